Context: an optimization exercise on an open-source flow, tuned for small area. The choices shown serve that exercise and are no tape-out recipe. In this exercise RTL edits were held to simulation tests only and were not proved equivalent to the original. Runs are listed by start time; runs that overlapped did not see each other's results, and the first one shown may already differ from the original design. The series may have gaps, and a smaller design here may also do less where the tests do not look. Power and IR drop assume default switching activity.

`flow/run.sh`:
```
#!/bin/bash
# synth_recipe.tcl (not shown) runs the flow's synth.tcl, then flattens the netlist and writes it again
# the make line also repeats each setting of config.mk as NAME=value (left out here)
make -C /OpenROAD-flow-scripts/flow DESIGN_CONFIG=/design/flow/config.mk WORK_HOME=/design/flow/orfs CLKGATE_MAP_FILE= SYNTH_SCRIPT=/design/flow/synth_recipe.tcl finish
```
`flow/constraint.sdc`:
```
create_clock -name core_clock -period 10.0 [get_ports {clk_debug}]
set_input_delay 2.0000 -clock core_clock [delete_from_list [all_inputs] [get_ports {clk_debug}]]
set_output_delay 2.0000 -clock core_clock [all_outputs]
set_load 0.01 [all_outputs]
```
`flow/design.v`:
```
`default_nettype none
package ap_regs_pkg;
   localparam int NUM_APS    = 4;       
   localparam int AUX_ADDR_W = 12;      
   localparam int DATA_W     = 32;      
   localparam logic [AUX_ADDR_W-1:0] AP_AUX_BASE = 12'h220;
   localparam int AP_REG_VALUE = 0;     
   localparam int AP_REG_MASK  = 1;     
   localparam int AP_REG_CTRL  = 2;     
   localparam int AC_W          = 6;
   localparam int AC_MODE_LSB   = 0;    
   localparam int AC_TARGET_LSB = 2;    
   localparam int AC_ACTION     = 4;    
   localparam int AC_PAIR       = 5;    
   typedef logic [1:0] ap_idx_t;
endpackage
`default_nettype wire
`default_nettype none
package ap_match_pkg;
   localparam logic [1:0] MODE_OFF = 2'd0;
   localparam logic [1:0] MODE_EQ  = 2'd1;    
   localparam logic [1:0] MODE_NE  = 2'd2;    
   localparam logic [1:0] TGT_PC         = 2'd0;    
   localparam logic [1:0] TGT_MEM_ADDR   = 2'd1;    
   localparam logic [1:0] TGT_STORE_DATA = 2'd2;    
   localparam logic [1:0] TGT_AUX_ADDR   = 2'd3;    
   localparam int PC_W = 32;
endpackage
`default_nettype wire
`timescale 1ns/1ns
`default_nettype none
import ap_regs_pkg::*;
module aux_write_arbiter
(
   input  wire logic                  i_cap_write,    
   input  wire logic [1:0]           i_cap_idx,
   input  wire logic [DATA_W-1:0]     i_cap_data,
   input  wire logic                  i_h_write,      
   input  wire logic [AUX_ADDR_W-1:0] i_h_addr,
   input  wire logic [DATA_W-1:0]     i_h_data,
   input  wire logic                  i_en,           
   input  wire logic                  i_aux_write,    
   input  wire logic [AUX_ADDR_W-1:0] i_aux_addr,
   input  wire logic [DATA_W-1:0]     i_aux_data,
   output logic                       o_wr_en,
   output logic [AUX_ADDR_W-1:0]      o_wr_addr,
   output logic [DATA_W-1:0]          o_wr_data
);
   logic [AUX_ADDR_W-1:0] cap_addr;
   assign cap_addr = AP_AUX_BASE + {i_cap_idx, 1'b0} + {1'b0, i_cap_idx} + AP_REG_VALUE[AUX_ADDR_W-1:0];
   always_comb
   begin
      o_wr_en   = i_aux_write;    
      o_wr_addr = i_aux_addr;
      o_wr_data = i_aux_data;
      if (i_cap_write)
      begin
         o_wr_en   = 1'b1;
         o_wr_addr = cap_addr;
         o_wr_data = i_cap_data;
      end
      else if (i_h_write && i_en)    
      begin
         o_wr_en   = 1'b1;
         o_wr_addr = i_h_addr;
         o_wr_data = i_h_data;
      end
   end
endmodule
`default_nettype wire
`timescale 1ns/1ns
`default_nettype none
import ap_regs_pkg::*;
module ap_register_bank
(
   input  wire logic                  clk_debug,
   input  wire logic                  rst_a,
   input  wire logic                  i_wr_en,
   input  wire logic [AUX_ADDR_W-1:0] i_wr_addr,
   input  wire logic [DATA_W-1:0]     i_wr_data,
   input  wire logic [AUX_ADDR_W-1:0] i_rd_addr,
   output logic [NUM_APS*DATA_W-1:0]  o_value,
   output logic [NUM_APS*DATA_W-1:0]  o_mask,
   output logic [NUM_APS*AC_W-1:0]    o_ctrl,
   output logic [NUM_APS-1:0]         o_written,    
   output logic [DATA_W-1:0]          o_rd_data
);
   logic [DATA_W-1:0] value_r [NUM_APS];
   logic [DATA_W-1:0] mask_r  [NUM_APS];
   logic [AC_W-1:0]   ctrl_r  [NUM_APS];
   logic [NUM_APS-1:0] sel_v, sel_m, sel_c;    
   logic [AUX_ADDR_W-1:0] a_v [NUM_APS];       
   logic [AUX_ADDR_W-1:0] a_m [NUM_APS];
   logic [AUX_ADDR_W-1:0] a_c [NUM_APS];
   for (genvar g = 0; g < NUM_APS; g++)
   begin : g_addr
      localparam int OFS = 3 * g;
      assign a_v[g] = AP_AUX_BASE + OFS[AUX_ADDR_W-1:0] + AP_REG_VALUE[AUX_ADDR_W-1:0];
      assign a_m[g] = AP_AUX_BASE + OFS[AUX_ADDR_W-1:0] + AP_REG_MASK[AUX_ADDR_W-1:0];
      assign a_c[g] = AP_AUX_BASE + OFS[AUX_ADDR_W-1:0] + AP_REG_CTRL[AUX_ADDR_W-1:0];
   end
   always_comb
   begin
      for (int i = 0; i < NUM_APS; i++)
      begin
         sel_v[i] = i_wr_en && (i_wr_addr == a_v[i]);
         sel_m[i] = i_wr_en && (i_wr_addr == a_m[i]);
         sel_c[i] = i_wr_en && (i_wr_addr == a_c[i]);
      end
   end
   assign o_written = sel_v | sel_m | sel_c;    
   always_ff @(posedge clk_debug or posedge rst_a)
   begin
      if (rst_a)
      begin
         for (int i = 0; i < NUM_APS; i++)
         begin
            value_r[i] <= '0;
            mask_r[i]  <= '0;
            ctrl_r[i]  <= '0;
         end
      end
      else
      begin
         for (int i = 0; i < NUM_APS; i++)
         begin
            if (sel_v[i]) value_r[i] <= i_wr_data;
            if (sel_m[i]) mask_r[i]  <= i_wr_data;
            if (sel_c[i]) ctrl_r[i]  <= i_wr_data[AC_W-1:0];    
         end
      end
   end
   always_comb
   begin
      o_rd_data = '0;    
      for (int i = 0; i < NUM_APS; i++)
      begin
         o_value[i*DATA_W +: DATA_W] = value_r[i];
         o_mask[i*DATA_W +: DATA_W]  = mask_r[i];
         o_ctrl[i*AC_W +: AC_W]      = ctrl_r[i];
         if (i_rd_addr == a_v[i])
            o_rd_data = value_r[i];
         if (i_rd_addr == a_m[i])
            o_rd_data = mask_r[i];
         if (i_rd_addr == a_c[i])
            o_rd_data = DATA_W'(ctrl_r[i]);    
      end
   end
endmodule
`default_nettype wire
`timescale 1ns/1ns
`default_nettype none
import ap_regs_pkg::*;
import ap_match_pkg::*;
module ap_comparator
(
   input  wire logic [DATA_W-1:0]     i_value,
   input  wire logic [DATA_W-1:0]     i_mask,
   input  wire logic [AC_W-1:0]       i_ctrl,
   input  wire logic [PC_W-1:0]       i_pc,
   input  wire logic                  i_pc_valid,
   input  wire logic [DATA_W-1:0]     i_mem_addr,
   input  wire logic                  i_mload,
   input  wire logic                  i_mstore,
   input  wire logic [DATA_W-1:0]     i_store_data,
   input  wire logic [AUX_ADDR_W-1:0] i_aux_addr,
   input  wire logic                  i_aux_read,
   input  wire logic                  i_aux_write,
   input  wire logic                  i_en,
   output logic                       o_hit,
   output logic [DATA_W-1:0]          o_source     
);
   logic [1:0] mode, target;
   logic       strobe;        
   logic       match;         
   logic       mode_hit;
   assign mode   = i_ctrl[AC_MODE_LSB +: 2];
   assign target = i_ctrl[AC_TARGET_LSB +: 2];
   always_comb
   begin
      case (target)
         TGT_PC:
         begin
            o_source = i_pc;
            strobe   = i_pc_valid;
         end
         TGT_MEM_ADDR:
         begin
            o_source = i_mem_addr;
            strobe   = i_mload | i_mstore;
         end
         TGT_STORE_DATA:
         begin
            o_source = i_store_data;
            strobe   = i_mstore;
         end
         TGT_AUX_ADDR:
         begin
            o_source = DATA_W'(i_aux_addr);    
            strobe   = i_aux_read | i_aux_write;
         end
         default:
         begin
            o_source = '0;
            strobe   = 1'b0;
         end
      endcase
   end
   assign match = ((o_source ^ i_value) & ~i_mask) == '0;
   always_comb
   begin
      case (mode)
         MODE_EQ:  mode_hit = match;
         MODE_NE:  mode_hit = !match;
         MODE_OFF: mode_hit = 1'b0;
         default:  mode_hit = 1'b0;    
      endcase
   end
   assign o_hit = i_en & strobe & mode_hit;
endmodule
`default_nettype wire
`timescale 1ns/1ns
`default_nettype none
import ap_regs_pkg::*;
module ap_hit_qualifier
(
   input  wire logic                      clk_debug,
   input  wire logic                      rst_a,
   input  wire logic [NUM_APS-1:0]        i_raw_hit,
   input  wire logic [NUM_APS*DATA_W-1:0] i_source,
   input  wire logic [NUM_APS*AC_W-1:0]   i_ctrl,
   input  wire logic [NUM_APS-1:0]        i_written,     
   input  wire logic                      i_actionhalt,  
   output logic                           o_brk,
   output logic                           o_swi,
   output logic [NUM_APS-1:0]             o_status,
   output logic                           o_cap_write,
   output logic [1:0]                     o_cap_idx,
   output logic [DATA_W-1:0]              o_cap_data
);
   logic [NUM_APS-1:0] pair, action;    
   logic [NUM_APS-1:0] qual;            
   logic [NUM_APS-1:0] status_r;
   always_comb
   begin
      for (int i = 0; i < NUM_APS; i++)
      begin
         pair[i]   = i_ctrl[i*AC_W + AC_PAIR];
         action[i] = i_ctrl[i*AC_W + AC_ACTION];
      end
      for (int i = 0; i < NUM_APS; i++)
      begin
         if (pair[(i + NUM_APS - 1) % NUM_APS])
            qual[i] = 1'b0;    
         else if (pair[i])
            qual[i] = i_raw_hit[i] & i_raw_hit[(i + 1) % NUM_APS];    
         else
            qual[i] = i_raw_hit[i];
      end
   end
   assign o_brk = |(qual & ~action);
   assign o_swi = |(qual & action);
   always_ff @(posedge clk_debug or posedge rst_a)
   begin
      if (rst_a)
         status_r <= '0;
      else
         status_r <= (status_r & ~i_written) | qual;
   end
   assign o_status = status_r;
   always_comb
   begin
      o_cap_idx = '0;
      for (int i = NUM_APS - 1; i >= 0; i--)
         if (qual[i]) o_cap_idx = 2'(i);
   end
   assign o_cap_write = |qual & ~i_actionhalt;    
   assign o_cap_data  = i_source[o_cap_idx*DATA_W +: DATA_W];
endmodule
`default_nettype wire
`timescale 1ns/1ns
`default_nettype none
import ap_regs_pkg::*;
import ap_match_pkg::*;
module actionpoint_unit
(
   input  wire logic                  clk_debug,
   input  wire logic                  rst_a,
   input  wire logic                  i_en,           
   input  wire logic                  i_actionhalt,   
   input  wire logic                  i_aux_write,
   input  wire logic                  i_aux_read,
   input  wire logic [AUX_ADDR_W-1:0] i_aux_addr,
   input  wire logic [DATA_W-1:0]     i_aux_data,
   input  wire logic                  i_h_write,
   input  wire logic [AUX_ADDR_W-1:0] i_h_addr,
   input  wire logic [DATA_W-1:0]     i_h_data,
   input  wire logic [AUX_ADDR_W-1:0] i_rd_addr,
   input  wire logic [PC_W-1:0]       i_pc,
   input  wire logic                  i_pc_valid,
   input  wire logic [DATA_W-1:0]     i_mem_addr,
   input  wire logic                  i_mload,
   input  wire logic                  i_mstore,
   input  wire logic [DATA_W-1:0]     i_store_data,
   output logic [DATA_W-1:0]          o_rd_data,
   output logic                       o_brk,
   output logic                       o_swi,
   output logic [NUM_APS-1:0]         o_status
);
   logic                      wr_en;
   logic [AUX_ADDR_W-1:0]     wr_addr;
   logic [DATA_W-1:0]         wr_data;
   logic [NUM_APS*DATA_W-1:0] value, mask, source;
   logic [NUM_APS*AC_W-1:0]   ctrl;
   logic [NUM_APS-1:0]        written, raw_hit;
   logic                      cap_write;
   logic [1:0]                cap_idx;
   logic [DATA_W-1:0]         cap_data;
   aux_write_arbiter u_arb (
      .i_cap_write(cap_write), .i_cap_idx(cap_idx), .i_cap_data(cap_data),
      .i_h_write(i_h_write), .i_h_addr(i_h_addr), .i_h_data(i_h_data), .i_en(i_en),
      .i_aux_write(i_aux_write), .i_aux_addr(i_aux_addr), .i_aux_data(i_aux_data),
      .o_wr_en(wr_en), .o_wr_addr(wr_addr), .o_wr_data(wr_data)
   );
   ap_register_bank u_bank (
      .clk_debug(clk_debug), .rst_a(rst_a),
      .i_wr_en(wr_en), .i_wr_addr(wr_addr), .i_wr_data(wr_data), .i_rd_addr(i_rd_addr),
      .o_value(value), .o_mask(mask), .o_ctrl(ctrl), .o_written(written),
      .o_rd_data(o_rd_data)
   );
   for (genvar g = 0; g < NUM_APS; g++)
   begin : g_cmp
      ap_comparator u_cmp (
         .i_value(value[g*DATA_W +: DATA_W]), .i_mask(mask[g*DATA_W +: DATA_W]),
         .i_ctrl(ctrl[g*AC_W +: AC_W]),
         .i_pc(i_pc), .i_pc_valid(i_pc_valid),
         .i_mem_addr(i_mem_addr), .i_mload(i_mload), .i_mstore(i_mstore),
         .i_store_data(i_store_data),
         .i_aux_addr(i_aux_addr), .i_aux_read(i_aux_read), .i_aux_write(i_aux_write),
         .i_en(i_en),
         .o_hit(raw_hit[g]), .o_source(source[g*DATA_W +: DATA_W])
      );
   end
   ap_hit_qualifier u_qual (
      .clk_debug(clk_debug), .rst_a(rst_a),
      .i_raw_hit(raw_hit), .i_source(source), .i_ctrl(ctrl), .i_written(written),
      .i_actionhalt(i_actionhalt),
      .o_brk(o_brk), .o_swi(o_swi), .o_status(o_status),
      .o_cap_write(cap_write), .o_cap_idx(cap_idx), .o_cap_data(cap_data)
   );
endmodule
`default_nettype wire
```
`flow/config.mk`:
```
export PLATFORM = sky130hd
export DESIGN_NAME = actionpoint_unit
export DESIGN_NICKNAME = actionpoint_unit
export VERILOG_FILES = /design/flow/design.v
export SDC_FILE = /design/flow/constraint.sdc
export NUM_CORES = 4
export LEC_CHECK = 0
export CAP_MARGIN = 20
export CORE_MARGIN = 2
export CORE_UTILIZATION = 40
export SLEW_MARGIN = 20
```
==> flow_summary.yaml, run 1 <==
drt:
  wl_um: 129000
  wl_per_cell_um: 38.3
  vias_per_cell: 7.11
  first_iter_violations: 4070
  ant_nets: 0
  drc_errors: 0
  drtPass1Iterations: 6
  vias: 23949
cells_and_area:
  nets: 2793
  final_area_mm2: 0.0273
  num-fill-cells: 5324
  drive_gt1_share_pct: 14.6
  final_util_pct: 48.4
  syn_to_final_growth_pct: 19.3
floorplan:
  die_w_um: 243
  ios: 244
  fp.dieArea_mm2: 0.0592
  num_rows: 87
  core_area_mm2: 0.0565
  die_h_um: 243
  initial_core_util_pct: 40.6
placement:
  dp_hpwl_um: 93200
  gp_congestion: 1.10
  postPlaceCellArea_mm2: 0.0261
  numPortBuffers: 243
  pre_cts_slack_ns: 1.19
sta:
  clock_skew_ns: 0.0332
  max_clock_freq_mhz: 110
  rsz0062_at_grt: "no"
  setup_viol: 0
  max_slew_margin_pct: 23.3
  finalMaxSlewViolations: 0
  finalHoldViolCount: 0
  tightest_slew_ns: 1.15
  period_minus_slack_ns: 9.13
  fin_ws_ns: 0.870
  timing.setup.tns_ns: 0
  period_share_pct: 91.3
worst_hold_path:
  hold_class: "register to register"
critical_path:
  startpoint_type: "input port"
  arrival_ns: 7.13
  path_max_fanout: 5
  end_kind: "output port"
  critPathRequiredTime_ns: 8.00
  critPathKind: "input port to output port"
power:
  p_leak_nw: 11.0
  powerDensity_mw_per_mm2: 132
  vdd_drop_max_v: 0.000105
logic_synthesis:
  ys_ff_latch: 284
  syn_avg_cell_area_um2: 9.56
  synth_flop_cell: "dfrtp_1"
  async_flop_share_pct: 100
  synth_cells: 2398
  yosys_warnings: 10
  yosysUniqueCellTypes: 110
  synth_edf_count: 0
  yosysSeqAreaShare_pct: 31.0
  syn_area_mm2: 0.0229
  syn_nets: 2606
clocking:
  clock_sink_count: 284
  cts_root_buffer: "clkbuf_16"
  clkTransAtPathRegs_ns: 0.06
  htreeDepth: 2
  worstSkewPairLatency_ns: 0.57
  cts_tree: "done"
  numCtsBuffers: 36
  holdBufCountCts: 0
  cts_setup_buffers: 0
  max-clock-path-buffers: 3
  cts_resized: 0
global_route:
  grt_pass1_wl_um: 178000
  antenna_found_initial: 6
  grt_pass1_vias: 22992
  grt_max_degree: 103
  gr-total-overflow: 0
  track_usage_pct: 42.3
job:
  cap_violations: 0
status:
  status: "finished clean"
==> registers in the layout (all words and copies together) (netlist names) <==
| register | count |
|---|---|
| u_bank.mask_r | 128 |
| u_bank.value_r | 128 |
| u_bank.ctrl_r | 24 |
| u_qual.status_r | 4 |
==> layout make-up <==
cell class | count | area [um2] | area share (%)
diodes | 2 | 5.00 | 0.0183
clock inverters | 13 | 156 | 0.572
multi-input cells | 1890 | 14800 | 54.0
inverters | 49 | 191 | 0.700
clock buffers | 51 | 1060 | 3.87
flip-flops and latches | 284 | 7130 | 26.1
well taps | 756 | 946 | 3.46
repair buffers | 324 | 3090 | 11.3
==> metal layers <==
layer | routed length [um] | part of all wire [%] | up-vias | global-route usage [%]
li1 | - | - | 9465 | -
met1 | 48600 | 38 | 11698 | 54.9
met2 | 52800 | 41 | 2185 | 60.9
met3 | 18100 | 14 | 593 | 14.6
met4 | 9410 | 7.3 | 8 | 24.5
met5 | 88 | 0.068 | - | 0.572
==> power by group <==
group	internal [mW]	leakage [nW]	switching, mW	total [mW]
clock network	0.817	0.596	0.565	1.38
logic	0.336	6.46	0.530	0.866
registers	1.22	3.90	0.141	1.36
total	2.37	11.0	1.24	3.61
==> placed cells by master, fill, tap and decap left out, types with 10 or more instances in the layout <==
cell,instances
nor4_1,12
nor3_1,37
a211oi_1,45
o31ai_1,14
o221ai_1,10
nand4_1,11
nor3b_1,22
nand2b_1,45
o211ai_1,37
nor2b_1,62
a222oi_1,58
mux2_2,118
buf_4,77
inv_1,43
mux2_1,84
mux2i_1,218
nand2_1,156
xnor2_1,68
dfrtp_1,276
mux2_4,16
o22ai_1,57
clkdlybuf4s50_1,242
nand3_1,24
nor2_2,10
o21bai_1,13
clkbuf_16,37
mux4_2,16
a22oi_1,47
xor2_1,109
a21oi_1,51
nor2_1,111
a221oi_1,18
o21ai_0,190
==> worst max-delay path: stages <==
cell and delay, ns:
clkdlybuf4s50_1 0.49, mux4_2 0.52, xnor2_1 0.36, o22ai_1 0.23, a2111oi_1 0.95, o211ai_1 0.31, o311a_1 0.49, nor3_1 0.43
nor2_1 0.15, buf_4 0.20, a222oi_1 0.24, o21ai_0 0.21, clkdlybuf4s50_1 0.54
==> path summary, 6_finish.rpt <==
path / end / cells past startpoint / slack (ns) / from
max in group asynchronous: u_bank.ctrl_r[2][3] / 3 / 6.37 / rst_a
setup / recovery: o_swi / 13 / 0.87 / i_aux_addr[8]
hold / removal: u_bank.value_r[1][1] / 1 / 0.50 / u_bank.value_r[1][1]
hold reg to reg: u_bank.value_r[1][1] / 1 / 0.50 / u_bank.value_r[1][1]
setup reg to reg: u_bank.mask_r[3][21] / 20 / 2.10 / u_bank.ctrl_r[1][2]
min in group asynchronous: u_bank.value_r[0][10] / 2 / 1.99 / rst_a
==> cells in the mapped netlist, types with 10 or more instances <==
library cell	count	share of area, %
dfrtp_1	284	31
mux2i_1	219	9.6
o21ai_0	190	4.1
nand2_1	156	2.6
mux2_2	118	5.8
nor2_1	118	1.9
xor2_1	109	4.2
clkbuf_1	90	1.5
mux2_1	84	4.1
xnor2_1	68	2.6
nor2b_1	64	1.7
a222oi_1	58	2.5
o22ai_1	57	1.6
a21oi_1	51	1.1
a22oi_1	47	1.5
a211oi_1	46	1.5
inv_1	45	0.74
nand2b_1	45	1.2
buf_2	41	0.90
nor3_1	39	0.85
o211ai_1	37	1.2
nand3_1	24	0.52
nor3b_1	22	0.72
a221oi_1	18	0.69
buf_6	18	0.88
mux2_4	16	1.0
mux4_2	16	1.6
buf_4	14	0.46
o31ai_1	14	0.46
o21bai_1	13	0.43
nor4_1	12	0.33
nand4_1	11	0.30
o221ai_1	10	0.38
==> stage by stage <==
| step | std cells | total power, mW | hold slack (ns) |
|---|---|---|---|
| after floorplan | 2398 | 1.76 | 0.458 |
| after global placement | 3303 | 2.19 | 0.467 |
| after detailed placement | 3303 | 2.20 | 0.484 |
| after CTS | 3367 | 3.56 | 0.497 |
| after global routing | 3367 | 3.68 | 0.518 |
| final | 3369 | 3.61 | 0.503 |
==> cells by family (layout without fill, tap and decap cells) <==
kind of cell | Yosys count | after routing | synth area share, %
AOI/OAI and AO/OA | 691 | 691 | 22.1
and+or+nand+nor | 562 | 562 | 12.7
muxes | 458 | 458 | 22.4
DFF | 284 | 284 | 31.0
buffers and inverters | 224 | 437 | 4.86
xor gates and xnor gates | 177 | 177 | 6.76
adders and majority gates | 2 | 2 | 0.109
other | 0 | 2 | 0
==> inputs of run 2 (changes only) <==
==> flow/design.v (replaced) <==
`default_nettype none
package ap_regs_pkg;
   localparam int NUM_APS    = 4;       
   localparam int AUX_ADDR_W = 12;      
   localparam int DATA_W     = 32;      
   localparam logic [AUX_ADDR_W-1:0] AP_AUX_BASE = 12'h220;
   localparam int AP_REG_VALUE = 0;     
   localparam int AP_REG_MASK  = 1;     
   localparam int AP_REG_CTRL  = 2;     
   localparam int AC_W          = 6;
   localparam int AC_MODE_LSB   = 0;    
   localparam int AC_TARGET_LSB = 2;    
   localparam int AC_ACTION     = 4;    
   localparam int AC_PAIR       = 5;    
   typedef logic [1:0] ap_idx_t;
endpackage
`default_nettype wire
`default_nettype none
package ap_match_pkg;
   localparam logic [1:0] MODE_OFF = 2'd0;
   localparam logic [1:0] MODE_EQ  = 2'd1;    
   localparam logic [1:0] MODE_NE  = 2'd2;    
   localparam logic [1:0] TGT_PC         = 2'd0;    
   localparam logic [1:0] TGT_MEM_ADDR   = 2'd1;    
   localparam logic [1:0] TGT_STORE_DATA = 2'd2;    
   localparam logic [1:0] TGT_AUX_ADDR   = 2'd3;    
   localparam int PC_W = 32;
endpackage
`default_nettype wire
`timescale 1ns/1ns
`default_nettype none
import ap_regs_pkg::*;
import ap_match_pkg::*;
module actionpoint_unit
(
   input  wire logic                  clk_debug,
   input  wire logic                  rst_a,
   input  wire logic                  i_en,           
   input  wire logic                  i_actionhalt,   
   input  wire logic                  i_aux_write,
   input  wire logic                  i_aux_read,
   input  wire logic [AUX_ADDR_W-1:0] i_aux_addr,
   input  wire logic [DATA_W-1:0]     i_aux_data,
   input  wire logic                  i_h_write,
   input  wire logic [AUX_ADDR_W-1:0] i_h_addr,
   input  wire logic [DATA_W-1:0]     i_h_data,
   input  wire logic [AUX_ADDR_W-1:0] i_rd_addr,
   input  wire logic [PC_W-1:0]       i_pc,
   input  wire logic                  i_pc_valid,
   input  wire logic [DATA_W-1:0]     i_mem_addr,
   input  wire logic                  i_mload,
   input  wire logic                  i_mstore,
   input  wire logic [DATA_W-1:0]     i_store_data,
   output logic [DATA_W-1:0]          o_rd_data,
   output logic                       o_brk,
   output logic                       o_swi,
   output logic [NUM_APS-1:0]         o_status
);
   logic [DATA_W-1:0] value_r [NUM_APS];
   logic [DATA_W-1:0] mask_r  [NUM_APS];
   logic [AC_W-1:0]   ctrl_r  [NUM_APS];
   logic [NUM_APS-1:0] status_r;
   logic              regs_live;    
   logic                  host_w, hc_we, hc_in_map;
   logic [AUX_ADDR_W-1:0] hc_addr;
   logic [DATA_W-1:0]     hc_data;
   logic [3*NUM_APS-1:0]  hc_sel;       
   assign host_w    = i_h_write & i_en;    
   assign hc_we     = host_w | i_aux_write;
   assign hc_addr   = host_w ? i_h_addr : i_aux_addr;
   assign hc_data   = host_w ? i_h_data : i_aux_data;
   assign hc_in_map = hc_we & (hc_addr[AUX_ADDR_W-1:4] == AP_AUX_BASE[AUX_ADDR_W-1:4]);
   logic [DATA_W-1:0]  src [NUM_APS];
   logic [3:0]         tsel [NUM_APS];    
   logic [NUM_APS-1:0] strobe, match, raw, pair, action, qual, cap_sel, written;
   logic               cap;
   always_comb
   begin
      for (int i = 0; i < NUM_APS; i++)
      begin
         tsel[i] = 4'b0001 << ctrl_r[i][AC_TARGET_LSB +: 2];
         src[i]  = ({DATA_W{tsel[i][TGT_PC]}}         & i_pc) |
                   ({DATA_W{tsel[i][TGT_MEM_ADDR]}}   & i_mem_addr) |
                   ({DATA_W{tsel[i][TGT_STORE_DATA]}} & i_store_data) |
                   ({DATA_W{tsel[i][TGT_AUX_ADDR]}}   & DATA_W'(i_aux_addr));
         strobe[i] = (tsel[i][TGT_PC]         & i_pc_valid) |
                     (tsel[i][TGT_MEM_ADDR]   & (i_mload | i_mstore)) |
                     (tsel[i][TGT_STORE_DATA] & i_mstore) |
                     (tsel[i][TGT_AUX_ADDR]   & (i_aux_read | i_aux_write));
         match[i] = &((src[i] ~^ value_r[i]) | mask_r[i]);    
         raw[i]   = i_en & strobe[i] &
                    ((ctrl_r[i][1:0] == MODE_EQ) ? match[i] :
                     (ctrl_r[i][1:0] == MODE_NE) ? !match[i] : 1'b0);
         pair[i]   = ctrl_r[i][AC_PAIR];
         action[i] = ctrl_r[i][AC_ACTION];
      end
      for (int i = 0; i < NUM_APS; i++)
      begin
         if (pair[(i + NUM_APS - 1) % NUM_APS])
            qual[i] = 1'b0;    
         else if (pair[i])
            qual[i] = raw[i] & raw[(i + 1) % NUM_APS];
         else
            qual[i] = raw[i];
      end
      cap_sel[0] = qual[0];
      cap_sel[1] = qual[1] & ~qual[0];
      cap_sel[2] = qual[2] & ~|qual[1:0];
      cap_sel[3] = qual[3] & ~|qual[2:0];
      cap_sel    = cap_sel & {NUM_APS{~i_actionhalt}};
      cap        = |cap_sel;
      for (int k = 0; k < 3 * NUM_APS; k++)
         hc_sel[k] = ~cap & hc_in_map & (hc_addr[3:0] == 4'(k));
      for (int i = 0; i < NUM_APS; i++)
         written[i] = cap_sel[i] | hc_sel[3*i] | hc_sel[3*i+1] | hc_sel[3*i+2];
   end
   assign o_brk = |(qual & ~action);
   assign o_swi = |(qual & action);
   always_ff @(posedge clk_debug or posedge rst_a)
   begin
      if (rst_a)
         regs_live <= 1'b0;
      else
         regs_live <= 1'b1;
   end
   logic [DATA_W-1:0] wdata;
   always_comb
   begin
      wdata = cap ? '0 : hc_data;
      for (int i = 0; i < NUM_APS; i++)
         wdata = wdata | ({DATA_W{cap_sel[i]}} & src[i]);
   end
   always_ff @(posedge clk_debug)
   begin
      for (int i = 0; i < NUM_APS; i++)
      begin
         value_r[i] <= ({DATA_W{cap_sel[i] | hc_sel[3*i]}} & wdata) |
                       ({DATA_W{regs_live & ~cap_sel[i] & ~hc_sel[3*i]}} & value_r[i]);
         mask_r[i]  <= ({DATA_W{hc_sel[3*i+1]}} & hc_data) |
                       ({DATA_W{regs_live & ~hc_sel[3*i+1]}} & mask_r[i]);
      end
   end
   always_ff @(posedge clk_debug or posedge rst_a)
   begin
      if (rst_a)
      begin
         for (int i = 0; i < NUM_APS; i++)
            ctrl_r[i] <= '0;
         status_r <= '0;
      end
      else
      begin
         for (int i = 0; i < NUM_APS; i++)
            if (hc_sel[3*i+2]) ctrl_r[i] <= hc_data[AC_W-1:0];    
         status_r <= (status_r & ~written) | qual;    
      end
   end
   assign o_status = status_r;
   logic                 rd_in_map;
   logic [3*NUM_APS-1:0] rd_sel;
   assign rd_in_map = i_rd_addr[AUX_ADDR_W-1:4] == AP_AUX_BASE[AUX_ADDR_W-1:4];
   always_comb
   begin
      for (int k = 0; k < 3 * NUM_APS; k++)
         rd_sel[k] = rd_in_map & (i_rd_addr[3:0] == 4'(k));
      o_rd_data = '0;    
      for (int i = 0; i < NUM_APS; i++)
         o_rd_data = o_rd_data |
                     ({DATA_W{rd_sel[3*i]   & regs_live}} & value_r[i]) |
                     ({DATA_W{rd_sel[3*i+1] & regs_live}} & mask_r[i]) |
                     ({DATA_W{rd_sel[3*i+2]}} & DATA_W'(ctrl_r[i]));
   end
endmodule
`default_nettype wire
==> flow/flow/run.sh (new file) <==
#!/bin/bash
# Own layout flow: the standard flow (standard.sh) with
#  - an area-oriented ABC mapping script in place of ORFS's (everything else
#    in synthesis, including synth_recipe.tcl, is unchanged),
#  - the smallest buffer for the port buffers,
#  - small clock buffers and no dummy loads in CTS.
# Each tool's full output is in the ORFS logs under orfs/logs and in flow_*.log here.
set -euo pipefail
W=$PWD
F=$W/flow
cat > $W/my_synth.tcl <<EOT
proc abc {args} {
  set i [lsearch \$args -script]
  if {\$i >= 0} { lset args [expr {\$i + 1}] $F/area.abc }
  puts "abc with area script: \$args"
  yosys abc {*}\$args
}
source $W/synth_recipe.tcl
EOT
bash standard.sh \
  SYNTH_SCRIPT=$W/my_synth.tcl \
  ABC_AREA=1 \
  "BUFFER_PORTS_ARGS=-buffer_cell sky130_fd_sc_hd__buf_1" \
  "CTS_ARGS=-sink_clustering_enable -sink_clustering_size 8 -sink_clustering_max_diameter 50 -repair_clock_nets -dont_use_dummy_load -buf_list sky130_fd_sc_hd__clkbuf_4" \
  SLEW_MARGIN=10 CAP_MARGIN=10 \
  finish > $W/flow_make.log 2>&1
==> flow/flow/area.abc (new file) <==
strash
dc2
dch -f
amap
topo
==> flow/standard.sh (new file) <==
#!/bin/bash
# synth_recipe.tcl (not shown) runs the flow's synth.tcl, then flattens the netlist and writes it again
# the make line also repeats each setting of config.mk as NAME=value (left out here)
make -C /OpenROAD-flow-scripts/flow DESIGN_CONFIG=/design/flow/config.mk WORK_HOME=/design/flow/orfs CLKGATE_MAP_FILE= SYNTH_SCRIPT=/design/flow/synth_recipe.tcl "${@:-finish}"
removed: flow/run.sh
==> run 2 against run 1 <==
Against the previous run:
- still clean
- routed wire length shrank 34%
- setup slack gained 0.75 ns
- clock skew grew 0.093 ns
- worst hold slack lost 0.019 ns
- die area shrank 34%
- highest routed layer unchanged
==> flow_summary.yaml, run 2 <==
clocking:
  numCtsBuffers: 44
  htreeDepth: 2
  clkTransAtPathRegs_ns: 0.09
  clock_sink_count: 285
  cts_setup_buffers: 0
  cts_resized: 0
  max-clock-path-buffers: 3
  worstSkewPairLatency_ns: 0.76
  cts_root_buffer: "clkbuf_4"
  cts_tree: "done"
  holdBufCountCts: 0
critical_path:
  r2r-start: "ctrl_r[2][3]"
  critPathKind: "input port to register"
  crit_top_cell: "nor2_1"
  r2r-end: "value_r[0][9]"
  critPathRequiredTime_ns: 10.52
  path_max_fanout: 22
  arrival_ns: 8.90
  critPathMaxStageDelay_ns: 0.99
  worstPathCellList: "buf_1, clkinv_1, nor2_1, a221oi_1, a21boi_0, o21ai_0, a21oi_1, a2111oi_1, nand4_1, nor2_1, a21oi_1, nor4_1, o211ai_1, nand2b_1, nand2b_1, nor2_1, buf_4, nor4_1, o21ai_0, o31ai_1, clkinv_1, nand2_1, buf_12, o22ai_1"
  rrSetupSlack_ns: 1.89
  critPathSlowestCell: "a2111oi_1"
  startpoint_type: "input port"
  reg2regPathDepth: 22
  end_kind: "register"
drt:
  vias: 19375
  wl_um: 85600
  drc_errors: 0
  drtPass1Iterations: 11
  first_iter_violations: 3185
  ant_nets: 0
  vias_per_cell: 7.22
  wl_per_cell_um: 31.9
global_route:
  grt_pass1_vias: 17994
  grt_max_degree: 40
  gr-total-overflow: 0
  grt_pass1_wl_um: 121000
  antenna_found_initial: 5
  track_usage_pct: 42.4
power:
  powerDensity_mw_per_mm2: 117
  p_leak_nw: 5.24
  vdd_drop_max_v: 0.0000562
logic_synthesis:
  synth_area_leaders: "dfxtp_1 (34%), o22ai_1 (20%), clkinv_1 (8.6%)"
  yosysSeqAreaShare_pct: 39.1
  syn_nets: 2073
  yosysUniqueCellTypes: 33
  yosysTopAreaCellShare_pct: 34.2
  yosys_warnings: 6
  synth_cells: 1867
  synth_flop_cell: "dfxtp_1"
  synth_largest_area_cell: "dfxtp_1"
  synth_most_common_cell: "o22ai_1"
  synth_edf_count: 0
  netlist_top_cells_count: "o22ai_1 (473), clkinv_1 (344), dfxtp_1 (256)"
  syn_area_mm2: 0.0150
  async_flop_share_pct: 10.2
  ys_ff_latch: 285
  syn_avg_cell_area_um2: 8.02
floorplan:
  ios: 244
  initial_core_util_pct: 40.8
  die_h_um: 197
  core_area_mm2: 0.0367
  fp.dieArea_mm2: 0.0390
  die_w_um: 197
  num_rows: 70
sta:
  max_clock_freq_mhz: 119
  timing.setup.tns_ns: 0
  period_minus_slack_ns: 8.38
  rsz0062_at_grt: "no"
  tightest_slew_ns: 1.27
  max_slew_margin_pct: 12.9
  finalMaxSlewViolations: 0
  finalHoldViolCount: 0
  setup_viol: 0
  clock_skew_ns: 0.126
  period_share_pct: 83.8
  fin_ws_ns: 1.62
cells_and_area:
  top_regs: "mask_r x128, value_r x128, ctrl_r x24"
  nets: 2422
  final_common_cell: "o22ai_1"
  final-seq-area_mm2: 0.00585
  syn_to_final_growth_pct: 16.0
  drive_gt1_share_pct: 5.69
  num-fill-cells: 3774
  multi_input_area_mm2: 0.00792
  final_cell_mix: "o22ai_1 (473), clkinv_1 (339), dfxtp_1 (256)"
job:
  cap_violations: 0
placement:
  pre_cts_slack_ns: 1.41
  gp_congestion: 1.01
  numPortBuffers: 243
  dp_hpwl_um: 53700
worst_hold_path:
  worstHoldEndpoint: "mask_r[1][26]"
  min_path_cells: 2
  hp-start: "mask_r[1][26]"
  hold_class: "register to register"
status:
  status: "finished clean"
## run 2: worst max path at each step
stage,startpoint,end,slack [ns],depth (start not counted)
finish,i_aux_addr[10],value_r[0][9],1.62,24
global route,i_aux_addr[10],value_r[3][0],1.38,26
CTS,i_aux_addr[10],value_r[3][2],2.07,26
detailed placement,i_aux_addr[10],value_r[0][8],1.41,24
global placement,i_aux_addr[10],value_r[0][11],1.21,24
floorplan,i_aux_addr[10],value_r[2][0],2.68,21
## run 2: cell families (layout without fill, tap and decap cells)
family	count (synthesis)	count (layout)	synth area share, %
AO/OA/AOI/OAI	914	914	42.3
buffers and inverters	344	691	8.62
flip-flops	285	285	39.1
other	1	3	0.0250
AND/OR/NAND/NOR	323	323	10.0
## run 2: final cells by class
cell class	count	area share, %
Antenna cell	2	0.0288
Clock buffer	44	1.90
Inverter	344	7.44
Multi-Input combinational cell	1238	45.6
Sequential cell	285	33.7
Tap cell	468	3.37
Timing Repair Buffer	303	7.94
## run 2: worst max-delay path, delay by kind of cell
kind | cells | cell delay [ns]
AOI/OAI and AO/OA | 10 | 3.04
buffers and inverters | 5 | 1.31
and+or+nand+nor | 9 | 2.50
## run 2: power breakdown
group	leakage [nW]	switching [mW]	internal, mW
Clock	0.202	0.435	0.202
Sequential	2.35	0.00168	1.14
Combinational	2.68	0.187	0.0724
## run 2: metal layers
metal	vias up	wire length, um	part of all wire, %	GRT usage [%]
met3	455	13200	15	12.4
met2	1816	34700	41	62.0
met5	-	45	0.053	0
li1	8249	-	-	-
met4	6	6630	7.7	28.1
met1	8849	30900	36	54.2
## run 2: stage by stage
stage / hold WS (ns) / instances / power [mW] / util (%) / area (um2)
after floorplan: 0.457 / 1867 / 1.28 / - / 15000
after global placement: 0.466 / 2633 / 1.41 / 46.3 / 17000
after detailed placement: 0.472 / 2637 / 1.41 / 46.4 / 17000
after CTS: 0.485 / 2681 / 2.01 / 47.3 / 17400
after global routing: 0.507 / 2683 / 2.08 / 47.3 / 17400
final: 0.484 / 2684 / 2.04 / 47.3 / 17400
==> inputs of run 3 (changes only) <==
--- a/flow/flow/run.sh
+++ b/flow/flow/run.sh
@@ -21,6 +21,6 @@
   SYNTH_SCRIPT=$W/my_synth.tcl \
   ABC_AREA=1 \
   "BUFFER_PORTS_ARGS=-buffer_cell sky130_fd_sc_hd__buf_1" \
-  "CTS_ARGS=-sink_clustering_enable -sink_clustering_size 8 -sink_clustering_max_diameter 50 -repair_clock_nets -dont_use_dummy_load -buf_list sky130_fd_sc_hd__clkbuf_4" \
+  "CTS_ARGS=-sink_clustering_enable -sink_clustering_size 12 -sink_clustering_max_diameter 60 -repair_clock_nets -dont_use_dummy_load -buf_list sky130_fd_sc_hd__clkbuf_8" \
   SLEW_MARGIN=10 CAP_MARGIN=10 \
   finish > $W/flow_make.log 2>&1
==> run 3 against run 2 <==
Against the previous run:
- cell count shrank 0.52%
- routed wire length shrank 0.30%
- die area unchanged
- clock-buffer cell count fell by 13
- register-to-register slack lost 0.03 ns
- total power rose by 3.3%
- largest cell class unchanged
- highest routed layer unchanged
==> flow_summary.yaml, run 3 <==
cells_and_area:
  syn_to_final_growth_pct: 16.6
  final_cell_mix: "o22ai_1 (473), clkinv_1 (339), dfxtp_1 (256)"
  final-seq-area_mm2: 0.00585
  num-fill-cells: 3746
  nets: 2409
  final_common_cell: "o22ai_1"
  drive_gt1_share_pct: 5.13
  multi_input_area_mm2: 0.00792
  top_regs: "mask_r x128, value_r x128, ctrl_r x24"
  final_area_mm2: 0.0175
logic_synthesis:
  async_flop_share_pct: 10.2
  syn_area_mm2: 0.0150
  synth_largest_area_cell: "dfxtp_1"
  synth_flop_cell: "dfxtp_1"
  yosysTopAreaCellShare_pct: 34.2
  syn_nets: 2073
  synth_edf_count: 0
  synth_most_common_cell: "o22ai_1"
  yosys_warnings: 6
  netlist_top_cells_count: "o22ai_1 (473), clkinv_1 (344), dfxtp_1 (256)"
  synth_area_leaders: "dfxtp_1 (34%), o22ai_1 (20%), clkinv_1 (8.6%)"
  yosysSeqAreaShare_pct: 39.1
  syn_avg_cell_area_um2: 8.02
  synth_cells: 1867
  ys_ff_latch: 285
  yosysUniqueCellTypes: 33
drt:
  vias: 19320
  wl_met3_um: 13000
  vias_per_cell: 7.24
  wl_per_cell_um: 31.9
  drc_errors: 0
  ant_nets: 0
  first_iter_violations: 3353
  wl_um: 85300
  met1Wirelength_um: 30800
  drtPass1Iterations: 10
  highest_layer: "met5"
  dr_wl_met2_um: 35200
sta:
  clock_skew_ns: 0.0675
  rsz0062_at_grt: "no"
  timing.setup.tns_ns: 0
  fin_ws_ns: 1.65
  setup_viol: 0
  finalHoldViolCount: 0
  max_slew_margin_pct: 12.6
  period_minus_slack_ns: 8.35
  tightest_slew_ns: 1.28
  period_share_pct: 83.5
  max_clock_freq_mhz: 120
  finalMaxSlewViolations: 0
critical_path:
  critPathMaxStageDelay_ns: 0.90
  path_max_fanout: 22
  end_kind: "register"
  reg2regPathDepth: 22
  worstPathCellList: "buf_1, clkinv_1, nor2_1, a221oi_1, a21boi_0, o21ai_0, a21oi_1, a2111oi_1, nand4_1, nor2_1, a21oi_1, nor4_1, o211ai_1, nand2b_1, nand2b_1, nor2_1, buf_4, nor4_1, o21ai_0, o31ai_1, clkinv_1, nand2_1, buf_12, o22ai_1"
  critPathKind: "input port to register"
  arrival_ns: 8.80
  critPathRequiredTime_ns: 10.44
  critPathSlowestCell: "a2111oi_1"
  startpoint_type: "input port"
  crit_top_cell: "nor2_1"
clocking:
  cts_resized: 0
  cts_setup_buffers: 0
  cts_tree: "done"
  holdBufCountCts: 0
  max-clock-path-buffers: 3
  cts_root_buffer: "clkbuf_8"
  htreeDepth: 1
  numCtsBuffers: 31
  worstSkewPairLatency_ns: 0.65
  clkTransAtPathRegs_ns: 0.09
  clock_sink_count: 285
floorplan:
  die_h_um: 197
  fp.dieArea_mm2: 0.0390
  initial_core_util_pct: 40.8
  ios: 244
  die_w_um: 197
  num_rows: 70
  core_area_mm2: 0.0367
global_route:
  antenna_found_initial: 3
  grt_max_degree: 40
  grt_pass1_wl_um: 120000
  grt_pass1_vias: 17900
  gr-total-overflow: 0
  track_usage_pct: 42.1
placement:
  pre_cts_slack_ns: 1.41
  dp_hpwl_um: 53700
  numPortBuffers: 243
  postPlaceCellArea_mm2: 0.0170
  gp_congestion: 1.01
worst_hold_path:
  hold_class: "register to register"
  min_path_cells: 2
power:
  totalPowerFinal_mw: 2.10
  vdd_drop_max_v: 0.000101
  p_leak_nw: 5.26
  powerDensity_mw_per_mm2: 120
job:
  cap_violations: 0
status:
  status: "finished clean"
## run 3: changes by cell type in the layout (fill, tap and decap cells not counted), sizes merged
cell / delta
diode: -1
clkbuf: -13
## run 3: power by group
part           switching, mW  total [mW]  internal (mW)  leakage, nW
Clock                  0.431       0.704          0.273        0.223
Sequential           0.00166        1.14           1.14         2.35
Combinational          0.187       0.259         0.0724         2.68
## run 3: layer usage
metal  GRT usage, %  vias to the layer above
met5              0                        -
met2           62.1                     1807
li1               -                     8205
met1           54.0                     8861
met3           11.4                      443
met4           27.6                        4
## run 3: critical path: cells and delay by family
family          cells  cell delay (ns)
compound gates     10             2.93
simple gates        9             2.51
buf+inv             5             1.34
## run 3: cells by family (layout without fill, tap and decap cells)
kind of cell,Yosys count,in the layout,share of synthesized area [%]
AOI/OAI and AO/OA,914,914,42.3
buffers and inverters,344,678,8.62
and+or+nand+nor,323,323,10.0
DFF,285,285,39.1
other,1,2,0.0250
## run 3: final timing paths
path                                  to           start  slack [ns]
max                        value_r[0][8]  i_aux_addr[10]        1.65
max reg2reg                value_r[0][8]    ctrl_r[2][3]        1.86
min in group asynchronous   ctrl_r[1][1]           rst_a        1.42
min                        mask_r[3][24]   mask_r[3][24]        0.49
max in group asynchronous   ctrl_r[3][3]           rst_a        8.08
min reg2reg                mask_r[3][24]   mask_r[3][24]        0.49
## run 3: layout make-up
class	count	area share, %
multi-input combinational	1238	45.4
clock buffer	31	2.44
timing repair buffer	303	7.90
inverter	344	7.40
sequential	285	33.5
tap	468	3.35
antenna	1	0.0143
## run 3: per-stage QoR
step                      hold WS, ns  util, %  instances
after floorplan                 0.457        -       1867
after global placement          0.466     46.3       2633
after detailed placement        0.472     46.4       2637
after CTS                       0.484     47.6       2668
after global routing            0.507     47.6       2669
final                           0.487     47.6       2670
==> inputs of run 4 (changes only) <==
--- a/flow/flow/run.sh
+++ b/flow/flow/run.sh
@@ -17,10 +17,15 @@
 }
 source $W/synth_recipe.tcl
 EOT
+# the platform's don't-use cells, plus the larger plain buffers so that
+# repair_design buffers high-fanout nets with buf_1/buf_2
+PLAT_DONT_USE="sky130_fd_sc_hd__probe_p_8 sky130_fd_sc_hd__probec_p_8 sky130_fd_sc_hd__lpflow_bleeder_1 sky130_fd_sc_hd__lpflow_clkbufkapwr_1 sky130_fd_sc_hd__lpflow_clkbufkapwr_16 sky130_fd_sc_hd__lpflow_clkbufkapwr_2 sky130_fd_sc_hd__lpflow_clkbufkapwr_4 sky130_fd_sc_hd__lpflow_clkbufkapwr_8 sky130_fd_sc_hd__lpflow_clkinvkapwr_1 sky130_fd_sc_hd__lpflow_clkinvkapwr_16 sky130_fd_sc_hd__lpflow_clkinvkapwr_2 sky130_fd_sc_hd__lpflow_clkinvkapwr_4 sky130_fd_sc_hd__lpflow_clkinvkapwr_8 sky130_fd_sc_hd__lpflow_decapkapwr_12 sky130_fd_sc_hd__lpflow_decapkapwr_3 sky130_fd_sc_hd__lpflow_decapkapwr_4 sky130_fd_sc_hd__lpflow_decapkapwr_6 sky130_fd_sc_hd__lpflow_decapkapwr_8 sky130_fd_sc_hd__lpflow_inputiso0n_1 sky130_fd_sc_hd__lpflow_inputiso0p_1 sky130_fd_sc_hd__lpflow_inputiso1n_1 sky130_fd_sc_hd__lpflow_inputiso1p_1 sky130_fd_sc_hd__lpflow_inputisolatch_1 sky130_fd_sc_hd__lpflow_isobufsrc_1 sky130_fd_sc_hd__lpflow_isobufsrc_16 sky130_fd_sc_hd__lpflow_isobufsrc_2 sky130_fd_sc_hd__lpflow_isobufsrc_4 sky130_fd_sc_hd__lpflow_isobufsrc_8 sky130_fd_sc_hd__lpflow_isobufsrckapwr_16 sky130_fd_sc_hd__lpflow_lsbuf_lh_hl_isowell_tap_1 sky130_fd_sc_hd__lpflow_lsbuf_lh_hl_isowell_tap_2 sky130_fd_sc_hd__lpflow_lsbuf_lh_hl_isowell_tap_4 sky130_fd_sc_hd__lpflow_lsbuf_lh_isowell_4 sky130_fd_sc_hd__lpflow_lsbuf_lh_isowell_tap_1 sky130_fd_sc_hd__lpflow_lsbuf_lh_isowell_tap_2 sky130_fd_sc_hd__lpflow_lsbuf_lh_isowell_tap_4"
+EXTRA_DONT_USE="sky130_fd_sc_hd__buf_4 sky130_fd_sc_hd__buf_6 sky130_fd_sc_hd__buf_8 sky130_fd_sc_hd__buf_12 sky130_fd_sc_hd__buf_16"
 bash standard.sh \
+  "DONT_USE_CELLS=$PLAT_DONT_USE $EXTRA_DONT_USE" \
   SYNTH_SCRIPT=$W/my_synth.tcl \
   ABC_AREA=1 \
   "BUFFER_PORTS_ARGS=-buffer_cell sky130_fd_sc_hd__buf_1" \
-  "CTS_ARGS=-sink_clustering_enable -sink_clustering_size 12 -sink_clustering_max_diameter 60 -repair_clock_nets -dont_use_dummy_load -buf_list sky130_fd_sc_hd__clkbuf_8" \
+  "CTS_ARGS=-sink_clustering_enable -sink_clustering_size 10 -sink_clustering_max_diameter 50 -repair_clock_nets -dont_use_dummy_load -buf_list sky130_fd_sc_hd__clkbuf_4" \
   SLEW_MARGIN=10 CAP_MARGIN=10 \
   finish > $W/flow_make.log 2>&1
==> run 4 against run 3 <==
Against the previous run:
- still clean on timing, DRC and antenna
- synthesized cell count unchanged
- worst hold slack gained 0.0025 ns
- global-route usage decreased by 0.51 points
- first-iteration DRC count shrank 6.5%
- die area did not move
- total power fell by 5.4%
- critical path depth stayed put
- combinational power about the same
- sequential cell count did not move
- fmax decreased by 2.7%
==> flow_summary.yaml, run 4 <==
drt:
  highest_layer: "met4"
  drtPass1Iterations: 10
  wl_um: 84300
  ant_nets: 0
  vias_per_cell: 7.13
  met1Wirelength_um: 32600
  vias: 19044
  first_iter_violations: 3134
  wl_met3_um: 11200
  drc_errors: 0
  dr_wl_met2_um: 35000
  wl_per_cell_um: 31.6
placement:
  dp_cells: 2631
  gp_congestion: 1.04
  dp_hpwl_um: 54100
  numPortBuffers: 243
floorplan:
  die_h_um: 197
  core_area_mm2: 0.0367
  fp.dieArea_mm2: 0.0390
  die_w_um: 197
  num_rows: 70
  initial_core_util_pct: 40.8
  ios: 244
logic_synthesis:
  syn_area_mm2: 0.0150
  yosysUniqueCellTypes: 33
  syn_avg_cell_area_um2: 8.02
  synth_largest_area_cell: "dfxtp_1"
  yosysTopAreaCellShare_pct: 34.2
  synth_flop_cell: "dfxtp_1"
  synth_area_leaders: "dfxtp_1 (34%), o22ai_1 (20%), clkinv_1 (8.6%)"
  ys_ff_latch: 285
  syn_nets: 2073
  synth_cells: 1867
  yosysSeqAreaShare_pct: 39.1
  netlist_top_cells_count: "o22ai_1 (473), clkinv_1 (344), dfxtp_1 (256)"
  synth_edf_count: 0
  yosys_warnings: 6
  synth_most_common_cell: "o22ai_1"
  async_flop_share_pct: 10.2
critical_path:
  r2r-start: "ctrl_r[1][2]"
  path_max_fanout: 32
  r2r-end: "value_r[3][2]"
  end_kind: "register"
  critPathLaunch: "ctrl_r[1][2]"
  startpoint_type: "register"
  reg2regPathDepth: 24
  critPathRequiredTime_ns: 10.49
  critPathKind: "register to register"
  arrival_ns: 9.07
  cp-endpoint: "value_r[3][2]"
  rrSetupSlack_ns: 1.42
cells_and_area:
  syn_to_final_growth_pct: 16.7
  top_regs: "mask_r x128, value_r x128, ctrl_r x24"
  final_common_cell: "o22ai_1"
  final_cell_mix: "o22ai_1 (473), clkinv_1 (337), dfxtp_1 (256)"
  final_cells: 2671
  nets: 2410
  drive_gt1_share_pct: 4.27
  num-fill-cells: 3751
clocking:
  cts_resized: 0
  max-clock-path-buffers: 3
  cts_root_buffer: "clkbuf_4"
  clkTransAtPathRegs_ns: 0.09
  numCtsBuffers: 39
  cts_tree: "done"
  clock_sink_count: 285
  holdBufCountCts: 0
  htreeDepth: 2
  cts_setup_buffers: 0
  worstSkewPairLatency_ns: 0.71
sta:
  max_clock_freq_mhz: 117
  period_share_pct: 85.8
  period_minus_slack_ns: 8.58
  finalMaxSlewViolations: 0
  clock_skew_ns: 0.126
  setup_viol: 0
  tightest_slew_ns: 1.35
  rsz0062_at_grt: "no"
  max_slew_margin_pct: 9.74
  timing.setup.tns_ns: 0
  finalHoldViolCount: 0
power:
  powerDensity_mw_per_mm2: 114
  vdd_drop_max_v: 0.0000673
  p_leak_nw: 5.28
global_route:
  grt_pass1_wl_um: 118000
  track_usage_pct: 41.6
  grt_max_degree: 41
  grt_pass1_vias: 17444
  gr-total-overflow: 0
  antenna_found_initial: 1
status:
  status: "finished clean"
worst_hold_path:
  hold_class: "register to register"
job:
  cap_violations: 0
## run 4: final cells by class
class	count	area, um2	area share (%)
flip-flops and latches	285	5850	33.5
multi-input cells	1238	7920	45.4
well taps	468	586	3.35
inverters	344	1290	7.39
repair buffers	296	1520	8.72
diodes	1	2.50	0.0143
clock buffers	39	293	1.68
## run 4: cells by family (layout without fill, tap and decap cells)
kind of cell,after synthesis,in the layout,synth area share (%)
buffers and inverters,344,679,8.62
other,1,2,0.0250
flip-flops,285,285,39.1
AO/OA/AOI/OAI,914,914,42.3
AND/OR/NAND/NOR,323,323,10.0
## run 4: where the power goes
group          internal, mW  total (mW)  switching [mW]
Combinational        0.0738       0.256           0.182
Sequential             1.14        1.14         0.00277
Clock                 0.179       0.593           0.414
## run 4: worst min path at each step
stage | startpoint | to | slack, ns | cells after the start
floorplan | mask_r[0][14] | mask_r[0][14] | 0.46 | 2
global placement | mask_r[2][21] | mask_r[2][21] | 0.47 | 2
detailed placement | mask_r[0][15] | mask_r[0][15] | 0.47 | 2
CTS | mask_r[2][22] | mask_r[2][22] | 0.49 | 2
global route | mask_r[0][5] | mask_r[0][5] | 0.50 | 2
finish | mask_r[2][21] | mask_r[2][21] | 0.49 | 2
## run 4: routing by layer
layer | vias to the layer above | global-route usage (%)
met3 | 339 | 9.34
met5 | - | 0
met1 | 8884 | 55.3
met4 | 0 | 24.1
met2 | 1592 | 61.8
li1 | 8229 | -
## run 4: per-stage QoR
stage	worst slack [ns]	utilization, %	power [mW]	hold slack [ns]	area [um2]
finish	1.42	47.6	1.99	0.489	17500
global route	1.13	47.6	2.04	0.499	17500
CTS	1.83	47.6	1.97	0.488	17500
detailed placement	1.32	46.8	1.41	0.472	17200
global placement	1.30	46.8	1.41	0.468	17200
floorplan	2.68	-	1.28	0.457	15000
## run 4: critical path, cell delays in order, from the launching register on
cell and delay (ns):
dfrtp_1 0.45, clkinv_1 0.18, nor2_4 0.92, clkinv_1 0.68, nor2b_1 0.24, a21oi_1 0.06, o221a_1 0.21, nor2_1 0.10
a211oi_1 0.12, a2111oi_0 0.83, nand4_1 0.33, nor2_1 0.37, a21oi_1 0.08, nor4_1 0.42, o211ai_1 0.27, nand2b_1 0.17
nand2b_1 0.13, nor2_1 0.20, nor4_1 0.39, o21ai_0 0.30, or3_1 0.42, o21ai_0 0.25, clkinv_1 0.13, clkdlybuf4s18_2 0.87
o22ai_1 0.33
==> inputs of run 5 (changes only) <==
--- a/flow/design.v
+++ b/flow/design.v
@@ -126,7 +126,7 @@
    logic [DATA_W-1:0] wdata;
    always_comb
    begin
-      wdata = cap ? '0 : hc_data;
+      wdata = ({DATA_W{~cap & host_w}} & i_h_data) | ({DATA_W{~cap & ~host_w}} & i_aux_data);
       for (int i = 0; i < NUM_APS; i++)
          wdata = wdata | ({DATA_W{cap_sel[i]}} & src[i]);
    end
@@ -136,7 +136,7 @@
       begin
          value_r[i] <= ({DATA_W{cap_sel[i] | hc_sel[3*i]}} & wdata) |
                        ({DATA_W{regs_live & ~cap_sel[i] & ~hc_sel[3*i]}} & value_r[i]);
-         mask_r[i]  <= ({DATA_W{hc_sel[3*i+1]}} & hc_data) |
+         mask_r[i]  <= ({DATA_W{hc_sel[3*i+1]}} & wdata) |
                        ({DATA_W{regs_live & ~hc_sel[3*i+1]}} & mask_r[i]);
       end
    end
@@ -151,7 +151,7 @@
       else
       begin
          for (int i = 0; i < NUM_APS; i++)
-            if (hc_sel[3*i+2]) ctrl_r[i] <= hc_data[AC_W-1:0];    
+            if (hc_sel[3*i+2]) ctrl_r[i] <= wdata[AC_W-1:0];    
          status_r <= (status_r & ~written) | qual;    
       end
    end
--- a/flow/flow/run.sh
+++ b/flow/flow/run.sh
@@ -17,15 +17,15 @@
 }
 source $W/synth_recipe.tcl
 EOT
-# the platform's don't-use cells, plus the larger plain buffers so that
-# repair_design buffers high-fanout nets with buf_1/buf_2
+# the platform's don't-use cells, plus the larger buffers and delay cells, so that
+# repair_design buffers high-fanout nets with buf_1/buf_2 (CTS uses clkbuf_4)
 PLAT_DONT_USE="sky130_fd_sc_hd__probe_p_8 sky130_fd_sc_hd__probec_p_8 sky130_fd_sc_hd__lpflow_bleeder_1 sky130_fd_sc_hd__lpflow_clkbufkapwr_1 sky130_fd_sc_hd__lpflow_clkbufkapwr_16 sky130_fd_sc_hd__lpflow_clkbufkapwr_2 sky130_fd_sc_hd__lpflow_clkbufkapwr_4 sky130_fd_sc_hd__lpflow_clkbufkapwr_8 sky130_fd_sc_hd__lpflow_clkinvkapwr_1 sky130_fd_sc_hd__lpflow_clkinvkapwr_16 sky130_fd_sc_hd__lpflow_clkinvkapwr_2 sky130_fd_sc_hd__lpflow_clkinvkapwr_4 sky130_fd_sc_hd__lpflow_clkinvkapwr_8 sky130_fd_sc_hd__lpflow_decapkapwr_12 sky130_fd_sc_hd__lpflow_decapkapwr_3 sky130_fd_sc_hd__lpflow_decapkapwr_4 sky130_fd_sc_hd__lpflow_decapkapwr_6 sky130_fd_sc_hd__lpflow_decapkapwr_8 sky130_fd_sc_hd__lpflow_inputiso0n_1 sky130_fd_sc_hd__lpflow_inputiso0p_1 sky130_fd_sc_hd__lpflow_inputiso1n_1 sky130_fd_sc_hd__lpflow_inputiso1p_1 sky130_fd_sc_hd__lpflow_inputisolatch_1 sky130_fd_sc_hd__lpflow_isobufsrc_1 sky130_fd_sc_hd__lpflow_isobufsrc_16 sky130_fd_sc_hd__lpflow_isobufsrc_2 sky130_fd_sc_hd__lpflow_isobufsrc_4 sky130_fd_sc_hd__lpflow_isobufsrc_8 sky130_fd_sc_hd__lpflow_isobufsrckapwr_16 sky130_fd_sc_hd__lpflow_lsbuf_lh_hl_isowell_tap_1 sky130_fd_sc_hd__lpflow_lsbuf_lh_hl_isowell_tap_2 sky130_fd_sc_hd__lpflow_lsbuf_lh_hl_isowell_tap_4 sky130_fd_sc_hd__lpflow_lsbuf_lh_isowell_4 sky130_fd_sc_hd__lpflow_lsbuf_lh_isowell_tap_1 sky130_fd_sc_hd__lpflow_lsbuf_lh_isowell_tap_2 sky130_fd_sc_hd__lpflow_lsbuf_lh_isowell_tap_4"
-EXTRA_DONT_USE="sky130_fd_sc_hd__buf_4 sky130_fd_sc_hd__buf_6 sky130_fd_sc_hd__buf_8 sky130_fd_sc_hd__buf_12 sky130_fd_sc_hd__buf_16"
+EXTRA_DONT_USE="sky130_fd_sc_hd__buf_4 sky130_fd_sc_hd__buf_6 sky130_fd_sc_hd__buf_8 sky130_fd_sc_hd__buf_12 sky130_fd_sc_hd__buf_16 sky130_fd_sc_hd__bufbuf_8 sky130_fd_sc_hd__bufbuf_16 sky130_fd_sc_hd__clkbuf_8 sky130_fd_sc_hd__clkbuf_16 sky130_fd_sc_hd__clkdlybuf4s15_1 sky130_fd_sc_hd__clkdlybuf4s15_2 sky130_fd_sc_hd__clkdlybuf4s18_1 sky130_fd_sc_hd__clkdlybuf4s18_2 sky130_fd_sc_hd__clkdlybuf4s25_1 sky130_fd_sc_hd__clkdlybuf4s25_2 sky130_fd_sc_hd__clkdlybuf4s50_1 sky130_fd_sc_hd__clkdlybuf4s50_2 sky130_fd_sc_hd__dlygate4sd1_1 sky130_fd_sc_hd__dlygate4sd2_1 sky130_fd_sc_hd__dlygate4sd3_1 sky130_fd_sc_hd__dlymetal6s2s_1 sky130_fd_sc_hd__dlymetal6s4s_1 sky130_fd_sc_hd__dlymetal6s6s_1"
 bash standard.sh \
   "DONT_USE_CELLS=$PLAT_DONT_USE $EXTRA_DONT_USE" \
   SYNTH_SCRIPT=$W/my_synth.tcl \
   ABC_AREA=1 \
   "BUFFER_PORTS_ARGS=-buffer_cell sky130_fd_sc_hd__buf_1" \
-  "CTS_ARGS=-sink_clustering_enable -sink_clustering_size 10 -sink_clustering_max_diameter 50 -repair_clock_nets -dont_use_dummy_load -buf_list sky130_fd_sc_hd__clkbuf_4" \
+  "CTS_ARGS=-sink_clustering_enable -sink_clustering_size 8 -sink_clustering_max_diameter 50 -repair_clock_nets -dont_use_dummy_load -buf_list sky130_fd_sc_hd__clkbuf_4" \
   SLEW_MARGIN=10 CAP_MARGIN=10 \
   finish > $W/flow_make.log 2>&1
==> flow/flow/area.abc (replaced) <==
strash
dc2
dch -f
amap -F 3 -A 20
topo
==> run 5 against run 4 <==
Against the previous run:
- combinational power fell by 5%
- synthesized area down 1.5%
- clock skew is 0.044 ns lower
- largest power group unchanged
- register-to-register slack got worse by 0.04 ns
- cell count is 0.49% higher
- utilization is 0.50 points lower
- via count grew 0.40%
- clock power rose by 3.5%
- routed wire length is 3.2% lower
- setup slack worse by 0.043 ns
- die area fell by 1.4%
==> flow_summary.yaml, run 5 <==
worst_hold_path:
  hold_class: "register to register"
  hp-start: "mask_r[2][21]"
clocking:
  cts_setup_buffers: 0
  cts_resized: 0
  htreeDepth: 2
  cts_tree: "done"
  holdBufCountCts: 0
  worstSkewPairLatency_ns: 0.73
  max-clock-path-buffers: 3
  clkTransAtPathRegs_ns: 0.10
  clock_sink_count: 285
  numCtsBuffers: 43
  cts_root_buffer: "clkbuf_4"
logic_synthesis:
  syn_area_mm2: 0.0148
  synth_fa_ha_area_share_pct: 0
  async_flop_share_pct: 10.2
  yosys_warnings: 6
  synth_cells: 1812
  yosysTopAreaCellShare_pct: 34.7
  yosysUniqueCellTypes: 38
  synth_edf_count: 0
  syn_nets: 2018
  synth_mux_area_share_pct: 0
  synthXorXnorAreaFrac_pct: 0
  synth_largest_area_cell: "dfxtp_1"
  syn_avg_cell_area_um2: 8.14
  yosys.area_share.simple_pct: 7.65
  yosysSeqAreaShare_pct: 39.7
  synth_area_leaders: "dfxtp_1 (35%), o22ai_1 (19%), a222oi_1 (10%)"
  netlist_top_cells_count: "o22ai_1 (441), clkinv_1 (353), dfxtp_1 (256)"
  synth_flop_cell: "dfxtp_1"
  ys_ff_latch: 285
  synth-compound-area-share_pct: 43.7
  synth_comb_area_leader: "compound AO/OA/AOI/OAI gates"
  synth_most_common_cell: "o22ai_1"
critical_path:
  critPathLaunch: "ctrl_r[2][3]"
  critPathRequiredTime_ns: 10.59
  path_max_fanout: 20
  critPathMaxStageDelay_ns: 0.68
  critPathSlowestCell: "o21ai_0"
  crit_buf_inv: 4
  r2r-start: "ctrl_r[2][3]"
  worstPathCellList: "clkinv_1, nor2_2, buf_1, clkinv_1, o21ai_0, a21oi_1, nor4_1, nand4_1, nor3_1, a21oi_1, a2111oi_0, o211ai_1, a41oi_1, nor2_4, and3_1, o21ai_0, or3_1, nand2_1, buf_2, o22ai_1"
  startpoint_type: "register"
  critPathTopFamily: "simple AND/OR/NAND/NOR gates"
  end_kind: "register"
  arrival_ns: 9.22
  critPathKind: "register to register"
global_route:
  grt_max_degree: 26
  track_usage_pct: 40.6
  antenna_found_initial: 4
  grt_pass1_wl_um: 115000
  gr-total-overflow: 0
  grt_pass1_vias: 17395
floorplan:
  initial_core_util_pct: 40.5
  die_w_um: 196
  ios: 244
  die_h_um: 196
  fp.dieArea_mm2: 0.0384
  core_area_mm2: 0.0364
  num_rows: 70
sta:
  setup_viol: 0
  rsz0062_at_grt: "no"
  period_share_pct: 86.3
  fin_ws_ns: 1.37
  max_slew_margin_pct: 10.7
  finalMaxSlewViolations: 0
  tightest_slew_ns: 1.34
  max_clock_freq_mhz: 116
  clock_skew_ns: 0.0821
  timing.setup.tns_ns: 0
  whs_ns: 0.486
  finalHoldViolCount: 0
  period_minus_slack_ns: 8.63
power:
  vdd_drop_max_v: 0.0000490
  powerDensity_mw_per_mm2: 116
  p_leak_nw: 5.28
  totalPowerFinal_mw: 2.00
drt:
  drtPass1Iterations: 13
  wl_per_cell_um: 30.4
  vias: 19120
  ant_nets: 0
  vias_per_cell: 7.12
  first_iter_violations: 3622
  drc_errors: 0
  wl_um: 81600
cells_and_area:
  final_cells: 2684
  drive_gt1_share_pct: 4.88
  final_common_cell: "o22ai_1"
  top_regs: "mask_r x128, value_r x128, ctrl_r x24"
  final_area_mm2: 0.0172
  nets: 2422
  final_util_pct: 47.1
  syn_to_final_growth_pct: 16.3
  final_cell_mix: "o22ai_1 (441), clkinv_1 (352), buf_1 (314)"
placement:
  postPlaceCellArea_mm2: 0.0168
  dp_cells: 2639
  pre_cts_slack_ns: 1.51
  dp_hpwl_um: 58400
  gp_congestion: 1.02
  numPortBuffers: 243
job:
  cap_violations: 0
status:
  status: "finished clean"
-- run 5: layout make-up --
class                   instances  area [um2]
diodes                          2        5.00
clock buffers                  43         323
fillers                      3792       19300
inverters                     353        1330
multi-input cells            1174        7670
flip-flops and latches        285        5850
well taps                     468         586
repair buffers                359        1400
-- run 5: cells by family (layout without fill, tap and decap cells) --
| logic type | count (synthesis) | count (layout) |
|---|---|---|
| other | 1 | 3 |
| buffers and inverters | 353 | 755 |
| AO/OA/AOI/OAI | 956 | 956 |
| flip-flops | 285 | 285 |
| AND/OR/NAND/NOR | 217 | 217 |
-- run 5: worst reg2reg max path, cell delays in order, from the launching register on --
cell	delay (ns)
dfrtp_1	0.44
clkinv_1	0.14
nor2_2	0.65
buf_1	0.51
clkinv_1	0.27
o21ai_0	0.68
a21oi_1	0.25
nor4_1	0.56
nand4_1	0.32
nor3_1	0.55
a21oi_1	0.08
a2111oi_0	0.55
o211ai_1	0.32
a41oi_1	0.58
nor2_4	0.22
and3_1	0.27
o21ai_0	0.21
or3_1	0.52
nand2_1	0.60
buf_2	0.55
o22ai_1	0.27
-- run 5: metal layers --
metal	GRT usage, %	share of wire (%)	routed length (um)	vias up
met3	10.2	14	11300	422
li1	-	-	-	8206
met2	61.6	42	34000	1630
met1	51.9	37	30400	8858
met5	0	0.072	59	-
met4	25.1	7.2	5860	4
-- run 5: path summary, 6_finish.rpt --
kind / end / slack (ns) / depth (start not counted)
max in group asynchronous: ctrl_r[3][2] / 7.53 / 3
max reg2reg: mask_r[0][1] / 1.37 / 20
min: mask_r[2][21] / 0.49 / 2
max: mask_r[0][1] / 1.37 / 20
min reg2reg: mask_r[2][21] / 0.49 / 2
min in group asynchronous: ctrl_r[0][4] / 1.25 / 2
-- run 5: report_power, final --
part / leakage, nW / total [mW] / internal, mW / switching [mW]
combinational: 2.72 / 0.244 / 0.0692 / 0.174
sequential: 2.36 / 1.14 / 1.14 / 0.00206
clock: 0.198 / 0.614 / 0.197 / 0.417
==> inputs of run 6 (changes only) <==
--- a/flow/design.v
+++ b/flow/design.v
@@ -126,7 +126,7 @@
    logic [DATA_W-1:0] wdata;
    always_comb
    begin
-      wdata = ({DATA_W{~cap & host_w}} & i_h_data) | ({DATA_W{~cap & ~host_w}} & i_aux_data);
+      wdata = cap ? '0 : hc_data;
       for (int i = 0; i < NUM_APS; i++)
          wdata = wdata | ({DATA_W{cap_sel[i]}} & src[i]);
    end
@@ -136,7 +136,7 @@
       begin
          value_r[i] <= ({DATA_W{cap_sel[i] | hc_sel[3*i]}} & wdata) |
                        ({DATA_W{regs_live & ~cap_sel[i] & ~hc_sel[3*i]}} & value_r[i]);
-         mask_r[i]  <= ({DATA_W{hc_sel[3*i+1]}} & wdata) |
+         mask_r[i]  <= ({DATA_W{hc_sel[3*i+1]}} & hc_data) |
                        ({DATA_W{regs_live & ~hc_sel[3*i+1]}} & mask_r[i]);
       end
    end
@@ -151,7 +151,7 @@
       else
       begin
          for (int i = 0; i < NUM_APS; i++)
-            if (hc_sel[3*i+2]) ctrl_r[i] <= wdata[AC_W-1:0];    
+            if (hc_sel[3*i+2]) ctrl_r[i] <= hc_data[AC_W-1:0];    
          status_r <= (status_r & ~written) | qual;    
       end
    end
==> flow/flow/area.abc (replaced) <==
strash
dc2
dch -f
amap
topo
==> run 6 against run 5 <==
Against the previous run:
- sequential cell count unchanged
- worst hold slack better by 0.0022 ns
- setup slack lost 0.34 ns
- clock-buffer cell count up 1
- clock skew down 0.019 ns
- combinational power increased by 4%
- clock power grew 2%
- synthesized cell count rose by 3.0%
- first-iteration DRC count is 1.7% higher
- die area is 1.4% higher
- fmax decreased by 3.8%
- cell count is 1.4% higher
- largest cell class unchanged
==> flow_summary.yaml, run 6 <==
sta:
  clock_skew_ns: 0.0635
  timing.setup.tns_ns: 0
  whs_ns: 0.488
  max_clock_freq_mhz: 112
  finalHoldViolCount: 0
  max_slew_margin_pct: 5.08
  rsz0062_at_grt: "no"
  tightest_slew_ns: 1.42
  finalMaxSlewViolations: 0
  setup_viol: 0
  period_share_pct: 89.7
  period_minus_slack_ns: 8.97
drt:
  vias: 19564
  first_iter_violations: 3682
  drc_errors: 0
  wl_um: 84500
  drtPass1Iterations: 13
  vias_per_cell: 7.19
  ant_nets: 0
  wl_per_cell_um: 31.1
power:
  internal-power_mw: 1.41
  switchingPower_mw: 0.614
  seqPwrFrac_pct: 56.4
  power.share.switching_pct: 30.4
  vdd_drop_max_v: 0.0000667
  powerDensity_mw_per_mm2: 117
  pwr-share-comb_pct: 12.5
  p_leak_nw: 5.16
  power.share.clock_pct: 31.1
logic_synthesis:
  syn_area_mm2: 0.0150
  async_flop_share_pct: 10.2
  syn_avg_cell_area_um2: 8.02
  syn_nets: 2073
  yosysSeqAreaShare_pct: 39.1
  yosysUniqueCellTypes: 33
  yosys_warnings: 6
  synth_largest_area_cell: "dfxtp_1"
  synth_flop_cell: "dfxtp_1"
  ys_ff_latch: 285
  synth_edf_count: 0
  synth_cells: 1867
  yosysTopAreaCellShare_pct: 34.2
  synth_most_common_cell: "o22ai_1"
  netlist_top_cells_count: "o22ai_1 (473), clkinv_1 (344), dfxtp_1 (256)"
  synth_area_leaders: "dfxtp_1 (34%), o22ai_1 (20%), clkinv_1 (8.6%)"
critical_path:
  r2r-start: "ctrl_r[2][2]"
  r2r-end: "mask_r[3][7]"
  critPathRequiredTime_ns: 10.56
  reg2regPathDepth: 23
  critPathTopFamily: "simple AND/OR/NAND/NOR gates"
  startpoint_type: "register"
  worstPathCellList: "clkinv_1, nor2_4, buf_1, clkinv_1, o22ai_1, a221oi_1, nor2_1, a21oi_1, a2111oi_0, nand4_1, nor2_1, a21oi_1, nor4_1, o211ai_1, nand2b_1, nor2_1, nor4_1, o21ai_0, or3_1, or3_1, nand2_1, buf_2, o22ai_1"
  crit_buf_inv: 4
  path_max_fanout: 19
  crit_top_cell: "nor2_1"
  end_kind: "register"
  critPathKind: "register to register"
  critPathSlowestCell: "nand2_1"
  arrival_ns: 9.53
  rrSetupSlack_ns: 1.03
  critPathMaxStageDelay_ns: 1.04
worst_hold_path:
  worstHoldEndpoint: "mask_r[1][24]"
  hp-start: "mask_r[1][24]"
  min_path_cells: 2
  hold_class: "register to register"
global_route:
  antenna_found_initial: 4
  grt_pass1_vias: 18147
  grt_pass1_wl_um: 120000
  grt_max_degree: 32
  track_usage_pct: 42.0
  gr-total-overflow: 0
status:
  status: "finished clean"
floorplan:
  initial_core_util_pct: 40.8
  ios: 244
  num_rows: 70
  die_w_um: 197
  core_area_mm2: 0.0367
  die_h_um: 197
  fp.dieArea_mm2: 0.0390
cells_and_area:
  top_regs: "mask_r x128, value_r x128, ctrl_r x24"
  syn_to_final_growth_pct: 15.6
  final_util_pct: 47.1
  final_area_mm2: 0.0173
  num-fill-cells: 3761
  final-seq-area_mm2: 0.00585
  final_cell_mix: "o22ai_1 (473), clkinv_1 (343), buf_1 (301)"
  drive_gt1_share_pct: 4.44
  nets: 2459
  final_common_cell: "o22ai_1"
  multi_input_area_mm2: 0.00791
placement:
  numPortBuffers: 243
  dp_hpwl_um: 60900
  gp_congestion: 1.04
  postPlaceCellArea_mm2: 0.0170
clocking:
  max-clock-path-buffers: 3
  numCtsBuffers: 44
  htreeDepth: 2
  holdBufCountCts: 0
  clkTransAtPathRegs_ns: 0.09
  worstSkewPairLatency_ns: 0.74
  cts_tree: "done"
  clock_sink_count: 285
  cts_root_buffer: "clkbuf_4"
  cts_resized: 0
  cts_setup_buffers: 0
job:
  cap_violations: 0
run 6: changes by cell type in the layout (fill, tap and decap cells not counted), sizes merged, moves of 12 or more:
cell    before  now
o22ai      441  473
buf        359  339
nor4        24    7
nor3        22   37
a22oi        0   15
a222oi     147  108
o21ai      153   68
nor2        50  167
nor2b       14    2
a211oi       6   56
nand3        1   15
a21oi      111   75
o221ai       6   25
nand2       48   35
run 6: cell families (layout without fill, tap and decap cells):
logic type	after synthesis	count (layout)	synth area share (%)
buffers and inverters	344	728	8.62
other	1	3	0.0250
flip-flops	285	285	39.1
AO/OA/AOI/OAI	914	914	42.3
AND/OR/NAND/NOR	323	323	10.0
run 6: power by group through the flow:
stage          logic, mW  registers, mW  clock network [mW]
3_3_place_gp       0.237           1.17                   0
2_1_floorplan      0.110           1.17                   0
4_1_cts            0.241           1.14               0.624
5_1_grt            0.262           1.14               0.668
3_5_place_dp       0.240           1.17                   0
6_report           0.253           1.14               0.628
run 6: final cells by class:
class	count	share of cell area, %
antenna	2	0.0289
clock buffer	44	1.91
inverter	344	7.46
multi-input combinational	1238	45.7
sequential	285	33.8
tap	468	3.38
timing repair buffer	340	7.65
run 6: worst max path at each step:
stage	startpoint	to	slack, ns	depth (start not counted)
2_1_floorplan	i_aux_addr[10]	value_r[2][0]	2.68	21
3_3_place_gp	i_mem_addr[28]	mask_r[3][7]	1.01	19
3_5_place_dp	i_aux_addr[3]	mask_r[3][7]	1.08	22
4_1_cts	ctrl_r[2][2]	mask_r[3][7]	1.69	23
5_1_grt	ctrl_r[0][3]	mask_r[3][7]	0.98	23
6_report	ctrl_r[2][2]	mask_r[3][7]	1.03	23
run 6: through the flow:
stage               power [mW]  instances  setup slack [ns]
floorplan                 1.28       1867              2.68
global placement          1.40       2672              1.01
detailed placement        1.41       2674              1.08
CTS                       2.00       2718              1.69
global route              2.07       2720             0.980
finish                    2.02       2721              1.03
run 6: routing by layer:
layer	global-route usage, %	wire length (um)
met1	55.2	32000
met2	61.6	34400
met3	10.8	12100
met4	25.4	6060
met5	0	38
run 6: worst min-delay path, stage by stage (launching register included):
cell and delay [ns]:
dfxtp_1 0.31, clkinv_1 0.06, o22ai_1 0.08
==> inputs of run 7 (changes only) <==
--- a/flow/design.v
+++ b/flow/design.v
@@ -126,7 +126,7 @@
    logic [DATA_W-1:0] wdata;
    always_comb
    begin
-      wdata = cap ? '0 : hc_data;
+      wdata = ({DATA_W{~cap & host_w}} & i_h_data) | ({DATA_W{~cap & ~host_w}} & i_aux_data);
       for (int i = 0; i < NUM_APS; i++)
          wdata = wdata | ({DATA_W{cap_sel[i]}} & src[i]);
    end
@@ -136,7 +136,7 @@
       begin
          value_r[i] <= ({DATA_W{cap_sel[i] | hc_sel[3*i]}} & wdata) |
                        ({DATA_W{regs_live & ~cap_sel[i] & ~hc_sel[3*i]}} & value_r[i]);
-         mask_r[i]  <= ({DATA_W{hc_sel[3*i+1]}} & hc_data) |
+         mask_r[i]  <= ({DATA_W{hc_sel[3*i+1]}} & wdata) |
                        ({DATA_W{regs_live & ~hc_sel[3*i+1]}} & mask_r[i]);
       end
    end
@@ -151,7 +151,7 @@
       else
       begin
          for (int i = 0; i < NUM_APS; i++)
-            if (hc_sel[3*i+2]) ctrl_r[i] <= hc_data[AC_W-1:0];    
+            if (hc_sel[3*i+2]) ctrl_r[i] <= wdata[AC_W-1:0];    
          status_r <= (status_r & ~written) | qual;    
       end
    end
==> flow/flow/area.abc (replaced) <==
strash
dch -f
amap -F 3 -A 20
topo
==> run 7 against run 6 <==
Against the previous run:
- still clean
- total power decreased by 1.0%
- sequential share of layout area increased by 0.59 points
- largest cell class unchanged
- combinational power is 11% lower
==> flow_summary.yaml, run 7 <==
power:
  vdd_drop_max_v: 0.0000711
  seqPwrFrac_pct: 57.0
  power.share.switching_pct: 29.7
  internal-power_mw: 1.41
  pwr-share-comb_pct: 11.3
  powerDensity_mw_per_mm2: 118
  power.share.clock_pct: 31.8
  switchingPower_mw: 0.594
  p_leak_nw: 5.20
job:
  cap_violations: 0
placement:
  dp_hpwl_um: 55000
  numPortBuffers: 243
  gp_congestion: 1.05
  postPlaceCellArea_mm2: 0.0167
cells_and_area:
  final_cell_mix: "o22ai_1 (411), clkinv_1 (334), buf_1 (284)"
  final_area_mm2: 0.0170
  drive_gt1_share_pct: 5.15
  nets: 2345
  top_regs: "mask_r x128, value_r x128, ctrl_r x24"
  final_common_cell: "o22ai_1"
  syn_to_final_growth_pct: 16.1
logic_synthesis:
  synth_most_common_cell: "o22ai_1"
  yosysTopAreaCellShare_pct: 35.0
  synth_cells: 1759
  syn_area_mm2: 0.0146
  async_flop_share_pct: 10.2
  syn_nets: 1965
  synth_mux_area_share_pct: 0
  synthXorXnorAreaFrac_pct: 0
  synth-compound-area-share_pct: 44.5
  yosysSeqAreaShare_pct: 39.9
  yosysUniqueCellTypes: 33
  synth_fa_ha_area_share_pct: 0
  syn_avg_cell_area_um2: 8.33
  yosys_warnings: 6
  synth_edf_count: 0
  synth_largest_area_cell: "dfxtp_1"
  synth_comb_area_leader: "compound AO/OA/AOI/OAI gates"
  synth_flop_cell: "dfxtp_1"
  ys_ff_latch: 285
  synth_area_leaders: "dfxtp_1 (35%), o22ai_1 (18%), a222oi_1 (9.8%)"
  yosys.area_share.simple_pct: 7.02
  netlist_top_cells_count: "o22ai_1 (411), clkinv_1 (334), dfxtp_1 (256)"
global_route:
  gr-total-overflow: 0
  grt_pass1_vias: 17218
  grt_pass1_wl_um: 111000
  grt_max_degree: 33
  track_usage_pct: 38.9
  antenna_found_initial: 1
clocking:
  htreeDepth: 2
  cts_setup_buffers: 0
  worstSkewPairLatency_ns: 0.76
  clkTransAtPathRegs_ns: 0.08
  cts_resized: 0
  cts_tree: "done"
  holdBufCountCts: 0
  clock_sink_count: 285
  cts_root_buffer: "clkbuf_4"
  max-clock-path-buffers: 3
  numCtsBuffers: 46
sta:
  finalMaxSlewViolations: 0
  period_share_pct: 89.4
  rsz0062_at_grt: "no"
  timing.setup.tns_ns: 0
  max_clock_freq_mhz: 112
  whs_ns: 0.482
  tightest_slew_ns: 1.30
  period_minus_slack_ns: 8.94
  setup_viol: 0
  finalHoldViolCount: 0
  clock_skew_ns: 0.0920
  max_slew_margin_pct: 13.4
critical_path:
  critPathLaunch: "i_pc[8]"
  arrival_ns: 9.48
  rrSetupSlack_ns: 1.18
  startpoint_type: "input port"
  critPathKind: "input port to register"
  path_max_fanout: 18
  cp-endpoint: "mask_r[2][14]"
  reg2regPathDepth: 23
  r2r-start: "ctrl_r[0][2]"
  critPathRequiredTime_ns: 10.55
  r2r-end: "mask_r[2][14]"
  end_kind: "register"
floorplan:
  core_area_mm2: 0.0363
  initial_core_util_pct: 40.3
  fp.dieArea_mm2: 0.0382
  ios: 244
  die_h_um: 195
  die_w_um: 195
  num_rows: 70
drt:
  drtPass1Iterations: 12
  first_iter_violations: 3246
  wl_per_cell_um: 29.7
  wl_um: 77400
  vias_per_cell: 7.17
  vias: 18687
  drc_errors: 0
  ant_nets: 0
worst_hold_path:
  hold_class: "register to register"
status:
  status: "finished clean"
==> run 7: worst min path at each step <==
stage | to | startpoint | cells after the start | slack, ns
after floorplan | mask_r[0][15] | mask_r[0][15] | 2 | 0.46
after global placement | mask_r[0][30] | mask_r[0][30] | 2 | 0.46
after detailed placement | mask_r[0][28] | mask_r[0][28] | 2 | 0.47
after CTS | mask_r[0][28] | mask_r[0][28] | 2 | 0.48
after global routing | mask_r[2][25] | mask_r[2][25] | 2 | 0.51
final | mask_r[0][28] | mask_r[0][28] | 2 | 0.48
==> run 7: worst max-delay path: stages <==
cell,delay (ns)
buf_1,0.12
a222oi_1,0.61
o21ai_0,0.31
nor2_1,0.15
a211oi_1,0.07
a2111oi_0,0.87
nand4_1,0.17
nor2_1,0.24
a21oi_1,0.07
nor4_1,0.33
o211ai_1,0.29
nand2_1,0.20
nor3_2,0.11
clkinv_1,0.47
nand4_1,0.39
or2_0,0.38
or3_1,0.37
nor2_1,0.18
clkinv_1,0.44
nand2_1,1.00
buf_2,0.58
o22ai_1,0.13
==> run 7: logic make-up after synthesis <==
kind of cell | after synthesis
compound gates | 950
buf+inv | 334
flops | 285
other cells | 1
simple gates | 189
==> run 7: cell type report <==
class                      instances  area (um2)
antenna                            1        2.50
clock buffer                      46         345
fill                            3693       19300
inverter                         334        1250
multi-input combinational       1140        7660
sequential                       285        5850
tap                              468         586
timing repair buffer             332        1310
==> run 7: power by group through the flow <==
stage               sequential (mW)  combinational (mW)  clock, mW
finish                         1.14               0.225      0.636
global route                   1.14               0.233      0.682
CTS                            1.14               0.213      0.638
detailed placement             1.17               0.212          0
global placement               1.17               0.211          0
floorplan                      1.17              0.0934          0
==> run 7: per-layer routing <==
metal	vias up	global-route usage [%]	share of wire, %
met5	-	0	0
met4	0	19.2	5.4
met3	315	10.2	14
met2	1653	58.4	42
met1	8687	51.8	38
li1	8032	-	-
==> run 7: metrics by stage <==
step | total power, mW | util, % | std cells | setup slack, ns
after global routing | 2.06 | 46.8 | 2606 | 0.885
after floorplan | 1.26 | - | 1759 | 2.04
final | 2.00 | 46.8 | 2606 | 1.06
after CTS | 1.99 | 46.8 | 2604 | 1.46
after detailed placement | 1.38 | 45.8 | 2558 | 0.737
after global placement | 1.38 | 45.8 | 2558 | 0.510
==> inputs of run 8 (changes only) <==
--- a/flow/flow/run.sh
+++ b/flow/flow/run.sh
@@ -27,5 +27,5 @@
   ABC_AREA=1 \
   "BUFFER_PORTS_ARGS=-buffer_cell sky130_fd_sc_hd__buf_1" \
   "CTS_ARGS=-sink_clustering_enable -sink_clustering_size 8 -sink_clustering_max_diameter 50 -repair_clock_nets -dont_use_dummy_load -buf_list sky130_fd_sc_hd__clkbuf_4" \
-  SLEW_MARGIN=10 CAP_MARGIN=10 \
+  SLEW_MARGIN=5 CAP_MARGIN=5 \
   finish > $W/flow_make.log 2>&1
==> run 8 against run 7 <==
Against the previous run:
- still clean
- global-route usage did not move
- sequential power about the same
- sequential share of layout area hardly changed
- fmax decreased by 0.65%
- clock skew is 0.00099 ns lower
- non-clock buffer count is 1 lower
- design area barely moved
- synthesized area did not move
- register-to-register slack lost 0.14 ns
- clock power about the same
- critical endpoint unchanged
- largest cell class unchanged
==> flow_summary.yaml, run 8 <==
cells_and_area:
  syn_to_final_growth_pct: 16.1
  final_cells: 2605
  final_common_cell: "o22ai_1"
  final_cell_mix: "o22ai_1 (411), clkinv_1 (334), buf_1 (284)"
  top_regs: "mask_r x128, value_r x128, ctrl_r x24"
  drive_gt1_share_pct: 5.10
  final_util_pct: 46.8
  nets: 2344
clocking:
  htreeDepth: 2
  worstSkewPairLatency_ns: 0.76
  clkTransAtPathRegs_ns: 0.08
  cts_resized: 0
  max-clock-path-buffers: 3
  cts_root_buffer: "clkbuf_4"
  cts_setup_buffers: 0
  cts_tree: "done"
  holdBufCountCts: 0
  clock_sink_count: 285
  numCtsBuffers: 46
power:
  seqPwrFrac_pct: 57.0
  power.share.clock_pct: 31.8
  internal-power_mw: 1.41
  p_leak_nw: 5.20
  vdd_drop_max_v: 0.0000702
  pwr-share-comb_pct: 11.2
  powerDensity_mw_per_mm2: 118
  switchingPower_mw: 0.594
  power.share.switching_pct: 29.7
placement:
  dp_cells: 2558
  numPortBuffers: 243
  gp_congestion: 1.05
  dp_hpwl_um: 55000
drt:
  dr_wl_met2_um: 32300
  drtPass1Iterations: 17
  vias: 18651
  ant_nets: 0
  vias_per_cell: 7.16
  highest_layer: "met4"
  wl_per_cell_um: 29.6
  drc_errors: 0
  wl_um: 77200
  first_iter_violations: 3497
  wl_met3_um: 11200
  met1Wirelength_um: 29400
global_route:
  track_usage_pct: 38.9
  grt_pass1_vias: 17218
  grt_pass1_wl_um: 111000
  grt_max_degree: 33
  antenna_found_initial: 1
  gr-total-overflow: 0
logic_synthesis:
  yosysTopAreaCellShare_pct: 35.0
  synth_largest_area_cell: "dfxtp_1"
  netlist_top_cells_count: "o22ai_1 (411), clkinv_1 (334), dfxtp_1 (256)"
  synth_area_leaders: "dfxtp_1 (35%), o22ai_1 (18%), a222oi_1 (9.8%)"
  ys_ff_latch: 285
  synth_edf_count: 0
  synth_cells: 1759
  syn_nets: 1965
  async_flop_share_pct: 10.2
  synth_flop_cell: "dfxtp_1"
  synth_most_common_cell: "o22ai_1"
  syn_area_mm2: 0.0146
  yosysUniqueCellTypes: 33
  syn_avg_cell_area_um2: 8.33
  yosysSeqAreaShare_pct: 39.9
  yosys_warnings: 6
sta:
  setup_viol: 0
  tightest_slew_ns: 1.28
  max_clock_freq_mhz: 111
  period_minus_slack_ns: 8.99
  timing.setup.tns_ns: 0
  rsz0062_at_grt: "no"
  finalMaxSlewViolations: 0
  clock_skew_ns: 0.0910
  finalHoldViolCount: 0
  max_slew_margin_pct: 14.5
  period_share_pct: 89.9
floorplan:
  fp.dieArea_mm2: 0.0382
  core_area_mm2: 0.0363
  ios: 244
  die_h_um: 195
  die_w_um: 195
  initial_core_util_pct: 40.3
  num_rows: 70
critical_path:
  critPathRequiredTime_ns: 10.56
  critPathKind: "input port to register"
  end_kind: "register"
  startpoint_type: "input port"
  reg2regPathDepth: 23
  rrSetupSlack_ns: 1.04
  path_max_fanout: 18
  arrival_ns: 9.55
job:
  cap_violations: 0
worst_hold_path:
  hold_class: "register to register"
  min_path_cells: 2
status:
  status: "finished clean"
[run 8: cell types whose count changed in the layout (fill, tap and decap cells not counted)]
cell      previous run  this run
clkbuf_2             1         0
[run 8: power by group through the flow]
stage	sequential, mW	clock [mW]	combinational [mW]
finish	1.14	0.637	0.225
global route	1.14	0.682	0.233
CTS	1.14	0.638	0.213
detailed placement	1.17	0	0.212
global placement	1.17	0	0.211
floorplan	1.17	0	0.0934
[run 8: worst max-delay path, stage by stage]
cell and delay [ns]:
buf_1 0.11, a222oi_1 0.63, o21ai_0 0.32, nor2_1 0.16, a211oi_1 0.08, a2111oi_0 0.81
nand4_1 0.17, nor2_1 0.23, a21oi_1 0.06, nor4_1 0.37, o211ai_1 0.30, nand2_1 0.20
nor3_2 0.11, clkinv_1 0.48, nand4_1 0.39, or2_0 0.38, or3_1 0.37, nor2_1 0.18
clkinv_1 0.44, nand2_1 0.99, buf_2 0.59, o22ai_1 0.14
[run 8: path summary, 6_finish.rpt]
check / startpoint / endpoint
setup / recovery: i_pc[8] / mask_r[2][14]
hold / removal: mask_r[0][28] / mask_r[0][28]
setup reg to reg: ctrl_r[0][2] / mask_r[2][14]
hold reg to reg: mask_r[0][28] / mask_r[0][28]
max in group asynchronous: rst_a / ctrl_r[2][1]
min in group asynchronous: rst_a / ctrl_r[0][4]
[run 8: cell families after synthesis]
logic type,synth area share (%)
DFF,39.9
buffers and inverters,8.56
other,0.0256
and+or+nand+nor,7.02
AOI/OAI and AO/OA,44.5
[run 8: area by class of cell]
type                       instances  area [um2]
fill                            3694       19300
multi-input combinational       1140        7660
sequential                       285        5850
timing repair buffer             331        1300
inverter                         334        1250
tap                              468         586
clock buffer                      46         345
antenna                            1        2.50
[run 8: per-stage QoR]
step	power [mW]	hold WS (ns)	area [um2]	setup slack (ns)
2_1_floorplan	1.26	0.457	14600	2.04
3_3_place_gp	1.38	0.465	16700	0.510
3_5_place_dp	1.38	0.471	16700	0.737
4_1_cts	1.99	0.482	17000	1.46
5_1_grt	2.06	0.506	17000	0.885
6_report	2.00	0.482	17000	1.01
[run 8: routing by layer]
| layer | vias up | GRT usage, % |
|---|---|---|
| li1 | 8048 | - |
| met1 | 8665 | 51.8 |
| met3 | 314 | 10.2 |
| met2 | 1624 | 58.4 |
| met4 | 0 | 19.2 |
| met5 | - | 0 |
==> inputs of run 9 (changes only) <==
--- a/flow/flow/run.sh
+++ b/flow/flow/run.sh
@@ -27,5 +27,5 @@
   ABC_AREA=1 \
   "BUFFER_PORTS_ARGS=-buffer_cell sky130_fd_sc_hd__buf_1" \
   "CTS_ARGS=-sink_clustering_enable -sink_clustering_size 8 -sink_clustering_max_diameter 50 -repair_clock_nets -dont_use_dummy_load -buf_list sky130_fd_sc_hd__clkbuf_4" \
-  SLEW_MARGIN=5 CAP_MARGIN=5 \
+  SLEW_MARGIN=10 CAP_MARGIN=10 CORE_UTILIZATION=50 \
   finish > $W/flow_make.log 2>&1
==> run 9 against run 8 <==
Against the previous run:
- still clean on timing, DRC and antenna
- clock power down 5.5%
- first-iteration DRC count up 8.3%
- routed wire length down 7.1%
- design area down 0.80%
- clock skew down 0.039 ns
- non-clock buffer count down 2
- critical path type is now register to register
- largest cell class unchanged
- largest power group unchanged
- highest routed layer unchanged
==> flow_summary.yaml, run 9 <==
power:
  vdd_drop_max_v: 0.0000919
  totalPowerFinal_mw: 1.96
  p_leak_nw: 5.16
  powerDensity_mw_per_mm2: 116
cells_and_area:
  multi_input_area_mm2: 0.00766
  final_cell_mix: "o22ai_1 (411), clkinv_1 (334), buf_1 (284)"
  num-fill-cells: 2802
  nets: 2338
  syn_to_final_growth_pct: 15.1
  final-seq-area_mm2: 0.00585
  drive_gt1_share_pct: 4.84
  top_regs: "mask_r x128, value_r x128, ctrl_r x24"
  final_common_cell: "o22ai_1"
job:
  cap_violations: 0
sta:
  rsz0062_at_grt: "no"
  finalMaxSlewViolations: 0
  max_clock_freq_mhz: 111
  timing.setup.tns_ns: 0
  period_minus_slack_ns: 9.03
  tightest_slew_ns: 1.34
  finalHoldViolCount: 0
  period_share_pct: 90.3
  max_slew_margin_pct: 10.4
  setup_viol: 0
  clock_skew_ns: 0.0515
critical_path:
  critPathLaunch: "ctrl_r[1][2]"
  path_max_fanout: 17
  crit_top_cell: "clkinv_1"
  worstPathCellList: "clkinv_1, nor2_4, buf_2, a222oi_1, o21ai_0, a221oi_1, a2111oi_1, nand4_1, nor2_1, o21a_1, nor4_1, o211ai_1, nand2_1, nor3_2, clkinv_1, nand4_1, or2_0, or3_1, o21ai_0, clkinv_1, nand2_1, buf_2, o22ai_1"
  critPathSlowestCell: "a2111oi_1"
  critPathRequiredTime_ns: 10.57
  startpoint_type: "register"
  r2r-start: "ctrl_r[1][2]"
  critPathMaxStageDelay_ns: 1.07
  end_kind: "register"
  critPathKind: "register to register"
  arrival_ns: 9.60
clocking:
  cts_resized: 0
  cts_root_buffer: "clkbuf_4"
  htreeDepth: 2
  cts_setup_buffers: 0
  clkTransAtPathRegs_ns: 0.10
  worstSkewPairLatency_ns: 0.69
  clock_sink_count: 285
  max-clock-path-buffers: 3
  holdBufCountCts: 0
  numCtsBuffers: 42
  cts_tree: "done"
drt:
  ant_nets: 0
  drtPass1Iterations: 16
  vias: 18712
  drc_errors: 0
  wl_um: 71700
  wl_per_cell_um: 28.5
  first_iter_violations: 3787
  vias_per_cell: 7.43
logic_synthesis:
  yosysTopAreaCellShare_pct: 35.0
  async_flop_share_pct: 10.2
  syn_nets: 1965
  syn_area_mm2: 0.0146
  synth_area_leaders: "dfxtp_1 (35%), o22ai_1 (18%), a222oi_1 (9.8%)"
  syn_avg_cell_area_um2: 8.33
  synth_edf_count: 0
  synth_cells: 1759
  synth_most_common_cell: "o22ai_1"
  yosysSeqAreaShare_pct: 39.9
  netlist_top_cells_count: "o22ai_1 (411), clkinv_1 (334), dfxtp_1 (256)"
  ys_ff_latch: 285
  synth_flop_cell: "dfxtp_1"
  synth_largest_area_cell: "dfxtp_1"
  yosys_warnings: 6
  yosysUniqueCellTypes: 33
floorplan:
  core_area_mm2: 0.0288
  die_w_um: 175
  ios: 244
  num_rows: 62
  die_h_um: 175
  initial_core_util_pct: 50.9
  fp.dieArea_mm2: 0.0307
status:
  status: "finished clean"
global_route:
  grt_pass1_wl_um: 104000
  antenna_found_initial: 3
  grt_max_degree: 28
  grt_pass1_vias: 17360
  track_usage_pct: 44.3
  gr-total-overflow: 0
worst_hold_path:
  hp-start: "mask_r[0][30]"
  hold_class: "register to register"
placement:
  dp_hpwl_um: 49600
  numPortBuffers: 243
  gp_congestion: 1.00
==> run 9: logic make-up after synthesis <==
| group | Yosys count | synth area share, % |
|---|---|---|
| buffers and inverters | 334 | 8.56 |
| flip-flops | 285 | 39.9 |
| other | 1 | 0.0256 |
| AND/OR/NAND/NOR | 189 | 7.02 |
| AO/OA/AOI/OAI | 950 | 44.5 |
==> run 9: metal layers <==
layer / global-route usage, % / wire length (um) / vias to the layer above
met5: 0 / 0 / -
li1: - / - / 8025
met2: 66.3 / 30200 / 1618
met1: 57.0 / 26200 / 8655
met3: 12.3 / 10500 / 414
met4: 26.1 / 4890 / 0
==> run 9: per-stage QoR <==
| stage | std cells | setup WS, ns | utilization (%) | hold slack [ns] | instance area [um2] |
|---|---|---|---|---|---|
| floorplan | 1759 | 2.04 | - | 0.457 | 14600 |
| global placement | 2472 | 0.916 | 57.5 | 0.466 | 16500 |
| detailed placement | 2472 | 0.819 | 57.5 | 0.471 | 16500 |
| CTS | 2514 | 1.52 | 58.6 | 0.486 | 16900 |
| global route | 2517 | 0.765 | 58.6 | 0.502 | 16900 |
| finish | 2518 | 0.966 | 58.6 | 0.485 | 16900 |
==> run 9: area by class of cell <==
cell class / count / share of cell area (%)
timing repair buffer: 329 / 7.66
multi-input combinational: 1140 / 45.4
tap: 384 / 2.85
sequential: 285 / 34.7
inverter: 334 / 7.43
antenna: 4 / 0.0594
clock buffer: 42 / 1.87
==> run 9: final timing paths <==
| path | to | slack (ns) | cells after the start |
|---|---|---|---|
| max | value_r[0][31] | 0.97 | 23 |
| min reg2reg | mask_r[0][30] | 0.48 | 2 |
| max reg2reg | value_r[0][31] | 0.97 | 23 |
| min in group asynchronous | status_r[3] | 1.21 | 2 |
| max in group asynchronous | ctrl_r[2][2] | 8.03 | 3 |
| min | mask_r[0][30] | 0.48 | 2 |
==> run 9: power by group <==
part,total [mW],switching [mW],internal [mW]
registers,1.14,0.00224,1.14
logic,0.217,0.157,0.0604
clock network,0.602,0.408,0.193
==> run 9: worst max-delay path, delay by kind of cell, from the launching register on <==
kind	cells	cell delay, ns
flops	1	0.50
compound gates	8	2.55
simple gates	10	3.81
buf+inv	5	2.03
==> inputs of run 10 (changes only) <==
--- a/flow/flow/run.sh
+++ b/flow/flow/run.sh
@@ -27,5 +27,5 @@
   ABC_AREA=1 \
   "BUFFER_PORTS_ARGS=-buffer_cell sky130_fd_sc_hd__buf_1" \
   "CTS_ARGS=-sink_clustering_enable -sink_clustering_size 8 -sink_clustering_max_diameter 50 -repair_clock_nets -dont_use_dummy_load -buf_list sky130_fd_sc_hd__clkbuf_4" \
-  SLEW_MARGIN=10 CAP_MARGIN=10 CORE_UTILIZATION=50 \
+  SLEW_MARGIN=5 CAP_MARGIN=5 CORE_UTILIZATION=45 \
   finish > $W/flow_make.log 2>&1
==> run 10 against run 9 <==
Against the previous run:
- sequential cell count did not move
- synthesized area stayed put
- worst hold slack worse by 0.0012 ns
- fmax grew 3.4%
- clock-buffer cell count increased by 2
- combinational power about the same
- non-clock buffer count rose by 7
- clock power grew 2%
==> flow_summary.yaml, run 10 <==
power:
  switchingPower_mw: 0.574
  internal-power_mw: 1.40
  powerDensity_mw_per_mm2: 116
  power.share.clock_pct: 31.2
  p_leak_nw: 5.16
  seqPwrFrac_pct: 57.7
  pwr-share-comb_pct: 11.1
  power.share.switching_pct: 29.1
  vdd_drop_max_v: 0.0000741
  totalPowerFinal_mw: 1.97
floorplan:
  die_w_um: 184
  fp.dieArea_mm2: 0.0340
  initial_core_util_pct: 45.4
  ios: 244
  num_rows: 66
  core_area_mm2: 0.0323
  die_h_um: 184
cells_and_area:
  final-seq-area_mm2: 0.00585
  final_common_cell: "o22ai_1"
  num-fill-cells: 3298
  top_regs: "mask_r x128, value_r x128, ctrl_r x24"
  nets: 2347
  drive_gt1_share_pct: 4.72
  final_cell_mix: "o22ai_1 (411), clkinv_1 (334), buf_1 (295)"
  syn_to_final_growth_pct: 15.8
  multi_input_area_mm2: 0.00766
  final_area_mm2: 0.0170
critical_path:
  critPathTopFamily: "simple AND/OR/NAND/NOR gates"
  startpoint_type: "register"
  arrival_ns: 9.22
  rrSetupSlack_ns: 1.26
  crit_buf_inv: 4
  path_max_fanout: 15
  critPathKind: "register to register"
  worstPathCellList: "nor2_4, buf_1, a222oi_1, o21ai_0, a211oi_1, a2111oi_0, nand4_1, nor2_1, a21oi_1, nor4_1, o211ai_1, nor4b_2, clkinv_1, nand4_1, or2_0, or3_1, o21ai_0, clkinv_1, nand2_1, buf_2, o22ai_1"
  critPathMaxStageDelay_ns: 1.00
  critPathSlowestCell: "a2111oi_0"
  end_kind: "register"
  critPathRequiredTime_ns: 10.48
  r2r-start: "ctrl_r[2][2]"
  critPathLaunch: "ctrl_r[2][2]"
sta:
  setup_viol: 0
  whs_ns: 0.483
  clock_skew_ns: 0.0865
  tightest_slew_ns: 1.36
  finalMaxSlewViolations: 0
  period_minus_slack_ns: 8.74
  max_clock_freq_mhz: 114
  fin_ws_ns: 1.26
  rsz0062_at_grt: "no"
  finalHoldViolCount: 0
  max_slew_margin_pct: 7.28
  period_share_pct: 87.4
  timing.setup.tns_ns: 0
logic_synthesis:
  yosysSeqAreaShare_pct: 39.9
  async_flop_share_pct: 10.2
  yosysUniqueCellTypes: 33
  synth_edf_count: 0
  synth_largest_area_cell: "dfxtp_1"
  synth_area_leaders: "dfxtp_1 (35%), o22ai_1 (18%), a222oi_1 (9.8%)"
  synth-compound-area-share_pct: 44.5
  synth_mux_area_share_pct: 0
  synthXorXnorAreaFrac_pct: 0
  syn_avg_cell_area_um2: 8.33
  synth_comb_area_leader: "compound AO/OA/AOI/OAI gates"
  synth_cells: 1759
  yosys.area_share.simple_pct: 7.02
  yosysTopAreaCellShare_pct: 35.0
  netlist_top_cells_count: "o22ai_1 (411), clkinv_1 (334), dfxtp_1 (256)"
  synth_most_common_cell: "o22ai_1"
  synth_flop_cell: "dfxtp_1"
  yosys_warnings: 6
  syn_area_mm2: 0.0146
  syn_nets: 1965
  synth_fa_ha_area_share_pct: 0
  ys_ff_latch: 285
drt:
  drtPass1Iterations: 11
  wl_um: 74000
  wl_per_cell_um: 28.7
  ant_nets: 0
  drc_errors: 0
  vias: 18491
  vias_per_cell: 7.16
  first_iter_violations: 3389
clocking:
  clkTransAtPathRegs_ns: 0.09
  cts_resized: 0
  cts_setup_buffers: 0
  htreeDepth: 2
  cts_tree: "done"
  numCtsBuffers: 44
  cts_root_buffer: "clkbuf_4"
  clock_sink_count: 285
  max-clock-path-buffers: 3
  worstSkewPairLatency_ns: 0.72
  holdBufCountCts: 0
global_route:
  track_usage_pct: 42.1
  grt_pass1_vias: 16880
  gr-total-overflow: 0
  antenna_found_initial: 1
  grt_pass1_wl_um: 107000
  grt_max_degree: 25
placement:
  pre_cts_slack_ns: 1.28
  gp_congestion: 1.05
  postPlaceCellArea_mm2: 0.0166
  numPortBuffers: 243
  dp_hpwl_um: 52700
status:
  status: "finished clean"
job:
  cap_violations: 0
worst_hold_path:
  hold_class: "register to register"
  hp-start: "mask_r[3][24]"
## run 10: cell types whose count changed in the layout (fill, tap and decap cells not counted), sizes merged
cell	before	now
buf	329	335
clkbuf	42	45
diode	4	1
## run 10: per-stage QoR
| stage | std cells | utilization [%] |
|---|---|---|
| 2_1_floorplan | 1759 | - |
| 3_3_place_gp | 2536 | 51.5 |
| 3_5_place_dp | 2536 | 51.5 |
| 4_1_cts | 2580 | 52.5 |
| 5_1_grt | 2582 | 52.5 |
| 6_report | 2582 | 52.5 |
## run 10: path summary, 6_finish.rpt
| kind | to | cells after the start |
|---|---|---|
| max | value_r[3][30] | 21 |
| min | mask_r[3][24] | 2 |
| min in group asynchronous | ctrl_r[1][4] | 2 |
| max in group asynchronous | ctrl_r[1][1] | 3 |
| max reg2reg | value_r[3][30] | 21 |
| min reg2reg | mask_r[3][24] | 2 |
## run 10: logic make-up (layout without fill, tap and decap cells)
group                  after synthesis  after routing
DFF                                285            285
and+or+nand+nor                    189            189
buffers and inverters              334            714
other                                1              2
AOI/OAI and AO/OA                  950            950
## run 10: power by group through the flow
stage          logic (mW)  clock network (mW)  registers, mW
2_1_floorplan      0.0934                   0           1.17
5_1_grt             0.229               0.655           1.14
6_report            0.219               0.615           1.14
3_3_place_gp        0.207                   0           1.17
4_1_cts             0.209               0.614           1.14
3_5_place_dp        0.208                   0           1.17
## run 10: tightest hold or removal path: stages (launching register included)
cell	delay, ns
dfxtp_1	0.31
clkinv_1	0.05
o22ai_1	0.07
## run 10: routing by layer
| layer | vias up | routed length (um) | track usage, % |
|---|---|---|---|
| li1 | 8040 | - | - |
| met1 | 8669 | 28800 | 56.3 |
| met2 | 1452 | 31200 | 64.0 |
| met3 | 330 | 9670 | 9.52 |
| met4 | 0 | 4340 | 20.7 |
| met5 | - | 0 | 0 |
## run 10: layout make-up
cell class / count / area share (%)
flip-flops and latches: 285 / 34.5
diodes: 1 / 0.0148
well taps: 442 / 3.26
inverters: 334 / 7.39
multi-input cells: 1140 / 45.2
repair buffers: 336 / 7.74
clock buffers: 44 / 1.95

port drivers added, routing unchanged:
No port has a modelled driver above. Below, the same layouts with a new extraction and two added sets of constraints.
Step 1 assumes that a clkbuf_16 drives the clock port and a buf_2 every other input.
Step 2 times the ports against the registers' clock, not the clock port: input delays grow and output delays shrink by t, the midpoint of the rising clock arrivals with the driver on.
a / b / c = no drivers / after step 1 / after step 2; a / b = the first two.
run	t (ns)	setup slack, ns	worst data-port slew with drivers (ns)
run 1	0.623	0.870 / 0.845 / 0.845	0.06
run 2	0.750	1.618 / 1.646 / 0.896	0.06
run 3	0.673	1.647 / 1.677 / 1.004	0.06
run 4	0.703	1.418 / 1.418 / 1.024	0.06
run 5	0.742	1.375 / 1.375 / 1.089	0.07
run 6	0.761	1.033 / 1.033 / 0.630	0.06
run 7	0.763	1.064 / 1.091 / 0.328	0.05
run 8	0.758	1.006 / 1.031 / 0.273	0.05
run 9	0.718	0.966 / 0.966 / 0.378	0.08
run 10	0.722	1.260 / 1.260 / 0.921	0.10
After both steps every run listed still meets setup and hold. The setup slack of run 7, which loses most, moves by +0.027 ns with the drivers and by -0.736 ns with both steps.
